This is an optimization exercise on Yosys and OpenROAD, whose aim is small area, a short achievable clock period and few clock cycles, not a production implementation.
Only simulation tests tie the RTL to the original design; equivalence was not proved.
Order is by start time. A run may have started before the one above it ended, and the first run may already hold edits.
Some runs may be left out. An edit can pass the tests and still lose a function that they never use.
No activity file was given, so power comes from the tool's default toggle rates.

File: flow/design.v
`default_nettype none
package pwlc_pkg;
    localparam int unsigned KIND_W   = 2;
    localparam int unsigned STATUS_W = 3;
    localparam logic [KIND_W-1:0] KIND_CONVERT = 2'd0;
    localparam logic [KIND_W-1:0] KIND_RESERVE = 2'd1;
    localparam logic [KIND_W-1:0] KIND_SET     = 2'd2;
    localparam logic [KIND_W-1:0] KIND_UNUSED  = 2'd3;
    localparam logic [STATUS_W-1:0] ST_OK         = 3'd0;
    localparam logic [STATUS_W-1:0] ST_BAD_COUNT  = 3'd1;
    localparam logic [STATUS_W-1:0] ST_POOL_FULL  = 3'd2;
    localparam logic [STATUS_W-1:0] ST_OVERWRITE  = 3'd3;
    localparam logic [STATUS_W-1:0] ST_EQUAL_X    = 3'd4;
    localparam logic [STATUS_W-1:0] ST_BAD_CHAN   = 3'd5;
    localparam int unsigned SUM_W = 12;
    localparam int unsigned DIVN_W = 65;
    localparam int unsigned DIVD_W = 33;
endpackage
`default_nettype wire
`default_nettype none
module piecewise_linear_calibrator #(
    parameter int unsigned CHANNELS   = 16,
    parameter int unsigned SEGMENTS   = 64,
    parameter int unsigned POOL_LIMIT = 64
) (
    input  wire                 clk,
    input  wire                 rst_n,
    input  wire                 start,
    output logic                busy,
    input  wire  [1:0]          kind,
    input  wire  [3:0]          channel,
    input  wire  [7:0]          point_count,
    input  wire  [5:0]          segment_number,
    input  wire  signed [31:0]  x_first,
    input  wire  signed [31:0]  y_first,
    input  wire  signed [31:0]  x_second,
    input  wire  signed [31:0]  y_second,
    input  wire  signed [31:0]  sample,
    output logic                done,
    output logic signed [31:0]  value,
    output logic [2:0]          status
);
    localparam int unsigned SW  = $clog2(SEGMENTS);
    localparam int unsigned NW  = $clog2(SEGMENTS + 1);
    localparam int unsigned CHW = (CHANNELS > 1) ? $clog2(CHANNELS) : 1;
    localparam int unsigned SUMW = pwlc_pkg::SUM_W;
    localparam int unsigned NMW  = pwlc_pkg::DIVN_W;
    localparam int unsigned DMW  = pwlc_pkg::DIVD_W;
    typedef enum logic [3:0] {
        S_CLEAR, S_IDLE, S_DECODE, S_SCAN_RD, S_SCAN_CMP, S_MUL, S_ACC,
        S_MUL1, S_MUL2, S_MUL3, S_DIV_INIT, S_DIV, S_DIV_END, S_WRITE
    } state_t;
    state_t state_reg;
    logic [1:0]         kind_reg;
    logic [3:0]         ch_reg;
    logic [7:0]         pts_reg;
    logic [5:0]         seg_reg;
    logic signed [31:0] x1_reg, y1_reg, x2_reg, y2_reg, sample_reg;
    logic [7:0]    cnt_reg  [CHANNELS];
    logic [SW-1:0] base_reg [CHANNELS];
    logic [NW-1:0] nf_reg;
    logic [SW-1:0] idx_reg;
    logic [7:0]    i_reg;
    logic signed [31:0] mul_a_reg, mul_b_reg, offset_reg, slope_reg;
    logic signed [63:0] prod_reg, p1_reg;
    logic signed [NMW-1:0] num_reg, div_num_reg;
    logic [NMW-1:0] dq_reg;
    logic [DMW-1:0] rem_reg;
    logic [6:0]     div_cnt_reg;
    logic           neg_reg, div_sel_reg;
    logic                done_reg;
    logic signed [31:0]  value_reg;
    logic [2:0]          status_reg;
    logic [95:0] mem [SEGMENTS];
    logic [95:0] rdata_reg;
    logic        we;
    logic [95:0] wdata;
    logic [CHW-1:0] ch_idx;
    logic [7:0]     ch_cnt;
    logic [SW-1:0]  ch_base;
    logic           ch_bad;
    logic [SUMW-1:0] sum_pool, sum_seg;
    logic signed [DMW-1:0] den;
    logic [DMW-1:0]  den_mag;
    logic [DMW:0]    trial;
    logic            trial_ok;
    logic signed [31:0] q_sat;
    logic signed [48:0] acc_sum;
    logic signed [31:0] acc_sat;
    logic signed [32:0] dy;
    assign ch_idx  = CHW'(ch_reg);
    assign ch_cnt  = cnt_reg[ch_idx];
    assign ch_base = base_reg[ch_idx];
    assign ch_bad  = {5'd0, ch_reg} >= 9'(CHANNELS);
    assign sum_pool = {4'd0, pts_reg} + SUMW'(nf_reg);
    assign sum_seg  = {4'd0, pts_reg} - SUMW'(1) + SUMW'(nf_reg);
    assign den     = DMW'(x2_reg) - DMW'(x1_reg);
    assign den_mag = den[DMW-1] ? DMW'(-den) : DMW'(den);
    assign trial    = {rem_reg, dq_reg[NMW-1]} - {1'b0, den_mag};
    assign trial_ok = {rem_reg, dq_reg[NMW-1]} >= {1'b0, den_mag};
    assign dy = 33'(y2_reg) - 33'(y1_reg);
    always_comb
    begin
        if (neg_reg)
            q_sat = (dq_reg > NMW'(33'h0_8000_0000)) ? 32'sh8000_0000
                                                     : 32'(-dq_reg);
        else
            q_sat = (dq_reg > NMW'(32'h7FFF_FFFF)) ? 32'sh7FFF_FFFF : 32'(dq_reg);
    end
    always_comb
    begin
        acc_sum = 49'(prod_reg >>> 16) + 49'(offset_reg);
        if (acc_sum > 49'sh0_7FFF_FFFF)
            acc_sat = 32'sh7FFF_FFFF;
        else if (acc_sum < -49'sh0_8000_0000)
            acc_sat = 32'sh8000_0000;
        else
            acc_sat = acc_sum[31:0];
    end
    assign we    = (state_reg == S_CLEAR) || (state_reg == S_WRITE);
    assign wdata = (state_reg == S_CLEAR) ? 96'd0 : {x2_reg, offset_reg, slope_reg};
    always_ff @(posedge clk)
    begin
        if (we)
            mem[idx_reg] <= wdata;
        rdata_reg <= mem[idx_reg];
    end
    always_ff @(posedge clk or negedge rst_n)
    begin
        if (!rst_n)
        begin
            state_reg  <= S_CLEAR;
            idx_reg    <= '0;
            nf_reg     <= '0;
            done_reg   <= 1'b0;
            value_reg  <= '0;
            status_reg <= pwlc_pkg::ST_OK;
            for (int c = 0; c < CHANNELS; c++)
            begin
                cnt_reg[c]  <= '0;
                base_reg[c] <= '0;
            end
        end
        else
        begin
            done_reg <= 1'b0;
            prod_reg <= mul_a_reg * mul_b_reg;
            unique case (state_reg)
                S_CLEAR:
                begin
                    if (idx_reg == SW'(SEGMENTS - 1))
                        state_reg <= S_IDLE;
                    else
                        idx_reg <= idx_reg + SW'(1);
                end
                S_IDLE:
                begin
                    if (start)
                    begin
                        kind_reg   <= kind;
                        ch_reg     <= channel;
                        pts_reg    <= point_count;
                        seg_reg    <= segment_number;
                        x1_reg     <= x_first;
                        y1_reg     <= y_first;
                        x2_reg     <= x_second;
                        y2_reg     <= y_second;
                        sample_reg <= sample;
                        state_reg  <= S_DECODE;
                    end
                end
                S_DECODE:
                begin
                    value_reg  <= '0;
                    status_reg <= pwlc_pkg::ST_OK;
                    state_reg  <= S_IDLE;
                    done_reg   <= 1'b1;
                    if (ch_bad)
                        status_reg <= pwlc_pkg::ST_BAD_CHAN;
                    else if (kind_reg == pwlc_pkg::KIND_CONVERT)
                    begin
                        if (ch_cnt == 8'd0)
                            value_reg <= sample_reg;
                        else
                        begin
                            done_reg  <= 1'b0;
                            idx_reg   <= ch_base;
                            i_reg     <= '0;
                            state_reg <= S_SCAN_RD;
                        end
                    end
                    else if (kind_reg == pwlc_pkg::KIND_RESERVE)
                    begin
                        if (pts_reg < 8'd2)
                            status_reg <= pwlc_pkg::ST_BAD_COUNT;
                        else if (ch_cnt == 8'd0)
                        begin
                            if (sum_pool > SUMW'(POOL_LIMIT) || sum_seg > SUMW'(SEGMENTS))
                                status_reg <= pwlc_pkg::ST_POOL_FULL;
                            else
                            begin
                                cnt_reg[ch_idx]  <= pts_reg - 8'd1;
                                base_reg[ch_idx] <= SW'(nf_reg);
                                nf_reg <= nf_reg + NW'(pts_reg - 8'd1);
                            end
                        end
                        else if (ch_cnt != pts_reg - 8'd1)
                            status_reg <= pwlc_pkg::ST_OVERWRITE;
                    end
                    else if (kind_reg == pwlc_pkg::KIND_SET)
                    begin
                        if ({2'd0, seg_reg} >= ch_cnt)
                            status_reg <= pwlc_pkg::ST_OVERWRITE;
                        else if (x1_reg == x2_reg)
                            status_reg <= pwlc_pkg::ST_EQUAL_X;
                        else
                        begin
                            done_reg  <= 1'b0;
                            idx_reg   <= ch_base + SW'(seg_reg);
                            mul_a_reg <= y1_reg;
                            mul_b_reg <= x2_reg;
                            state_reg <= S_MUL1;
                        end
                    end
                end
                S_SCAN_RD:
                    state_reg <= S_SCAN_CMP;
                S_SCAN_CMP:
                begin
                    if (sample_reg <= $signed(rdata_reg[95:64]) || i_reg == ch_cnt - 8'd1)
                    begin
                        mul_a_reg  <= rdata_reg[31:0];
                        mul_b_reg  <= sample_reg;
                        offset_reg <= rdata_reg[63:32];
                        state_reg  <= S_MUL;
                    end
                    else
                    begin
                        idx_reg   <= idx_reg + SW'(1);
                        i_reg     <= i_reg + 8'd1;
                        state_reg <= S_SCAN_RD;
                    end
                end
                S_MUL:
                    state_reg <= S_ACC;
                S_ACC:
                begin
                    value_reg <= acc_sat;
                    done_reg  <= 1'b1;
                    state_reg <= S_IDLE;
                end
                S_MUL1:
                begin
                    mul_a_reg <= y2_reg;
                    mul_b_reg <= x1_reg;
                    state_reg <= S_MUL2;
                end
                S_MUL2:
                begin
                    p1_reg    <= prod_reg;
                    state_reg <= S_MUL3;
                end
                S_MUL3:
                begin
                    num_reg     <= NMW'(p1_reg) - NMW'(prod_reg);
                    div_num_reg <= NMW'($signed({dy, 16'd0}));
                    div_sel_reg <= 1'b0;
                    state_reg   <= S_DIV_INIT;
                end
                S_DIV_INIT:
                begin
                    dq_reg      <= div_num_reg[NMW-1] ? NMW'(-div_num_reg) : NMW'(div_num_reg);
                    rem_reg     <= '0;
                    neg_reg     <= div_num_reg[NMW-1] ^ den[DMW-1];
                    div_cnt_reg <= 7'(NMW);
                    state_reg   <= S_DIV;
                end
                S_DIV:
                begin
                    if (trial_ok)
                        rem_reg <= trial[DMW-1:0];
                    else
                        rem_reg <= {rem_reg[DMW-2:0], dq_reg[NMW-1]};
                    dq_reg      <= {dq_reg[NMW-2:0], trial_ok};
                    div_cnt_reg <= div_cnt_reg - 7'd1;
                    if (div_cnt_reg == 7'd1)
                        state_reg <= S_DIV_END;
                end
                S_DIV_END:
                begin
                    if (!div_sel_reg)
                    begin
                        slope_reg   <= q_sat;
                        div_num_reg <= num_reg;
                        div_sel_reg <= 1'b1;
                        state_reg   <= S_DIV_INIT;
                    end
                    else
                    begin
                        offset_reg <= q_sat;
                        state_reg  <= S_WRITE;
                    end
                end
                S_WRITE:
                begin
                    done_reg  <= 1'b1;
                    state_reg <= S_IDLE;
                end
                default:
                    state_reg <= S_IDLE;
            endcase
        end
    end
    assign busy   = (state_reg != S_IDLE);
    assign done   = done_reg;
    assign value  = value_reg;
    assign status = status_reg;
endmodule
`default_nettype wire
File: flow/run.sh
#!/bin/bash
# synth_recipe.tcl (not shown) runs the flow's synth.tcl, then flattens the netlist and writes it again
# the make line also repeats each setting of config.mk as NAME=value (left out here)
make -C /OpenROAD-flow-scripts/flow DESIGN_CONFIG=/design/flow/config.mk WORK_HOME=/design/flow/orfs CLKGATE_MAP_FILE= SYNTH_SCRIPT=/design/flow/synth_recipe.tcl finish
File: flow/config.mk
export PLATFORM = sky130hd
export DESIGN_NAME = piecewise_linear_calibrator
export DESIGN_NICKNAME = piecewise_linear_calibrator
export VERILOG_FILES = /design/flow/design.v
export SDC_FILE = /design/flow/constraint.sdc
export NUM_CORES = 8
export LEC_CHECK = 0
export CAP_MARGIN = 20
export CORE_MARGIN = 2
export CORE_UTILIZATION = 30
export SLEW_MARGIN = 20
export SYNTH_MEMORY_MAX_BITS = 8192
File: flow/constraint.sdc
create_clock -name core_clock -period 11.0 [get_ports {clk}]
set_input_delay 2.2000 -clock core_clock [delete_from_list [all_inputs] [get_ports {clk}]]
set_output_delay 2.2000 -clock core_clock [all_outputs]
set_load 0.01 [all_outputs]
==> impl_metrics.py, run 1 <==
metrics = {
    "setup_path": {
        "worstReg2RegStart": "mul_b_reg[3]$_DFFE_PP_",
        "critPathLaunch": "mul_b_reg[3]$_DFFE_PP_",
        "cp.depth": 24,
        "crit_chain": "buf_4, nand2_1, fa_1, fa_1, fa_1, fa_1, inv_1, fa_1, fa_1, fa_1, fa_1, ha_1, and3_1, a22o_1, nor2_1, o21ai_0, o311ai_0, buf_4, or4_1, a21o_1, a21oi_1, a2111o_1, a221oi_1, xnor2_1",
        "critPathTopFamily": "adder cells",
        "cp_common_cell": "fa_1",
        "r2r_cells": 24,
        "required_ns": 11.87,
        "worst_setup_path_end_kind": "flop",
        "slowest_delay_ns": 1.03,
        "crit_buf_inv": 3,
        "crit_fanout": 22,
        "path_class": "flop to flop",
        "worstSetupStartpointType": "flop",
        "cp_slowest_cell": "edfxtp_1",
        "worst_ep_arrival_time_ns": 10.08,
    },
    "logic_synthesis": {
        "ys_warn_count": 3,
        "synth_comb_area_leader": "compound AO/OA/AOI/OAI gates",
        "syn_area_um2": 312000,
        "synth.distinct_cells": 100,
        "synthAdderAreaFrac": 0.08842,
        "ys_seq_area_frac": 0.6852,
        "synth_mux_area_frac": 0.007125,
        "post-synth-top-count-cell": "edfxtp_1",
        "synthTopCellsByArea": "edfxtp_1 (66%), fa_1 (7.0%), a22oi_1 (4.7%), dfrtp_1 (2.2%), ha_1 (1.8%)",
        "syn_inst": 20400,
        "synth-xor-area-share": 0.01044,
        "synth_top_area_cell": "edfxtp_1",
        "synth-main-ff-cell": "edfxtp_1",
        "syn_area_per_cell_um2": 15.30,
        "synth-edff-count": 6825,
        "synthArstFlopShare": 0.03848,
        "syn_nets": 22134,
        "yosys_register_bits": 7198,
        "synth-simple-area-share": 0.05201,
        "synth-compound-area-share": 0.1267,
        "synth_commonest_cells": "edfxtp_1 (6825), a22oi_1 (1961), inv_1 (1216)",
        "synth_top_area_share": 0.6568,
    },
    "place": {
        "dp.cells": 33698,
        "gp_congestion": 0.9159,
        "post_dp_cell_area_um2": 333600,
        "dp.final_hpwl_um": 648100,
        "io_buffer_count": 219,
    },
    "sta": {
        "fin_crit_ns": 9.209,
        "drv_slew": 0,
        "fmax_ghz": 0.1086,
        "timing.hold.ws_ns": 0.3719,
        "tns_ns": 0,
        "finalCritPeriodShare": 0.8372,
        "worstMarginPinSlew_ns": 1.250,
        "relSlewSlack": 0.1665,
        "setup_viol": 0,
        "skew_ns": 0.07820,
        "rsz0062_at_grt": "no",
        "hold_viol": 0,
    },
    "detailed_routing": {
        "detail_route.wl_per_cell_um": 31.42,
        "routed_wl_um": 1106000,
        "drt_iter0_drc": 29225,
        "first_pass_iters": 6,
        "vias_per_cell": 5.667,
        "ant_nets": 0,
        "via_count": 199481,
        "route.detailed.drc": 0,
    },
    "finish": {
        "stdcell_count": 35200,
        "fin_nets": 22501,
        "stdcell_area_um2": 358500,
        "area_growth_pct": 14.90,
        "largest_register_ffs": 6144,
        "fillers": 98389,
        "final_layout_size_suffix_gt1_frac": 0.1009,
    },
    "clocking": {
        "clock_latency_ns": 1.18,
        "cts_buffers": 726,
        "post_cts_resized": 0,
        "clk_path_buf_depth": 4,
        "cts.reportedPaths.clkPinSlew_ns": 0.06,
        "htreeDepth": 6,
        "post_cts_buffers": 0,
        "cts_root_buffer": "clkbuf_16",
        "clock-sinks": 7198,
        "hold_buffers": 0,
        "tritoncts": "built",
    },
    "global_routing": {
        "grt_max_degree": 155,
        "grt_usage": 0.2024,
        "gr-usage-met1": 0.2721,
        "use_met2": 0.3137,
        "grt-ovfl-total": 0,
        "antenna_found_initial": 123,
        "grt_pass1_vias": 191784,
        "grt_busiest_layer": "met2",
        "grt_pass1_wl_um": 1529000,
        "met3_usage": 0.05179,
    },
    "status": {
        "status": "timing/DRC/antenna clean",
    },
    "floorplan": {
        "rows": 374,
        "core-area_um2": 1037000,
        "die_w_um": 1024,
        "initial_core_util": 0.3009,
        "ioPinCount": 220,
        "dieArea_um2": 1048000,
        "fp.dieH_um": 1024,
    },
    "hold_path": {
        "hold_depth": 0,
        "min_from": "cnt_reg[15][7]$_DFFE_PN0P_",
        "hold_path.class": "flop to flop",
    },
    "job": {
        "cap_violations": 0,
    },
}
[worst reg2reg max path: cells and delay by family, from the launching register on]
kind                     cells  cell delay, ns
AO/OA/AOI/OAI                7            2.16
XOR/XNOR                     1            0.10
buffers and inverters        3            0.68
AND/OR/NAND/NOR              4            0.61
adder cells (fa/ha/maj)      9            4.36
flip-flops                   1            1.03
[cells by family (layout without fill, tap and decap cells)]
family / after synthesis / after routing
flops: 7198 / 7198
buf+inv: 2471 / 3450
fa+ha+maj: 1551 / 1551
xor+xnor: 372 / 372
compound gates: 5412 / 5412
mux: 196 / 196
other cells: 0 / 97
simple gates: 3200 / 3200
[per-layer routing]
metal | part of all wire | vias to the layer above
met1 | 0.38 | 103631
li1 | - | 80042
met5 | 0.00078 | -
met3 | 0.13 | 2272
met4 | 0.048 | 86
met2 | 0.45 | 13450
[cell usage in the layout (no fill, tap or decap), drive strengths merged, types with 40 or more instances in the layout]
cell	count
a21oi	537
a221oi	610
and2	549
ha	461
a21o	232
clkdlybuf4s50	218
fa	1090
dfrtp	277
o21a	45
nor2b	154
o21ai	370
nor4	131
nor3	136
o211ai	54
edfxtp	6825
o311ai	60
inv	1244
and3	55
diode	97
nand3	195
mux2	176
clkinv	311
nor2	422
a22oi	1961
dfxtp	96
a31oi	621
xnor2	198
a211oi	45
nand2b	73
nand2	1031
nand4	280
o31ai	40
or3	42
clkbuf	945
xor2	174
a22o	601
buf	674
[worst paths after layout]
path                            slack [ns]                    endpoint
worst max-delay path                  1.79      prod_reg[62]$_DFFE_PP_
worst min-delay path                  0.37  cnt_reg[15][7]$_DFFE_PN0P_
worst max register to register        1.79      prod_reg[62]$_DFFE_PP_
worst min register to register        0.37  cnt_reg[15][7]$_DFFE_PN0P_
max in group asynchronous             8.62   cnt_reg[2][4]$_DFFE_PN0P_
min in group asynchronous             1.06    state_reg[3]$_DFFE_PN0P_
[metrics by stage]
| stage | setup slack, ns | utilization |
|---|---|---|
| 6_report | 1.791 | 0.3457 |
| 5_1_grt | 1.356 | 0.3456 |
| 2_1_floorplan | 0.4658 | - |
| 3_5_place_dp | 1.938 | 0.3217 |
| 3_3_place_gp | 1.541 | 0.3213 |
| 4_1_cts | 1.854 | 0.3441 |
[layout make-up]
class,instances,area [µm²],area share
Multi-Input combinational cell,10731,90340,0.2520
Timing Repair Buffer,892,9151,0.02552
Tap cell,13724,17170,0.04789
Inverter,1218,4574,0.01276
Sequential cell,7198,213800,0.5963
Antenna cell,97,242.7,0.0006770
Clock inverter,395,3602,0.01005
Clock buffer,945,19650,0.05479
Testbench counts, summed over its fixed seeds: cycles 267,364.
Power of run 1 is not shown: the default activity estimate is doubtful for this run.
==> run 2, diff against run 1 <==
==> flow/design.v (replaced) <==
`default_nettype none
package pwlc_pkg;
    localparam int unsigned KIND_W   = 2;
    localparam int unsigned STATUS_W = 3;
    localparam logic [KIND_W-1:0] KIND_CONVERT = 2'd0;
    localparam logic [KIND_W-1:0] KIND_RESERVE = 2'd1;
    localparam logic [KIND_W-1:0] KIND_SET     = 2'd2;
    localparam logic [KIND_W-1:0] KIND_UNUSED  = 2'd3;
    localparam logic [STATUS_W-1:0] ST_OK         = 3'd0;
    localparam logic [STATUS_W-1:0] ST_BAD_COUNT  = 3'd1;
    localparam logic [STATUS_W-1:0] ST_POOL_FULL  = 3'd2;
    localparam logic [STATUS_W-1:0] ST_OVERWRITE  = 3'd3;
    localparam logic [STATUS_W-1:0] ST_EQUAL_X    = 3'd4;
    localparam logic [STATUS_W-1:0] ST_BAD_CHAN   = 3'd5;
    localparam int unsigned SUM_W = 12;
    localparam int unsigned DIVN_W = 65;
    localparam int unsigned DIVD_W = 33;
endpackage
`default_nettype wire
`default_nettype none
module piecewise_linear_calibrator #(
    parameter int unsigned CHANNELS   = 16,
    parameter int unsigned SEGMENTS   = 64,
    parameter int unsigned POOL_LIMIT = 64
) (
    input  wire                 clk,
    input  wire                 rst_n,
    input  wire                 start,
    output logic                busy,
    input  wire  [1:0]          kind,
    input  wire  [3:0]          channel,
    input  wire  [7:0]          point_count,
    input  wire  [5:0]          segment_number,
    input  wire  signed [31:0]  x_first,
    input  wire  signed [31:0]  y_first,
    input  wire  signed [31:0]  x_second,
    input  wire  signed [31:0]  y_second,
    input  wire  signed [31:0]  sample,
    output logic                done,
    output logic signed [31:0]  value,
    output logic [2:0]          status
);
    localparam int NE = 63;      
    localparam int NG = 3;       
    localparam int NS = 16;      
    localparam logic [1:0] C_SEG  = 2'd0;    
    localparam logic [1:0] C_PASS = 2'd1;    
    localparam logic [1:0] C_SET  = 2'd2;    
    localparam logic [1:0] C_ZERO = 2'd3;    
    localparam logic [1:0] G_IDLE = 2'd0;
    localparam logic [1:0] G_DIV  = 2'd2;
    localparam logic [1:0] G_WR   = 2'd3;    
    logic [5:0]          cnt_q  [16];
    logic [5:0]          base_q [16];
    logic [5:0]          nf_q;
    logic [NE-1:0]       valid_q;
    logic [31:0]         bpr_q [8][8];   
    logic                b_v, b_al;      
    logic [5:0]          b_idx;
    logic signed [31:0]  b_bp;
    logic [31:0]         rsl_q [8][8];
    logic [31:0]         rof_q [8][8];
    logic [2:0]          rot_q;
    logic                v0;
    logic [1:0]          k0;
    logic [3:0]          ch0;
    logic [7:0]          pts0;
    logic [5:0]          seg0;
    logic signed [31:0]  y1_0, x2_0, y2_0, smp0;    
    logic [NE-1:0]       hit0;           
    logic [5:0]          n0, b0, l0;     
    logic                fc_v;           
    logic [5:0]          fc_idx;         
    logic                fc_hit;
    logic                v1;
    logic [1:0]          cls1;
    logic [2:0]          st1;
    logic [NE-1:0]       mp1;            
    logic                conf1, byp1;
    logic [32:0]         mb1;
    logic [31:0]         ax1;
    logic                set2;
    logic [2:0]          st2;
    logic signed [32:0]  ma2, mb2;
    logic signed [31:0]  of2;
    logic                v2;
    logic                v3;
    logic                set3;
    logic [2:0]          st3;
    logic [63:0]         rs3, rc3;
    logic [1:0]          g_st   [NG];
    logic [4:0]          g_cnt  [NG];
    logic [5:0]          g_idx  [NG];
    logic signed [31:0]  g_y1   [NG];
    logic [31:0]         g_d    [NG];
    logic [33:0]         g_d3   [NG];
    logic [31:0]         g_rs   [NG];
    logic [31:0]         g_qs   [NG];
    logic [31:0]         g_ro   [NG];
    logic [31:0]         g_qo   [NG];
    logic                g_ss   [NG];
    logic                g_so   [NG];
    logic                g_os   [NG];
    logic                g_oo   [NG];
    logic [NG-1:0]       g_old  [NG];     
    logic                p_v, p_new, p_tv;
    logic [5:0]          p_idx;
    logic signed [31:0]  p_y1;
    logic [31:0]         p_d, p_ady, p_ro, p_qo;
    logic [33:0]         p_d3;
    logic                p_ss, p_so, p_os;
    logic [5:0]          n_a, b_a, last_a, idx_a;
    logic [NE-1:0]       hit_a, mp_a;
    logic [2:0]          st_a;
    logic [1:0]          cls_a;
    logic                fire_a, res_a;
    logic signed [32:0]  dx_a, dy_a;
    logic [31:0]         adx_a, ady_a, ax1_a;
    logic [8:0]          pool_a;
    assign n_a    = n0;
    assign b_a    = b0;
    assign last_a = l0;
    assign idx_a  = b_a + seg0;
    assign dx_a   = 33'(x2_0) - 33'(smp0);
    assign dy_a   = 33'(y2_0) - 33'(y1_0);
    assign adx_a  = (x2_0 < smp0) ? 32'(33'(smp0) - 33'(x2_0)) : 32'(dx_a);
    assign ady_a  = (y2_0 < y1_0) ? 32'(33'(y1_0) - 33'(y2_0)) : 32'(dy_a);
    assign ax1_a  = smp0[31] ? 32'(-smp0) : 32'(smp0);
    assign pool_a = {1'b0, pts0} + {3'd0, nf_q};
    always_comb
    begin
        for (int i = 0; i < NE; i++)
        begin
            hit_a[i] = (fc_v && fc_idx == 6'(i)) ? fc_hit : hit0[i];
            mp_a[i]  = (hit_a[i] && (6'(i) >= b_a)) || (6'(i) == last_a);
        end
    end
    logic [NE-1:0]       sel_a;
    always_comb
    begin
        logic [NE-1:0] p;
        p = mp_a;
        for (int d = 1; d < NE; d = d * 2)
            p = p | (p << d);
        sel_a = mp_a & ~(p << 1);
    end
    always_comb
    begin
        st_a   = 3'd0;
        cls_a  = C_ZERO;
        fire_a = 1'b0;
        res_a  = 1'b0;
        unique case (k0)
            2'd0:
                cls_a = (n_a == 6'd0) ? C_PASS : C_SEG;
            2'd1:
                if (pts0 < 8'd2)
                    st_a = 3'd1;
                else if (n_a == 6'd0)
                begin
                    if (pool_a > 9'd64)
                        st_a = 3'd2;
                    else
                        res_a = 1'b1;
                end
                else if ({2'd0, n_a} != pts0 - 8'd1)
                    st_a = 3'd3;
            2'd2:
                if (seg0 >= n_a)
                    st_a = 3'd3;
                else if (smp0 == x2_0)
                    st_a = 3'd4;
                else
                begin
                    fire_a = 1'b1;
                    cls_a  = C_SET;
                end
            default: ;
        endcase
    end
    logic [NE-1:0]       hit_in;
    logic                le0_in;
    assign le0_in = (sample <= 32'sd0);
    always_comb
    begin
        logic [63:0] hp;
        logic        hb, h;
        for (int r = 0; r < 8; r++)
            for (int q = 0; q < 8; q++)
                hp[8 * r + q] = (sample <= $signed(bpr_q[r][q]));
        hb = (sample <= b_bp);
        for (int i = 0; i < NE; i++)
        begin
            h = hp[8 * (i % 8) + 3'((i / 8) + 2 * (i % 8) + rot_q)];
            if (b_v && b_idx == 6'(i))
                h = hb;
            hit_in[i] = valid_q[i] ? h : le0_in;
        end
    end
    logic                w_v;
    logic [5:0]          w_idx;
    logic [31:0]         w_sl, w_of;
    logic                w_out, w_free, wn_v, w_al;
    logic [5:0]          wn_idx;
    logic [NG-1:0]       g_free, g_elig, g_tr;
    logic                b_out, bn_v, p_pa, p_ho;
    logic [5:0]          bn_idx;
    logic [1:0]          gnew;
    logic                nofree;
    always_comb
    begin
        gnew = '0;
        for (int e = NG - 1; e >= 0; e--)
            if (g_st[e] == G_IDLE)
                gnew = 2'(e);
        w_out  = w_v && w_al;
        w_free = !w_v || w_al;
        for (int e = 0; e < NG; e++)
        begin
            g_free[e] = (g_st[e] == G_IDLE);
            g_elig[e] = (g_st[e] == G_WR) && w_free;
            for (int f = 0; f < NG; f++)
                if (f != e && g_old[f][e] && g_st[f] != G_IDLE && g_idx[f] == g_idx[e])
                    g_elig[e] = 1'b0;
        end
        g_tr = '0;
        for (int e = NG - 1; e >= 0; e--)
            if (g_elig[e])
                g_tr = NG'(1) << e;
        nofree = ~|g_free;
        b_out  = b_v && b_al;
        p_pa   = v3 && set3;
        p_ho   = p_v && (p_pa || p_tv) && !nofree;
        wn_v   = |g_tr || (w_v && !w_out);
        wn_idx = w_idx;
        for (int e = 0; e < NG; e++)
            if (g_tr[e])
                wn_idx = g_idx[e];
    end
    logic [NE-1:0]       g_blw [NG];
    logic [NE-1:0]       p_blw;
    logic [NG-1:0]       g_pnx;
    always_comb
    begin
        for (int e = 0; e < NG; e++)
        begin
            g_pnx[e] = (g_st[e] != G_IDLE) && !g_tr[e];
            for (int i = 0; i < NE; i++)
                g_blw[e][i] = (6'(i) < g_idx[e]);
        end
    end
    logic [NE-1:0]       mpx;
    logic [NG-1:0]       mt_g;
    logic                mt_w, conf_x, byp_x;
    logic [NE-1:0]       w_blc;
    always_comb
    begin
        mpx = stall_b ? mp1 : mp_a;
        for (int i = 0; i < NE; i++)
        begin
            w_blc[i] = (6'(i) < w_idx);
            p_blw[i] = (6'(i) < p_idx);
        end
        for (int e = 0; e < NG; e++)
            mt_g[e] = mpx[g_idx[e]] && !(|(mpx & g_blw[e]));
        mt_w   = mpx[w_idx] && !(|(mpx & w_blc));
        conf_x = |(mt_g & g_pnx) || (p_v && mpx[p_idx] && !(|(mpx & p_blw)));
        byp_x  = (|g_tr) ? |(mt_g & g_tr) : (w_v && !w_out && mt_w);
    end
    logic [63:0]         selp_b;
    logic                stall_b, wait_0, adv0;
    logic [31:0]         rsl_b, rof_b;
    logic signed [32:0]  ma_b;
    always_comb
    begin
        logic [63:0]   sv;
        sv    = {1'b0, mp1 & valid_q};
        for (int r = 0; r < 8; r++)
            for (int q = 0; q < 8; q++)
                selp_b[8 * r + q] = sv[8 * 3'(q - 2 * r - rot_q) + r];
        rsl_b = '0;
        rof_b = '0;
        for (int r = 0; r < 8; r++)
            for (int q = 0; q < 8; q++)
                if (selp_b[8 * r + q])
                begin
                    rsl_b = rsl_b | rsl_q[r][q];
                    rof_b = rof_b | rof_q[r][q];
                end
        if (byp1)
        begin
            rsl_b = w_sl;
            rof_b = w_of;
        end
        unique case (cls1)
            C_SEG:   ma_b = 33'($signed(rsl_b));
            C_PASS:  ma_b = 33'sh1_0000;
            C_SET:   ma_b = {1'b0, ax1};
            default: ma_b = '0;
        endcase
    end
    assign stall_b = v1 && (cls1 == C_SEG) && conf1;
    assign wait_0  = (k0 == 2'd2) && (p_v || (b_v && !b_out));
    assign adv0    = v0 && !stall_b && !wait_0;
    logic                busy_n, conf_n, bal_n;
    always_comb
    begin
        logic       v0n, v1n, stn;
        logic [1:0] k0n, c1n;
        v0n    = busy ? v0 : start;
        bal_n  = 1'b0;
        k0n    = busy ? k0 : kind;
        v1n    = stall_b ? v1 : adv0;
        c1n    = stall_b ? cls1 : cls_a;
        conf_n = conf_x;
        stn    = v1n && (c1n == C_SEG) && conf_n;
        bn_v   = (adv0 && fire_a) || (b_v && !b_out);
        bn_idx = (adv0 && fire_a) ? idx_a : b_idx;
        bal_n  = (3'(bn_idx[5:3] + {bn_idx[1:0], 1'b0} + rot_q) == 3'd6);
        busy_n = v0n && (stn || ((k0n == 2'd2) && ((adv0 && fire_a) || (p_v && !p_ho)
                                                     || (bn_v && !bal_n))));
    end
    logic [63:0] row_c [19];
    always_comb
    begin
        logic [34:0] m, p;
        logic        bm1, b0, b1, one, two, neg;
        logic [63:0] negs, k;
        negs = '0;
        k    = '0;
        for (int i = 0; i < 17; i++)
        begin
            bm1 = (i == 0) ? 1'b0 : mb2[(i == 0) ? 0 : 2*i-1];
            b0  = mb2[2*i];
            b1  = mb2[(i == 16) ? 32 : 2*i+1];
            one = b0 ^ bm1;
            two = (b1 & ~b0 & ~bm1) | (~b1 & b0 & bm1);
            neg = b1;
            m   = one ? 35'(ma2) : (two ? 35'(ma2) << 1 : 35'd0);
            p   = m ^ {35{neg}};
            row_c[i] = 64'({~p[34], p[33:0]}) << (2 * i);
            negs[2*i] = neg;
            k = k - (64'd1 << (34 + 2 * i));
        end
        k = k - (64'd1 << 47);
        row_c[17] = k | negs;
        row_c[18] = 64'({~of2[31], of2[30:0]}) << 16;
    end
    function automatic logic [127:0] csa(input logic [63:0] a, input logic [63:0] b,
                                         input logic [63:0] c);
        logic [63:0] s, cy;
        s   = a ^ b ^ c;
        cy  = ((a & b) | (a & c) | (b & c)) << 1;
        csa = {s, cy};
    endfunction
    logic [63:0] l1 [13];
    logic [63:0] l2 [9];
    logic [63:0] l3 [6];
    logic [63:0] l4 [4];
    logic [63:0] l5 [3];
    logic [63:0] l6 [2];
    always_comb
    begin
        for (int j = 0; j < 6; j++)
            {l1[2*j], l1[2*j+1]} = csa(row_c[3*j], row_c[3*j+1], row_c[3*j+2]);
        l1[12] = row_c[18];
        for (int j = 0; j < 4; j++)
            {l2[2*j], l2[2*j+1]} = csa(l1[3*j], l1[3*j+1], l1[3*j+2]);
        l2[8] = l1[12];
        for (int j = 0; j < 3; j++)
            {l3[2*j], l3[2*j+1]} = csa(l2[3*j], l2[3*j+1], l2[3*j+2]);
        for (int j = 0; j < 2; j++)
            {l4[2*j], l4[2*j+1]} = csa(l3[3*j], l3[3*j+1], l3[3*j+2]);
        {l5[0], l5[1]} = csa(l4[0], l4[1], l4[2]);
        l5[2] = l4[3];
        {l6[0], l6[1]} = csa(l5[0], l5[1], l5[2]);
    end
    logic [63:0]         sum_d;
    logic signed [31:0]  sat_d;
    assign sum_d = rs3 + rc3;
    logic                v4, set4;
    logic [2:0]          st4;
    logic [47:0]         s4;
    always_comb
    begin
        if (&s4[47:31] || ~|s4[47:31])
            sat_d = s4[31:0];
        else
            sat_d = s4[47] ? 32'sh8000_0000 : 32'sh7FFF_FFFF;
    end
    logic [31:0]         rs_n [NG];
    logic [31:0]         qs_n [NG];
    logic [31:0]         ro_n [NG];
    logic [31:0]         qo_n [NG];
    function automatic logic [63:0] r4step(input logic [31:0] r, input logic [31:0] q,
                                           input logic [31:0] d, input logic [33:0] d3);
        logic [33:0] rt;
        logic [34:0] t1, t2, t3;
        rt = {r, q[31:30]};
        t1 = {1'b0, rt} - {3'b0, d};
        t2 = {1'b0, rt} - {2'b0, d, 1'b0};
        t3 = {1'b0, rt} - {1'b0, d3};
        if (!t3[34])
            r4step = {t3[31:0], q[29:0], 2'd3};
        else if (!t2[34])
            r4step = {t2[31:0], q[29:0], 2'd2};
        else if (!t1[34])
            r4step = {t1[31:0], q[29:0], 2'd1};
        else
            r4step = {rt[31:0], q[29:0], 2'd0};
    endfunction
    always_comb
    begin
        for (int e = 0; e < NG; e++)
        begin
            {rs_n[e], qs_n[e]} = r4step(g_rs[e], g_qs[e], g_d[e], g_d3[e]);
            {ro_n[e], qo_n[e]} = r4step(g_ro[e], g_qo[e], g_d[e], g_d3[e]);
        end
    end
    logic                sh_oo;
    logic [NG-1:0]       g_d0;           
    always_comb
    begin
        logic [31:0] d2, r2;
        d2 = '0; r2 = '0;
        for (int e = 0; e < NG; e++)
            if (g_d0[e])
            begin
                d2 = d2 | g_d[e];
                r2 = r2 | g_ro[e];
            end
        sh_oo = (r2 >= d2);
    end
    logic [NG-1:0]       g_f1, g_f2;     
    logic signed [31:0]  slope_f, off_f;
    logic [34:0]         t0_f, t1_f;
    logic                e_f;
    always_comb
    begin
        logic [31:0]        qs, qo, ro;
        logic signed [31:0] y1;
        logic               ss, so, os;
        logic [34:0]        a;
        qs = '0; qo = '0; ro = '0; y1 = '0;
        ss = 1'b0; so = 1'b0; os = 1'b0;
        for (int k = 0; k < NG; k++)
            if (g_f1[k])
            begin
                qs = qs | g_qs[k];
                qo = qo | g_qo[k];
                ro = ro | g_ro[k];
                y1 = y1 | g_y1[k];
                ss = ss | g_ss[k];
                so = so | g_so[k];
                os = os | g_os[k];
            end
        if (os)
            slope_f = ss ? 32'sh8000_0000 : 32'sh7FFF_FFFF;
        else if (ss)
            slope_f = (qs > 32'h8000_0000) ? 32'sh8000_0000 : -$signed(qs);
        else
            slope_f = qs[31] ? 32'sh7FFF_FFFF : $signed(qs);
        e_f  = |ro;
        a    = so ? {3'd0, qo} : ~{3'd0, qo};
        t0_f = 35'(y1) + a;
        t1_f = 35'(y1) + a + 35'd1;
    end
    always_comb
    begin
        logic [34:0] t0, t1, r;
        logic        e, so, oo;
        t0 = '0; t1 = '0; e = 1'b0; so = 1'b0; oo = 1'b0;
        for (int k = 0; k < NG; k++)
            if (g_f2[k])
            begin
                t0 = t0 | {g_rs[k][2:0], g_qo[k]};
                t1 = t1 | {g_rs[k][6:4], g_ro[k]};
                e  = e  | g_rs[k][3];
                so = so | g_so[k];
                oo = oo | g_oo[k];
            end
        if (so)
            r = (e && t0[34]) ? t1 : t0;
        else
            r = (e && !t1[34] && t1 != 35'd0) ? t0 : t1;
        if (oo)
            off_f = so ? 32'sh7FFF_FFFF : 32'sh8000_0000;
        else if (r[34:31] == 4'b0000 || r[34:31] == 4'b1111)
            off_f = r[31:0];
        else
            off_f = r[34] ? 32'sh8000_0000 : 32'sh7FFF_FFFF;
    end
    logic [31:0]         t_sl, t_of;
    always_comb
    begin
        t_sl = '0;
        t_of = '0;
        for (int k = 0; k < NG; k++)
            if (g_tr[k])
            begin
                t_sl = t_sl | g_qs[k];
                t_of = t_of | g_qo[k];
            end
    end
    always_ff @(posedge clk or negedge rst_n)
    begin
        if (!rst_n)
        begin
            busy    <= 1'b0;
            v0      <= 1'b0;
            v1      <= 1'b0;
            v2      <= 1'b0;
            v3      <= 1'b0;
            v4      <= 1'b0;
            done    <= 1'b0;
            nf_q    <= '0;
            valid_q <= '0;
            rot_q   <= '0;
            for (int c = 0; c < 16; c++)
                cnt_q[c] <= '0;
            for (int e = 0; e < NG; e++)
                g_st[e] <= G_IDLE;
            w_v     <= 1'b0;
            p_v     <= 1'b0;
            p_tv    <= 1'b0;
            b_v     <= 1'b0;
        end
        else
        begin
            rot_q <= rot_q + 3'd1;
            busy  <= busy_n;
            if (!busy)
                v0 <= start;
            if (!stall_b)
                v1 <= adv0;
            v2   <= v1 && !stall_b;
            v3   <= v2;
            v4   <= v3;
            done <= v4;
            if (adv0 && res_a)
            begin
                cnt_q[ch0] <= 6'(pts0 - 8'd1);
                nf_q       <= nf_q + 6'(pts0 - 8'd1);
            end
            if (adv0 && fire_a)
                valid_q[idx_a] <= 1'b1;
            w_v <= wn_v;
            b_v <= bn_v;
            if (adv0 && fire_a)
            begin
                p_v  <= 1'b1;
                p_tv <= 1'b0;
            end
            else if (p_ho)
            begin
                p_v  <= 1'b0;
                p_tv <= 1'b0;
            end
            else if (p_pa)
                p_tv <= 1'b1;
            for (int e = 0; e < NG; e++)
                unique case (g_st[e])
                    G_IDLE:
                        if (p_ho && gnew == 2'(e))
                            g_st[e] <= G_DIV;
                    G_DIV:
                        if (g_cnt[e] == 5'(NS + 1))
                            g_st[e] <= G_WR;
                    G_WR:
                        if (g_tr[e])
                            g_st[e] <= G_IDLE;
                endcase
        end
    end
    always_ff @(posedge clk)
    begin
        if (!busy)
        begin
            k0   <= kind;
            ch0  <= channel;
            pts0 <= point_count;
            seg0 <= segment_number;
            y1_0 <= y_first;
            x2_0 <= x_second;
            y2_0 <= y_second;
            smp0 <= (kind == 2'd2) ? x_first : sample;
            if (adv0 && res_a && channel == ch0)
            begin
                n0 <= 6'(pts0 - 8'd1);
                b0 <= nf_q;
                l0 <= 6'(nf_q + pts0 - 8'd2);
            end
            else
            begin
                n0 <= cnt_q[channel];
                b0 <= base_q[channel];
                l0 <= base_q[channel] + cnt_q[channel] - 6'd1;
            end
            hit0 <= hit_in;
            fc_v <= adv0 && fire_a;
            fc_hit <= (sample <= x2_0);
        end
        if (adv0 && fire_a)
        begin
            fc_idx <= idx_a;
        end
        if (adv0 && res_a)
            base_q[ch0] <= nf_q;
        if (adv0 && fire_a)
        begin
            b_idx <= idx_a;
            b_bp  <= x2_0;
        end
        b_al <= bal_n;
        conf1 <= conf_n;
        if (!stall_b)
        begin
            cls1  <= cls_a;
            st1   <= st_a;
            mp1   <= sel_a;
            byp1  <= byp_x;
            mb1   <= (k0 == 2'd2) ? {1'b0, ady_a} : 33'(smp0);
            ax1   <= ax1_a;
        end
        else
            byp1  <= byp_x;
        set2 <= (cls1 == C_SET);
        st2  <= st1;
        ma2  <= ma_b;
        mb2  <= mb1;
        of2  <= (cls1 == C_SEG) ? rof_b : 32'd0;
        set3 <= set2;
        st3  <= st2;
        rs3  <= l6[0];
        rc3  <= l6[1];
        set4   <= set3;
        st4    <= st3;
        s4     <= sum_d[63:16];
        status <= st4;
        value  <= set4 ? 32'sd0 : sat_d;
        for (int r = 0; r < 8; r++)
        begin
            for (int q = 1; q < 8; q++)
            begin
                rsl_q[r][q] <= rsl_q[r][q-1];
                rof_q[r][q] <= rof_q[r][q-1];
            end
            for (int q = 1; q < 8; q++)
                bpr_q[r][q] <= bpr_q[r][q-1];
            if (b_out && b_idx[2:0] == 3'(r))
                bpr_q[r][0] <= b_bp;
            else
                bpr_q[r][0] <= bpr_q[r][7];
            if (w_out && w_idx[2:0] == 3'(r))
            begin
                rsl_q[r][0] <= w_sl;
                rof_q[r][0] <= w_of;
            end
            else
            begin
                rsl_q[r][0] <= rsl_q[r][7];
                rof_q[r][0] <= rof_q[r][7];
            end
        end
        p_new <= adv0 && fire_a;
        if (adv0 && fire_a)
        begin
            p_idx <= idx_a;
            p_y1  <= y1_0;
            p_d   <= adx_a;
            p_ady <= ady_a;
            p_ss  <= (y2_0 < y1_0) ^ (x2_0 < smp0);
            p_so  <= smp0[31] ^ (y2_0 < y1_0) ^ (x2_0 < smp0);
        end
        if (p_new)
        begin
            p_d3 <= {2'b0, p_d} + {1'b0, p_d, 1'b0};
            p_os <= ({16'd0, p_ady[31:16]} >= p_d);
        end
        if (p_pa)
        begin
            p_ro <= sum_d[63:32];
            p_qo <= sum_d[31:0];
        end
        for (int e = 0; e < NG; e++)
        begin
            g_d0[e] <= p_ho && (gnew == 2'(e));
            g_f1[e] <= (g_st[e] == G_DIV) && (g_cnt[e] == 5'(NS - 1));
            g_f2[e] <= (g_st[e] == G_DIV) && (g_cnt[e] == 5'(NS));
        end
        w_al <= (3'(wn_idx[5:3] + {wn_idx[1:0], 1'b0} + rot_q) == 3'd6);
        if (|g_tr)
        begin
            w_idx <= wn_idx;
            w_sl  <= t_sl;
            w_of  <= t_of;
        end
        for (int e = 0; e < NG; e++)
        begin
            unique case (g_st[e])
                G_IDLE:
                    if (p_ho && gnew == 2'(e))
                    begin
                        g_idx[e] <= p_idx;
                        g_y1[e]  <= p_y1;
                        g_d[e]   <= p_d;
                        g_d3[e]  <= p_d3;
                        g_os[e]  <= p_os;
                        g_rs[e]  <= {16'd0, p_ady[31:16]};
                        g_qs[e]  <= {p_ady[15:0], 16'd0};
                        g_ro[e]  <= p_tv ? p_ro : sum_d[63:32];
                        g_qo[e]  <= p_tv ? p_qo : sum_d[31:0];
                        g_ss[e]  <= p_ss;
                        g_so[e]  <= p_so;
                        g_cnt[e] <= '0;
                        for (int f = 0; f < NG; f++)
                        begin
                            g_old[f][e] <= (f != e) && (g_st[f] != G_IDLE);
                            g_old[e][f] <= 1'b0;
                        end
                    end
                G_DIV:
                begin
                    if (g_cnt[e] == 5'd0)
                        g_oo[e] <= sh_oo;
                    g_cnt[e] <= g_cnt[e] + 5'd1;
                    if (g_f1[e])
                    begin
                        g_qs[e] <= slope_f;
                        g_qo[e] <= t0_f[31:0];
                        g_ro[e] <= t1_f[31:0];
                        g_rs[e] <= {25'd0, t1_f[34:32], e_f, t0_f[34:32]};
                    end
                    else if (g_f2[e])
                        g_qo[e] <= off_f;
                    else
                    begin
                        g_rs[e] <= rs_n[e];
                        g_qs[e] <= qs_n[e];
                        g_ro[e] <= ro_n[e];
                        g_qo[e] <= qo_n[e];
                    end
                end
                default: ;
            endcase
        end
    end
endmodule
`default_nettype wire
==> flow/flow/run.sh (new file) <==
#!/bin/bash
# The standard layout (standard synthesis unchanged), with timing repair after clock tree
# synthesis and global routing aimed at a larger setup margin than config.mk may set.
set -uo pipefail
bash standard.sh synth > synth.log 2>&1 || exit 1
bash standard.sh SETUP_SLACK_MARGIN=6.0 finish > layout.log 2>&1 || exit 1
==> flow/standard.sh (new file) <==
#!/bin/bash
# synth_recipe.tcl (not shown) runs the flow's synth.tcl, then flattens the netlist and writes it again
# the make line also repeats each setting of config.mk as NAME=value (left out here)
make -C /OpenROAD-flow-scripts/flow DESIGN_CONFIG=/design/flow/config.mk WORK_HOME=/design/flow/orfs CLKGATE_MAP_FILE= SYNTH_SCRIPT=/design/flow/synth_recipe.tcl "${@:-finish}"
--- a/flow/config.mk
+++ b/flow/config.mk
@@ -7,6 +7,7 @@
 export LEC_CHECK = 0
 export CAP_MARGIN = 20
 export CORE_MARGIN = 2
-export CORE_UTILIZATION = 30
+export CORE_UTILIZATION = 35
+export PLACE_DENSITY = 0.45
 export SLEW_MARGIN = 20
 export SYNTH_MEMORY_MAX_BITS = 8192
removed: flow/run.sh
==> run 2 against run 1 <==
Critical endpoint is now g_ro[0][31]$_DFFE_PP_. Highest routed layer unchanged. Global-route usage rose by 13 points. Die area rose by 5.8%. Critical path depth fell by 8. Routed wire length rose by 77%. Sequential share of layout area fell by 21 points. Clock skew rose by 0.067 ns. Now fails the layout checks on capacitance limit, slew limit.
==> impl_metrics.py, run 2 <==
metrics = {
    "status": {
        "status": "complete, but fails checks",
        "so.violations": "capacitance limit, slew limit",
    },
    "logic_synthesis": {
        "yosys_register_bits": 8158,
        "syn_area_um2": 385400,
        "ys_warn_count": 32,
        "synthArstFlopShare": 0.02268,
        "ys_seq_area_frac": 0.4647,
        "synthTopCellsByArea": "dfxtp_1 (34%), edfxtp_1 (12%), ha_1 (11%), inv_1 (3.4%), o21ai_0 (2.8%)",
        "synth.distinct_cells": 131,
        "synth-main-ff-cell": "dfxtp_1",
        "syn_inst": 38005,
        "synth_commonest_cells": "dfxtp_1 (6489), inv_1 (3445), ha_1 (3248)",
        "post-synth-top-count-cell": "dfxtp_1",
        "synth_top_area_share": 0.3371,
        "syn_area_per_cell_um2": 10.14,
        "synth-edff-count": 1484,
        "syn_nets": 41977,
        "synth_top_area_cell": "dfxtp_1",
    },
    "setup_path": {
        "crit_fanout": 3,
        "path_class": "flop to flop",
        "worst_setup_path_end_kind": "flop",
        "required_ns": 11.91,
        "worstSetupStartpointType": "flop",
        "worst_ep_arrival_time_ns": 6.47,
    },
    "clocking": {
        "hold_buffers": 0,
        "clock-sinks": 8158,
        "clock_latency_ns": 1.26,
        "cts_root_buffer": "clkbuf_16",
        "tritoncts": "built",
        "clk_path_buf_depth": 5,
        "cts_buffers": 889,
        "htreeDepth": 6,
        "cts.reportedPaths.clkPinSlew_ns": 0.06,
    },
    "hold_path": {
        "hold_path.class": "flop to flop",
    },
    "sta": {
        "relSlewSlack": -0.1161,
        "hold_viol": 0,
        "skew_ns": 0.1448,
        "drv_slew": 11,
        "fin_crit_ns": 5.566,
        "worstMarginPinSlew_ns": 1.657,
        "setup_viol": 0,
        "finalCritPeriodShare": 0.5060,
        "tns_ns": 0,
        "rsz0062_at_grt": "yes",
        "fmax_ghz": 0.1797,
    },
    "floorplan": {
        "die_w_um": 1053,
        "initial_core_util": 0.3509,
        "fp.dieH_um": 1053,
        "rows": 385,
        "dieArea_um2": 1110000,
        "ioPinCount": 220,
        "core-area_um2": 1098000,
    },
    "global_routing": {
        "grt_pass1_vias": 313710,
        "grt-ovfl-total": 0,
        "grt_pass1_wl_um": 2585000,
        "grt_usage": 0.3305,
        "antenna_found_initial": 242,
        "grt_max_degree": 118,
    },
    "detailed_routing": {
        "route.detailed.drc": 0,
        "routed_wl_um": 1953000,
        "first_pass_iters": 12,
        "vias_per_cell": 5.925,
        "ant_nets": 0,
        "drt_iter0_drc": 39141,
        "detail_route.wl_per_cell_um": 35.69,
        "via_count": 324140,
    },
    "finish": {
        "mostFrequentLayoutCell": "dfxtp_1",
        "area_growth_pct": 19.49,
        "fin_nets": 42922,
        "final_cell_mix": "dfxtp_1 (6412), inv_1 (3365), ha_1 (3197), nand2_1 (2160), a21oi_1 (1980)",
        "final_layout_size_suffix_gt1_frac": 0.1409,
    },
    "job": {
        "cap_violations": 2,
    },
    "place": {
        "io_buffer_count": 219,
        "gp_congestion": 0.9716,
        "dp.final_hpwl_um": 1323000,
    },
}
-- run 2: cell count changes in the layout (fill, tap and decap cells not counted), sizes merged, moves of 563 or more --
cell	change
a22oi	-817
ha	+2787
nand2	+1168
edfxtp	-5341
nand4	+563
dfxtp	+6393
a21oi	+1534
o21ai	+1852
a21o	+849
inv	+2221
buf	+1056
nor2	+1349
-- run 2: layout make-up --
class | instances | area [µm²]
fillers | 105509 | 637800
diodes | 474 | 1186
repair inverters | 2 | 20.02
multi-input cells | 24417 | 193800
clock inverters | 417 | 5459
flip-flops and latches | 8158 | 179400
well taps | 14512 | 18160
inverters | 3455 | 13150
repair buffers | 2027 | 23600
clock buffers | 1246 | 25820
-- run 2: layer usage --
layer / share of wire / up-vias / track usage
met5: 0.00029 / - / 0
met3: 0.079 / 4487 / 0.05759
li1: - / 140812 / -
met1: 0.39 / 162438 / 0.4127
met4: 0.082 / 82 / 0.2246
met2: 0.44 / 16321 / 0.5235
-- run 2: repair_timing --
item / in CTS / in global routing
pin swaps: 184 / 367
setup buffers: 426 / 315
gates cloned: 66 / 81
resized for setup: 1211 / 913
setup endpoints to repair: 911 / 661
-- run 2: worst max-delay path, stage by stage, from the launching register on --
cell	delay (ns)
edfxtp_1	0.64
inv_1	0.19
ha_1	0.32
nor2b_1	0.14
o31ai_1	0.47
a21oi_1	0.21
a21oi_1	0.40
o21ai_0	0.27
a21oi_1	0.47
nor4b_1	0.42
o41a_1	0.31
o21ai_0	0.18
a211oi_1	0.26
nor2_1	0.09
xnor2_1	0.59
o311a_1	0.24
a22oi_1	0.06
-- run 2: logic make-up after synthesis --
kind of cell / after synthesis / share of synthesized area
xor gates and xnor gates: 859 / 0.01952
and+or+nand+nor: 7459 / 0.09350
muxes: 1336 / 0.04021
adders and majority gates: 3964 / 0.1381
DFF: 8158 / 0.4647
buffers and inverters: 5446 / 0.05362
AOI/OAI and AO/OA: 10783 / 0.1904
-- run 2: per-stage QoR --
stage               hold WS, ns  std cells  utilization  worst slack [ns]  cell area [µm²]
floorplan                0.3096      38005            -             5.192           386100
global placement         0.3121      51670       0.3720             3.473           408600
detailed placement       0.3143      51682       0.3722             3.580           408800
CTS                      0.2467      53837       0.4106             5.585           451000
global route             0.2480      54581       0.4190             5.404           460200
finish                   0.2395      54708       0.4193             5.434           460500
-- run 2: worst paths after layout --
check / to / depth (start not counted) / slack (ns) / from
max: g_ro[0][31]$_DFFE_PP_ / 16 / 5.43 / g_d3[0][1]$_DFFE_PP_
min: rof_q[27][26]$_DFF_P_ / 0 / 0.24 / rof_q[26][26]$_DFF_P_
max reg2reg: g_ro[0][31]$_DFFE_PP_ / 16 / 5.43 / g_d3[0][1]$_DFFE_PP_
min reg2reg: rof_q[27][26]$_DFF_P_ / 0 / 0.24 / rof_q[26][26]$_DFF_P_
max in group asynchronous: g_st[2][1]$_DFFE_PN0P_ / 2 / 8.67 / rst_n
min in group asynchronous: cnt_q[6][0]$_DFFE_PN0P_ / 1 / 1.03 / rst_n
Testbench counts for the RTL of run 2, summed over its fixed seeds: cycles 16,993.
Power of run 2 is not shown: the default activity estimate is doubtful for this run.
==> run 3, diff against run 2 <==
--- a/flow/design.v
+++ b/flow/design.v
@@ -67,21 +67,22 @@
     logic [7:0]          pts0;
     logic [5:0]          seg0;
     logic signed [31:0]  y1_0, x2_0, y2_0, smp0;    
+    logic                eqx0, ltx0, lty0;           
     logic [NE-1:0]       hit0;           
     logic [5:0]          n0, b0, l0;     
-    logic                fc_v;           
-    logic [5:0]          fc_idx;         
-    logic                fc_hit;
     logic                v1;
     logic [1:0]          cls1;
     logic [2:0]          st1;
     logic [NE-1:0]       mp1;            
-    logic                conf1, byp1;
+    logic [63:0]         mpp1;           
+    logic                conf1;
+    logic [3:0]          u1;
     logic [32:0]         mb1;
-    logic [31:0]         ax1;
     logic                set2;
     logic [2:0]          st2;
-    logic signed [32:0]  ma2, mb2;
+    logic [4:0]          dg2 [11];       
+    logic signed [32:0]  mb2;
+    logic signed [34:0]  mb3;            
     logic signed [31:0]  of2;
     logic                v2;
     logic                v3;
@@ -110,7 +111,7 @@
     logic [33:0]         p_d3;
     logic                p_ss, p_so, p_os;
     logic [5:0]          n_a, b_a, last_a, idx_a;
-    logic [NE-1:0]       hit_a, mp_a;
+    logic [NE-1:0]       mp_a;
     logic [2:0]          st_a;
     logic [1:0]          cls_a;
     logic                fire_a, res_a;
@@ -123,19 +124,19 @@
     assign idx_a  = b_a + seg0;
     assign dx_a   = 33'(x2_0) - 33'(smp0);
     assign dy_a   = 33'(y2_0) - 33'(y1_0);
-    assign adx_a  = (x2_0 < smp0) ? 32'(33'(smp0) - 33'(x2_0)) : 32'(dx_a);
-    assign ady_a  = (y2_0 < y1_0) ? 32'(33'(y1_0) - 33'(y2_0)) : 32'(dy_a);
+    assign adx_a  = ltx0 ? 32'(33'(smp0) - 33'(x2_0)) : 32'(dx_a);
+    assign ady_a  = lty0 ? 32'(33'(y1_0) - 33'(y2_0)) : 32'(dy_a);
     assign ax1_a  = smp0[31] ? 32'(-smp0) : 32'(smp0);
     assign pool_a = {1'b0, pts0} + {3'd0, nf_q};
     always_comb
     begin
         for (int i = 0; i < NE; i++)
         begin
-            hit_a[i] = (fc_v && fc_idx == 6'(i)) ? fc_hit : hit0[i];
-            mp_a[i]  = (hit_a[i] && (6'(i) >= b_a)) || (6'(i) == last_a);
+            mp_a[i]  = (hit0[i] && (6'(i) >= b_a)) || (6'(i) == last_a);
         end
     end
     logic [NE-1:0]       sel_a;
+    logic [63:0]         sp_a, sp_h;
     always_comb
     begin
         logic [NE-1:0] p;
@@ -146,6 +147,17 @@
     end
     always_comb
     begin
+        logic [63:0] sv;
+        sv = {1'b0, sel_a & valid_q};
+        for (int r = 0; r < 8; r++)
+            for (int q = 0; q < 8; q++)
+            begin
+                sp_a[8 * r + q] = sv[8 * 3'(q - 2 * r - rot_q - 1) + r];
+                sp_h[8 * r + q] = mpp1[8 * r + 3'(q - 1)];
+            end
+    end
+    always_comb
+    begin
         st_a   = 3'd0;
         cls_a  = C_ZERO;
         fire_a = 1'b0;
@@ -168,7 +180,7 @@
             2'd2:
                 if (seg0 >= n_a)
                     st_a = 3'd3;
-                else if (smp0 == x2_0)
+                else if (eqx0)
                     st_a = 3'd4;
                 else
                 begin
@@ -273,11 +285,7 @@
     logic signed [32:0]  ma_b;
     always_comb
     begin
-        logic [63:0]   sv;
-        sv    = {1'b0, mp1 & valid_q};
-        for (int r = 0; r < 8; r++)
-            for (int q = 0; q < 8; q++)
-                selp_b[8 * r + q] = sv[8 * 3'(q - 2 * r - rot_q) + r];
+        selp_b = mpp1;
         rsl_b = '0;
         rof_b = '0;
         for (int r = 0; r < 8; r++)
@@ -287,17 +295,9 @@
                     rsl_b = rsl_b | rsl_q[r][q];
                     rof_b = rof_b | rof_q[r][q];
                 end
-        if (byp1)
-        begin
-            rsl_b = w_sl;
-            rof_b = w_of;
-        end
-        unique case (cls1)
-            C_SEG:   ma_b = 33'($signed(rsl_b));
-            C_PASS:  ma_b = 33'sh1_0000;
-            C_SET:   ma_b = {1'b0, ax1};
-            default: ma_b = '0;
-        endcase
+        ma_b  = ({33{u1[0]}} & 33'($signed(rsl_b))) | ({33{u1[1]}} & 33'($signed(w_sl)))
+              | ({33{u1[2]}} & 33'sh1_0000) | ({33{u1[3]}} & {1'b0, mp1[31:0]});
+        rof_b = ({32{u1[0]}} & rof_b) | ({32{u1[1]}} & w_of);
     end
     assign stall_b = v1 && (cls1 == C_SEG) && conf1;
     assign wait_0  = (k0 == 2'd2) && (p_v || (b_v && !b_out));
@@ -320,31 +320,37 @@
         busy_n = v0n && (stn || ((k0n == 2'd2) && ((adv0 && fire_a) || (p_v && !p_ho)
                                                      || (bn_v && !bal_n))));
     end
-    logic [63:0] row_c [19];
+    function automatic logic [4:0] booth8(input logic [32:0] a, input int i);
+        logic bm1, b0, b1, b2;
+        bm1 = (i == 0) ? 1'b0 : a[(i == 0) ? 0 : 3*i-1];
+        b0  = a[3*i];
+        b1  = a[(3*i+1 > 32) ? 32 : 3*i+1];
+        b2  = a[(3*i+2 > 32) ? 32 : 3*i+2];
+        booth8 = {b2,
+                  (b0 == bm1) && (b1 == b0) && (b2 != b1),
+                  (b0 != bm1) && (b1 != b2),
+                  (b0 == bm1) && (b1 != b0),
+                  (b0 != bm1) && (b1 == b2)};
+    endfunction
+    logic [63:0] row_c [13];
     always_comb
     begin
-        logic [34:0] m, p;
-        logic        bm1, b0, b1, one, two, neg;
+        logic [35:0] m, p;
         logic [63:0] negs, k;
         negs = '0;
         k    = '0;
-        for (int i = 0; i < 17; i++)
+        for (int i = 0; i < 11; i++)
         begin
-            bm1 = (i == 0) ? 1'b0 : mb2[(i == 0) ? 0 : 2*i-1];
-            b0  = mb2[2*i];
-            b1  = mb2[(i == 16) ? 32 : 2*i+1];
-            one = b0 ^ bm1;
-            two = (b1 & ~b0 & ~bm1) | (~b1 & b0 & bm1);
-            neg = b1;
-            m   = one ? 35'(ma2) : (two ? 35'(ma2) << 1 : 35'd0);
-            p   = m ^ {35{neg}};
-            row_c[i] = 64'({~p[34], p[33:0]}) << (2 * i);
-            negs[2*i] = neg;
-            k = k - (64'd1 << (34 + 2 * i));
+            m = ({36{dg2[i][0]}} & 36'(mb2)) | ({36{dg2[i][1]}} & (36'(mb2) << 1))
+              | ({36{dg2[i][2]}} & 36'(mb3)) | ({36{dg2[i][3]}} & (36'(mb2) << 2));
+            p = m ^ {36{dg2[i][4]}};
+            row_c[i] = 64'({~p[35], p[34:0]}) << (3 * i);
+            negs[3*i] = dg2[i][4];
+            k = k - (64'd1 << (35 + 3 * i));
         end
         k = k - (64'd1 << 47);
-        row_c[17] = k | negs;
-        row_c[18] = 64'({~of2[31], of2[30:0]}) << 16;
+        row_c[11] = k | negs;
+        row_c[12] = 64'({~of2[31], of2[30:0]}) << 16;
     end
     function automatic logic [127:0] csa(input logic [63:0] a, input logic [63:0] b,
                                          input logic [63:0] c);
@@ -353,27 +359,23 @@
         cy  = ((a & b) | (a & c) | (b & c)) << 1;
         csa = {s, cy};
     endfunction
-    logic [63:0] l1 [13];
-    logic [63:0] l2 [9];
-    logic [63:0] l3 [6];
-    logic [63:0] l4 [4];
-    logic [63:0] l5 [3];
+    logic [63:0] l1 [9];
+    logic [63:0] l2 [6];
+    logic [63:0] l3 [4];
+    logic [63:0] l4 [3];
     logic [63:0] l6 [2];
     always_comb
     begin
-        for (int j = 0; j < 6; j++)
-            {l1[2*j], l1[2*j+1]} = csa(row_c[3*j], row_c[3*j+1], row_c[3*j+2]);
-        l1[12] = row_c[18];
         for (int j = 0; j < 4; j++)
-            {l2[2*j], l2[2*j+1]} = csa(l1[3*j], l1[3*j+1], l1[3*j+2]);
-        l2[8] = l1[12];
+            {l1[2*j], l1[2*j+1]} = csa(row_c[3*j], row_c[3*j+1], row_c[3*j+2]);
+        l1[8] = row_c[12];
         for (int j = 0; j < 3; j++)
-            {l3[2*j], l3[2*j+1]} = csa(l2[3*j], l2[3*j+1], l2[3*j+2]);
+            {l2[2*j], l2[2*j+1]} = csa(l1[3*j], l1[3*j+1], l1[3*j+2]);
         for (int j = 0; j < 2; j++)
-            {l4[2*j], l4[2*j+1]} = csa(l3[3*j], l3[3*j+1], l3[3*j+2]);
-        {l5[0], l5[1]} = csa(l4[0], l4[1], l4[2]);
-        l5[2] = l4[3];
-        {l6[0], l6[1]} = csa(l5[0], l5[1], l5[2]);
+            {l3[2*j], l3[2*j+1]} = csa(l2[3*j], l2[3*j+1], l2[3*j+2]);
+        {l4[0], l4[1]} = csa(l3[0], l3[1], l3[2]);
+        l4[2] = l3[3];
+        {l6[0], l6[1]} = csa(l4[0], l4[1], l4[2]);
     end
     logic [63:0]         sum_d;
     logic signed [31:0]  sat_d;
@@ -433,25 +435,31 @@
     end
     logic [NG-1:0]       g_f1, g_f2;     
     logic signed [31:0]  slope_f, off_f;
-    logic [34:0]         t0_f, t1_f;
     logic                e_f;
+    logic [34:0]         t0_g [NG];
+    logic [34:0]         t1_g [NG];
+    always_comb
+    begin
+        logic [34:0] a;
+        for (int k = 0; k < NG; k++)
+        begin
+            a       = g_so[k] ? {3'd0, g_qo[k]} : ~{3'd0, g_qo[k]};
+            t0_g[k] = 35'(g_y1[k]) + a;
+            t1_g[k] = 35'(g_y1[k]) + a + 35'd1;
+        end
+    end
     always_comb
     begin
-        logic [31:0]        qs, qo, ro;
-        logic signed [31:0] y1;
-        logic               ss, so, os;
-        logic [34:0]        a;
-        qs = '0; qo = '0; ro = '0; y1 = '0;
-        ss = 1'b0; so = 1'b0; os = 1'b0;
+        logic [31:0]        qs, ro;
+        logic               ss, os;
+        qs = '0; ro = '0;
+        ss = 1'b0; os = 1'b0;
         for (int k = 0; k < NG; k++)
             if (g_f1[k])
             begin
                 qs = qs | g_qs[k];
-                qo = qo | g_qo[k];
                 ro = ro | g_ro[k];
-                y1 = y1 | g_y1[k];
                 ss = ss | g_ss[k];
-                so = so | g_so[k];
                 os = os | g_os[k];
             end
         if (os)
@@ -460,29 +468,27 @@
             slope_f = (qs > 32'h8000_0000) ? 32'sh8000_0000 : -$signed(qs);
         else
             slope_f = qs[31] ? 32'sh7FFF_FFFF : $signed(qs);
-        e_f  = |ro;
-        a    = so ? {3'd0, qo} : ~{3'd0, qo};
-        t0_f = 35'(y1) + a;
-        t1_f = 35'(y1) + a + 35'd1;
+        e_f = |ro;
     end
     always_comb
     begin
         logic [34:0] t0, t1, r;
-        logic        e, so, oo;
-        t0 = '0; t1 = '0; e = 1'b0; so = 1'b0; oo = 1'b0;
+        logic        e, z1, so, oo;    
+        t0 = '0; t1 = '0; e = 1'b0; z1 = 1'b0; so = 1'b0; oo = 1'b0;
         for (int k = 0; k < NG; k++)
             if (g_f2[k])
             begin
                 t0 = t0 | {g_rs[k][2:0], g_qo[k]};
                 t1 = t1 | {g_rs[k][6:4], g_ro[k]};
                 e  = e  | g_rs[k][3];
+                z1 = z1 | g_rs[k][7];
                 so = so | g_so[k];
                 oo = oo | g_oo[k];
             end
         if (so)
             r = (e && t0[34]) ? t1 : t0;
         else
-            r = (e && !t1[34] && t1 != 35'd0) ? t0 : t1;
+            r = (e && !t1[34] && z1) ? t0 : t1;
         if (oo)
             off_f = so ? 32'sh7FFF_FFFF : 32'sh8000_0000;
         else if (r[34:31] == 4'b0000 || r[34:31] == 4'b1111)
@@ -584,6 +590,9 @@
             x2_0 <= x_second;
             y2_0 <= y_second;
             smp0 <= (kind == 2'd2) ? x_first : sample;
+            eqx0 <= (x_second == x_first);
+            ltx0 <= (x_second < x_first);
+            lty0 <= (y_second < y_first);
             if (adv0 && res_a && channel == ch0)
             begin
                 n0 <= 6'(pts0 - 8'd1);
@@ -596,13 +605,8 @@
                 b0 <= base_q[channel];
                 l0 <= base_q[channel] + cnt_q[channel] - 6'd1;
             end
-            hit0 <= hit_in;
-            fc_v <= adv0 && fire_a;
-            fc_hit <= (sample <= x2_0);
-        end
-        if (adv0 && fire_a)
-        begin
-            fc_idx <= idx_a;
+            for (int i = 0; i < NE; i++)
+                hit0[i] <= (adv0 && fire_a && idx_a == 6'(i)) ? (sample <= x2_0) : hit_in[i];
         end
         if (adv0 && res_a)
             base_q[ch0] <= nf_q;
@@ -617,18 +621,23 @@
         begin
             cls1  <= cls_a;
             st1   <= st_a;
-            mp1   <= sel_a;
-            byp1  <= byp_x;
+            mp1   <= (k0 == 2'd2) ? {31'd0, ax1_a} : (sel_a & valid_q);
+            mpp1  <= sp_a;
+            u1    <= {cls_a == C_SET, cls_a == C_PASS, cls_a == C_SEG && byp_x, cls_a == C_SEG && !byp_x};
             mb1   <= (k0 == 2'd2) ? {1'b0, ady_a} : 33'(smp0);
-            ax1   <= ax1_a;
         end
         else
-            byp1  <= byp_x;
+        begin
+            u1    <= {2'b00, byp_x, !byp_x};
+            mpp1  <= sp_h;
+        end
         set2 <= (cls1 == C_SET);
         st2  <= st1;
-        ma2  <= ma_b;
+        for (int i = 0; i < 11; i++)
+            dg2[i] <= booth8(ma_b, i);
         mb2  <= mb1;
-        of2  <= (cls1 == C_SEG) ? rof_b : 32'd0;
+        mb3  <= 35'($signed(mb1)) + (35'($signed(mb1)) <<< 1);
+        of2  <= rof_b;
         set3 <= set2;
         st3  <= st2;
         rs3  <= l6[0];
@@ -669,8 +678,8 @@
             p_y1  <= y1_0;
             p_d   <= adx_a;
             p_ady <= ady_a;
-            p_ss  <= (y2_0 < y1_0) ^ (x2_0 < smp0);
-            p_so  <= smp0[31] ^ (y2_0 < y1_0) ^ (x2_0 < smp0);
+            p_ss  <= lty0 ^ ltx0;
+            p_so  <= smp0[31] ^ lty0 ^ ltx0;
         end
         if (p_new)
         begin
@@ -727,9 +736,10 @@
                     if (g_f1[e])
                     begin
                         g_qs[e] <= slope_f;
-                        g_qo[e] <= t0_f[31:0];
-                        g_ro[e] <= t1_f[31:0];
-                        g_rs[e] <= {25'd0, t1_f[34:32], e_f, t0_f[34:32]};
+                        g_qo[e] <= t0_g[e][31:0];
+                        g_ro[e] <= t1_g[e][31:0];
+                        g_rs[e] <= {24'd0, t1_g[e] != 35'd0, t1_g[e][34:32], e_f,
+                                    t0_g[e][34:32]};
                     end
                     else if (g_f2[e])
                         g_qo[e] <= off_f;
==> flow/flow/run.sh (replaced) <==
#!/bin/bash
# The standard layout (standard synthesis unchanged), with: timing repair after clock tree
# synthesis and global routing aimed at a larger setup margin than config.mk may set, without
# gate cloning; clock tree synthesis without dummy loads; and one more slew and capacitance
# repair at the end of global routing (flow/post_grt.tcl). Each step's full output goes to its
# own log file here.
set -uo pipefail
here=$(pwd)
bash standard.sh synth > synth.log 2>&1 || exit 1
bash standard.sh SETUP_SLACK_MARGIN=6.5 SKIP_GATE_CLONING=1 \
  CTS_ARGS="-sink_clustering_enable -repair_clock_nets -dont_use_dummy_load" \
  POST_GLOBAL_ROUTE_TCL="$here/flow/post_grt.tcl" finish > layout.log 2>&1 || exit 1
==> flow/flow/post_grt.tcl (new file) <==
# Runs at the end of global routing (ORFS's POST_GLOBAL_ROUTE hook), after its last timing
# repair: repair slew and capacitance once more with some headroom, since that timing repair can
# leave a net slightly over its limit once routed, then route the changed nets again and rewrite
# the route guides for detailed routing.
estimate_parasitics -global_routing
repair_design -slew_margin 30 -cap_margin 30 -verbose
global_route -start_incremental
detailed_placement
global_route -end_incremental
estimate_parasitics -global_routing
write_guides $::env(RESULTS_DIR)/route.guide
--- a/flow/config.mk
+++ b/flow/config.mk
@@ -8,6 +8,6 @@
 export CAP_MARGIN = 20
 export CORE_MARGIN = 2
 export CORE_UTILIZATION = 35
-export PLACE_DENSITY = 0.45
+export PLACE_DENSITY = 0.6
 export SLEW_MARGIN = 20
 export SYNTH_MEMORY_MAX_BITS = 8192
==> run 3 against run 2 <==
The layout fails its checks (antenna rules). Fmax grew 3.7%. Clock skew up 0.049 ns. Worst setup slack improved by 0.20 ns. Synthesized cell count down 3.1%. Via count up 0.60%. Cell count fell by 3.7%. Core utilization is 0.56 points lower. Critical path type unchanged.
==> impl_metrics.py, run 3 <==
metrics = {
    "status": {
        "status": "complete, but fails checks",
        "so.violations": "antenna rules",
    },
    "logic_synthesis": {
        "synthArstFlopShare": 0.02243,
        "synth.distinct_cells": 114,
        "syn_area_per_cell_um2": 10.43,
        "syn_area_um2": 384100,
        "synthTopCellsByArea": "dfxtp_1 (34%), edfxtp_1 (11%), ha_1 (11%), a221oi_1 (3.3%), inv_1 (3.2%)",
        "synth-simple-area-share": 0.08665,
        "syn_inst": 36831,
        "synth_top_area_cell": "dfxtp_1",
        "synth-main-ff-cell": "dfxtp_1",
        "yosys_register_bits": 8248,
        "synth-compound-area-share": 0.1935,
        "syn_nets": 40750,
        "synth_mux_area_frac": 0.03911,
        "synth_top_area_share": 0.3445,
        "post-synth-top-count-cell": "dfxtp_1",
        "ys_warn_count": 38,
        "synth-edff-count": 1453,
        "synth_comb_area_leader": "compound AO/OA/AOI/OAI gates",
        "synth_commonest_cells": "dfxtp_1 (6610), ha_1 (3391), inv_1 (3309)",
        "ys_seq_area_frac": 0.4702,
        "synthAdderAreaFrac": 0.1286,
        "synth-xor-area-share": 0.03168,
    },
    "floorplan": {
        "ioPinCount": 220,
        "dieArea_um2": 1106000,
        "fp.dieH_um": 1052,
        "rows": 384,
        "initial_core_util": 0.3512,
        "core-area_um2": 1094000,
        "die_w_um": 1052,
    },
    "sta": {
        "finalCritPeriodShare": 0.4880,
        "tns_ns": 0,
        "drv_slew": 0,
        "setup_ws_ns": 5.632,
        "skew_ns": 0.1941,
        "relSlewSlack": 0.1823,
        "setup_viol": 0,
        "fmax_ghz": 0.1863,
        "hold_viol": 0,
        "worstMarginPinSlew_ns": 1.218,
        "fin_crit_ns": 5.368,
    },
    "clocking": {
        "hold_buffers": 0,
        "clock-sinks": 8248,
        "cts_root_buffer": "clkbuf_16",
        "cts_buffers": 850,
        "tritoncts": "built",
        "post_cts_resized": 2088,
        "cts.reportedPaths.clkPinSlew_ns": 0.06,
        "clock_latency_ns": 1.26,
        "post_cts_buffers": 829,
        "htreeDepth": 6,
        "clk_path_buf_depth": 5,
    },
    "detailed_routing": {
        "route.detailed.drc": 0,
        "detail_route.wl_per_cell_um": 33.87,
        "ant_nets": 2,
        "routed_wl_um": 1783000,
        "drt_iter0_drc": 46478,
        "via_count": 326096,
        "first_pass_iters": 13,
        "vias_per_cell": 6.193,
    },
    "setup_path": {
        "path_class": "flop to flop",
        "required_ns": 11.91,
        "crit_fanout": 9,
        "worst_setup_path_end_kind": "flop",
        "worst_ep_arrival_time_ns": 6.28,
        "worstSetupStartpointType": "flop",
    },
    "global_routing": {
        "grt_max_degree": 147,
        "grt_pass1_vias": 310869,
        "grt_usage": 0.3054,
        "antenna_found_initial": 180,
        "grt_pass1_wl_um": 2424000,
        "grt-ovfl-total": 0,
    },
    "finish": {
        "final_cell_mix": "dfxtp_1 (6483), inv_1 (3251), ha_1 (3243), nand2_1 (1785), a21oi_1 (1642)",
        "mostFrequentLayoutCell": "dfxtp_1",
        "multi_input_area_um2": 196600,
        "stdcell_count": 52659,
        "stdcell_area_um2": 452400,
        "ff_latch_area_um2": 181000,
        "fin_nets": 41964,
        "area_growth_pct": 17.78,
        "final_layout_size_suffix_gt1_frac": 0.1522,
        "fillers": 103876,
    },
    "hold_path": {
        "hold_path.class": "flop to flop",
    },
    "power_and_ir_drop": {
        "powerDensity_nw_per_um2": 275.9,
        "fin_total_pwr_mw": 124.8,
        "irDropWorstVdd_mv": 0.3595,
        "p_leak_nw": 198.2,
    },
    "place": {
        "gp_congestion": 1.039,
        "dp.final_hpwl_um": 1209000,
        "post_dp_cell_area_um2": 405000,
        "dp.cells": 50520,
        "io_buffer_count": 219,
        "pre_cts_ws_ns": 3.516,
    },
    "job": {
        "cap_violations": 0,
    },
}
## run 3: layout make-up
type / count / area share
inverters: 3323 / 0.02788
clock buffers: 850 / 0.04702
diodes: 141 / 0.0007800
repair buffers: 2151 / 0.04962
well taps: 14475 / 0.04004
flip-flops and latches: 8248 / 0.4001
multi-input cells: 23471 / 0.4346
## run 3: worst max-delay path, stage by stage (launching register included)
cell and delay (ns):
edfxtp_1 0.41, buf_12 0.18, buf_6 0.17, xnor2_1 0.14, ha_2 0.38, nor2b_4 0.21
o31ai_4 0.09, a211o_4 0.38, a21boi_4 0.29, nor3_2 0.08, or4_4 0.57, a2111oi_4 0.44
buf_4 0.19, nand4_1 0.25, nor4_4 0.39, nand3_2 0.17, xnor2_4 0.25, a22o_1 0.25
a31o_2 0.22
## run 3: worst paths after layout
kind                                       start                 endpoint  slack [ns]  cells past startpoint
min                        rsl_q[54][26]$_DFF_P_    rsl_q[55][26]$_DFF_P_        0.22                      0
max                            g_so[1]$_DFFE_PP_     g_rs[1][4]$_DFFE_PP_        5.63                     18
max in group asynchronous                  rst_n       rot_q[0]$_DFF_PN0_        8.57                      2
min reg2reg                rsl_q[54][26]$_DFF_P_    rsl_q[55][26]$_DFF_P_        0.22                      0
min in group asynchronous                  rst_n  cnt_q[4][1]$_DFFE_PN0P_        1.01                      1
max reg2reg                    g_so[1]$_DFFE_PP_     g_rs[1][4]$_DFFE_PP_        5.63                     18
## run 3: through the flow
step	hold slack, ns	utilization
after floorplan	0.3096	-
after global placement	0.3142	0.3702
after detailed placement	0.3143	0.3704
after CTS	0.2128	0.4069
final	0.2199	0.4137
## run 3: power by group
group / leakage [nW] / switching, mW / internal (mW)
combinational: 117 / 37.0 / 21.1
clock: 10.5 / 11.5 / 13.4
sequential: 70.3 / 5.41 / 36.3
## run 3: cell families (layout without fill, tap and decap cells)
| group | count (synthesis) | after routing |
|---|---|---|
| AND/OR/NAND/NOR | 6766 | 6766 |
| flip-flops | 8248 | 8248 |
| XOR/XNOR | 1389 | 1389 |
| adder cells (fa/ha/maj) | 3740 | 3740 |
| AO/OA/AOI/OAI | 10376 | 10376 |
| buffers and inverters | 5112 | 6324 |
| other | 0 | 141 |
| multiplexers | 1200 | 1200 |
## run 3: per-layer routing
layer / GRT usage / routed length (µm) / up-vias / part of all wire
met2: 0.4423 / 724500 / 22413 / 0.41
met5: 0.0004273 / 657 / - / 0.00037
met3: 0.08819 / 215100 / 5375 / 0.12
met4: 0.1932 / 141800 / 92 / 0.079
met1: 0.3989 / 701300 / 161073 / 0.39
li1: - / - / 137143 / -
Testbench counts for the RTL of run 3, summed over its fixed seeds: cycles 16,993.

[separate check: timing with driven ports]
No port has a modelled driver above. Below, the same layouts with a new extraction and two added sets of constraints. Step 1 assumes that a clkbuf_16 drives the clock port and a buf_2 every other input. Step 2 times the ports against the registers' clock, not the clock port: input delays grow and output delays shrink by t, the midpoint of the rising clock arrivals with the driver on. Slacks: no drivers / after step 1 / after step 2; pairs: no drivers / after step 1.
| run | t, ns | setup slack, ns | worst slew at a driven data input, ns |
|---|---|---|---|
| run 1 | 1.304 | 1.791 / 1.791 / 1.791 | 0.19 |
| run 2 | 1.362 | 5.434 / 5.434 / 4.559 | 0.38 |
| run 3 | 1.341 | 5.632 / 5.632 / 4.540 | 0.24 |
The setup slack of run 3, which loses most, moves by 0.000 ns with the drivers and by -1.092 ns with both steps.
